Source: an optimization exercise on an open RTL-to-GDS flow (aim: small area). Production flows keep margins and buffers that such runs may drop. Function was checked by simulation only, so behaviour that the tests miss may differ from the original. Order is by start time. A run may have started before the one above it ended, and the first run may already hold edits. The series may have gaps, and a smaller design here may also do less where the tests do not look. The flow treats the clock pin as an ideal source, which a real chip does not have. No activity file was given, so power comes from the tool's default toggle rates.

===== flow/run.sh =====
#!/bin/bash
# synth_recipe.tcl (not shown) runs the flow's synth.tcl, then flattens the netlist and writes it again
# the make line also repeats each setting of config.mk as NAME=value (left out here)
make -C /OpenROAD-flow-scripts/flow DESIGN_CONFIG=/design/flow/config.mk WORK_HOME=/design/flow/orfs CLKGATE_MAP_FILE= SYNTH_SCRIPT=/design/flow/synth_recipe.tcl finish

===== flow/config.mk =====
export PLATFORM = sky130hd
export DESIGN_NAME = regfile_mp
export DESIGN_NICKNAME = regfile_mp
export VERILOG_FILES = /design/flow/design.v
export SDC_FILE = /design/flow/constraint.sdc
export NUM_CORES = 8
export LEC_CHECK = 0
export CAP_MARGIN = 20
export CORE_MARGIN = 2
export CORE_UTILIZATION = 30
export SLEW_MARGIN = 20

===== flow/constraint.sdc =====
create_clock -name core_clock -period 8.0 [get_ports {clk}]
set_input_delay 1.6000 -clock core_clock [delete_from_list [all_inputs] [get_ports {clk}]]
set_output_delay 1.6000 -clock core_clock [all_outputs]
set_load 0.01 [all_outputs]

===== flow/design.v =====
module regfile_mp #(
  parameter int XLEN = 32,
  parameter int AW   = 5,
  parameter int NRP  = 2
) (
  input  logic                clk,
  input  logic                rst,
  input  logic [NRP*AW-1:0]   rd_addr,
  output logic [NRP*XLEN-1:0] rd_data,
  output logic [NRP-1:0]      rd_ready,
  input  logic                wa_en,
  input  logic [AW-1:0]       wa_addr,
  input  logic [XLEN-1:0]     wa_data,
  input  logic                wb_en,
  input  logic [AW-1:0]       wb_addr,
  input  logic [XLEN-1:0]     wb_data,
  input  logic                claim_en,
  input  logic [AW-1:0]       claim_addr,
  output logic [AW:0]         pend_cnt
);
  localparam int NREG = 1 << AW;
  logic [XLEN-1:0] mem [NREG];
  logic [NREG-1:0] pending;
  logic [NREG-1:0] pending_next;
  logic            wa_ok;
  logic            wb_ok;
  logic            claim_ok;
  logic            cnt_inc;
  logic            cnt_dec;
  assign wa_ok    = wa_en && (wa_addr != '0);
  assign wb_ok    = wb_en && (wb_addr != '0);
  assign claim_ok = claim_en && (claim_addr != '0);
  assign cnt_inc = claim_ok && !pending[claim_addr];
  assign cnt_dec = wb_ok && pending[wb_addr] && !(claim_ok && (claim_addr == wb_addr));
  always_comb begin
    pending_next = pending;
    if (wb_ok)    pending_next[wb_addr]    = 1'b0;
    if (claim_ok) pending_next[claim_addr] = 1'b1;
  end
  always_ff @(posedge clk or posedge rst) begin
    if (rst) begin
      for (int i = 0; i < NREG; i++) mem[i] <= '0;
      pending  <= '0;
      pend_cnt <= '0;
    end else begin
      if (wb_ok) mem[wb_addr] <= wb_data;
      if (wa_ok) mem[wa_addr] <= wa_data;
      pending  <= pending_next;
      pend_cnt <= pend_cnt + {{AW{1'b0}}, cnt_inc} - {{AW{1'b0}}, cnt_dec};
    end
  end
  always_comb begin : read_mux
    logic [AW-1:0] a;
    a        = '0;
    rd_data  = '0;
    rd_ready = '1;
    for (int k = 0; k < NRP; k++) begin
      a = rd_addr[k*AW +: AW];
      if (!rst && (a != '0)) begin
        rd_data[k*XLEN +: XLEN] = mem[a];
        rd_ready[k]             = !pending[a];
      end
    end
  end
endmodule

==> run_results.csv, run 1 <==
group,metric,value,unit
clock_tree,path_clk_slew,70,ps
layout,final_cell_mix,"dfrtp_1 (1,030), mux2i_1 (1,006), a22oi_1 (810)",
floorplanning,initial_core_util,30.19,%
layout,syn_to_final_growth,15.26,%
clock_tree,clockRootBuffer,"clkbuf_16",
logic_synthesis,yosysTopAreaCell,"dfrtp_1",
logic_synthesis,ys_ff_latch,1030,
clock_tree,cts_hold_buffers,0,
timing,fmax,0.1341,GHz
floorplanning,chipWidth,457.7,um
logic_synthesis,avgSynthCellArea,9.001,um2
floorplanning,io_pins,166,
layout,stdcell_area,71190,um2
timing,tightestPinTransition,1324,ps
worst_setup_path,critPathRequiredTime,6400,ps
routing,vias_per_cell,6.887,
logic_synthesis,netlist_top_cells_area,"dfrtp_1 (42%), mux2i_1 (16%), a22oi_1 (9.8%), a21oi_1 (6.1%), nor2_1 (4.9%)",
timing,relSlewSlack,11.03,%
clock_tree,clkLatencyLatePin,810,ps
logic_synthesis,synth_cell_type_count,68,
clock_tree,cts_buffers,119,
worst_setup_path,cp_max_fo,20,
layout,final_common_cell,"dfrtp_1",
floorplanning,row_count,166,
worst_setup_path,worst-setup-path-type,"input pin to primary output",
logic_synthesis,postSynth.asyncResetShare,100.0,%
layout,multi_input_area,33620,um2
global_routing,grt_pass1_vias,60088,
logic_synthesis,synth_edf_count,0,
routing,wl_per_cell,40.09,um
timing,fin_skew,9.333,ps
clock_tree,postCtsResizedCells,0,
logic_synthesis,ys_seq_area_share,41.73,%
global_routing,gr-total-overflow,0,
job,drv_cap,0,
status,status,"timing/DRC/antenna clean",
routing,ant_nets,0,
layout,fillers,20719,
logic_synthesis,synth.cell_area,61760,um2
timing,finalSetupTns,0,ps
floorplanning,chipHeight,457.7,um
routing,dr.pass1.iters,13,
timing,rsz0062_at_grt,"no",
timing,setup_violations,0,
timing,holdWs,519.5,ps
power,p_total,0.01784,W
clock_tree,cts_setup_buffers,0,
timing,drv_slew,0,
worst_setup_path,worstPathArrival,5860,ps
floorplanning,dieArea,209500,um2
timing,period_share,93.24,%
logic_synthesis,synth_top_area_share,41.73,%
clock_tree,clock_sinks,1030,
routing,drc,0,
timing,period_needed,7459,ps
placed_design,dpl.hpwl,232.8,mm
worst_hold_path,hold_class,"flop to flop",
clock_tree,clk_path_buf_depth,3,
placed_design,place_area,66920,um2
logic_synthesis,synth_nets,6973,
power,ir_drop,179.1,uV
routing,wl,382.9,mm
layout,fin_nets,6831,
clock_tree,cts_max_level,3,
power,power.leakage,31.43,nW
placed_design,port_buffers,165,
clock_tree,cts_tree,"built",
routing,route.vias.total,65773,
logic_synthesis,yosysWarnings,2,
layout,drive_above_1_share,10.66,%
global_routing,grt_usage,35.32,%
global_routing,antenna_found_initial,48,
layout,seqCellArea,25770,um2
timing,final_hold_viol_count,0,
power,powerDensity,250.6,nW/um2
logic_synthesis,synthCells,6862,
worst_setup_path,critPathLaunchType,"input pin",
worst_setup_path,crit_path_end_kind,"primary output",
placed_design,gp_congestion,1.089,
global_routing,grt_max_degree,166,
routing,dr.first_iter.drc_count,13722,
global_routing,grt_pass1_wl,516.8,mm
logic_synthesis,synth_flop_cell,"dfrtp_1",
floorplanning,core_area,204600,um2
[sequential cells by signal (all words and copies together) (netlist names)]
name and count:
pending 32, mem 992, pend_cnt 6
[metrics by stage]
stage               instances  utilization [%]  setup WS (ps)
finish                   9551            34.80          541.0
global route             9519            34.76          583.0
CTS                      9494            34.67          979.9
detailed placement       9276            32.71          981.2
global placement         9272            32.71           1026
floorplan                6862                -         -13210
[per-layer routing]
metal  track usage, %  wire length (um)  vias up
li1                 -                 -    24852
met1            42.22            131900    31360
met2            47.15            146700     7047
met3            17.81             64150     2482
met4            28.05             39830       32
met5            1.217               351        -
[synth_stat cells, drive strengths merged, types with 7 or more instances]
library cell and number:
a22o 29, nand3b 12, a21oi 754, ha 16
nor4 22, and2 11, mux2i 1006, a221oi 29
nor2 821, a2111oi 10, nand4 104, mux2 10
a222oi 25, a32oi 16, xnor2 14, nor3b 8
o21ai 412, or3 7, and3 19, a22oi 810
nor2b 26, inv 21, nand2 600, nand2b 25
and4 7, clkbuf 464, buf 266, mux4 37
nor3 89, dfrtp 1030, nand3 71, a31oi 31
[worst paths after layout]
path / from / end / slack [ps] / depth (start not counted)
min reg2reg: pend_cnt[0] / pend_cnt[0] / 520 / 1
max in group asynchronous: rst / mem[15][16] / 3420 / 6
min in group asynchronous: rst / pend_cnt[0] / 1200 / 2
min: pend_cnt[0] / pend_cnt[0] / 520 / 1
max reg2reg: pending[19] / pend_cnt[4] / 4790 / 11
max: rd_addr[4] / rd_data[21] / 540 / 10
[kinds of logic (layout without fill, tap and decap cells)]
logic type | Yosys count | after routing | synth area share, %
buffers and inverters | 751 | 706 | 5.285
AND/OR/NAND/NOR | 1843 | 1843 | 12.90
adder cells (fa/ha/maj) | 17 | 17 | 0.3565
flip-flops | 1030 | 1030 | 41.73
multiplexers | 1053 | 1053 | 17.83
other | 0 | 46 | 0
AO/OA/AOI/OAI | 2148 | 2148 | 21.61
XOR/XNOR | 20 | 20 | 0.2836
[power breakdown]
part	internal, W	total [W]	leakage (nW)	switching, W
sequential	0.00665	0.00854	12.4	0.00189
combinational	0.00154	0.00347	17.0	0.00193
clock	0.00330	0.00583	1.96	0.00253
total	0.0115	0.0178	31.4	0.00635
[cell type report]
| type | instances | area share (%) |
|---|---|---|
| Multi-Input combinational cell | 5081 | 47.22 |
| Sequential cell | 1030 | 36.20 |
| Timing Repair Buffer | 467 | 5.949 |
| Tap cell | 2688 | 4.724 |
| Clock buffer | 159 | 4.619 |
| Clock inverter | 59 | 1.007 |
| Antenna cell | 46 | 0.1617 |
| Inverter | 21 | 0.1160 |
[worst max-delay path: stages]
cell and delay, ps:
buf_2 420, nand2b_1 620, nor2_4 870, buf_4 490, a22o_1 200, a221oi_1 60, and3_1 270, a31oi_1 530
buf_4 240, clkdlybuf4s50_1 530
==> run 2, diff against run 1 <==
==> flow/design.v (replaced) <==
module regfile_mp #(
  parameter int XLEN = 32,
  parameter int AW   = 5,
  parameter int NRP  = 2
) (
  input  logic                clk,
  input  logic                rst,
  input  logic [NRP*AW-1:0]   rd_addr,
  output logic [NRP*XLEN-1:0] rd_data,
  output logic [NRP-1:0]      rd_ready,
  input  logic                wa_en,
  input  logic [AW-1:0]       wa_addr,
  input  logic [XLEN-1:0]     wa_data,
  input  logic                wb_en,
  input  logic [AW-1:0]       wb_addr,
  input  logic [XLEN-1:0]     wb_data,
  input  logic                claim_en,
  input  logic [AW-1:0]       claim_addr,
  output logic [AW:0]         pend_cnt
);
  localparam int NREG = 1 << AW;
  logic [XLEN-1:0] st [1:NREG-1];
  logic [XLEN-1:0] st_n [1:NREG-1];    
  logic [NREG-1:1] valid;
  logic [NREG-1:1] pending;
  logic            ph;
  logic [NREG-1:1] sa, sb, hold, clm;
  logic [XLEN-1:0] wa_x, wb_x;
  assign wa_x = wa_data ^ {XLEN{ph}};
  assign wb_x = wb_data ^ {XLEN{ph}};
  for (genvar i = 1; i < NREG; i++) begin : g_reg
    assign sa[i]   = wa_en && (wa_addr == i);
    assign sb[i]   = wb_en && (wb_addr == i) && !sa[i];
    assign hold[i] = !(sa[i] || sb[i]);
    assign clm[i]  = claim_en && (claim_addr == i);
    for (genvar b = 0; b < XLEN; b++) begin : g_bit
      rf_wbit u_w (.sa(sa[i]), .sb(sb[i]), .h(hold[i]), .a(wa_x[b]), .b(wb_x[b]), .q(st[i][b]), .d(st_n[i][b]));
    end
    always_ff @(posedge clk) begin
      st[i] <= st_n[i];
    end
    always_ff @(posedge clk or posedge rst) begin
      if (rst) begin
        valid[i]   <= 1'b0;
        pending[i] <= 1'b0;
      end else begin
        valid[i]   <= valid[i] | sa[i] | sb[i];
        pending[i] <= clm[i] | (pending[i] & !(wb_en && (wb_addr == i)));
      end
    end
  end
  always_ff @(posedge clk or posedge rst) begin
    if (rst) ph <= 1'b0;
    else     ph <= !ph;
  end
  logic wb_ok, claim_ok, cnt_inc, cnt_dec;
  logic pend_c, pend_b;
  assign wb_ok    = wb_en && (wb_addr != '0);
  assign claim_ok = claim_en && (claim_addr != '0);
  always_comb begin
    pend_c = 1'b0;
    pend_b = 1'b0;
    for (int i = 1; i < NREG; i++) begin
      if (claim_addr == i) pend_c = pending[i];
      if (wb_addr == i)    pend_b = pending[i];
    end
  end
  assign cnt_inc = claim_ok && !pend_c;
  assign cnt_dec = wb_ok && pend_b && !(claim_ok && (claim_addr == wb_addr));
  always_ff @(posedge clk or posedge rst) begin
    if (rst) pend_cnt <= '0;
    else     pend_cnt <= pend_cnt + {{AW{1'b0}}, cnt_inc} - {{AW{1'b0}}, cnt_dec};
  end
  for (genvar k = 0; k < NRP; k++) begin : g_rd
    logic [AW-1:0]   a;
    logic [NREG-1:1] rs;
    logic            any, rdy;
    assign a = rd_addr[k*AW +: AW];
    always_comb begin
      any = 1'b0;
      rdy = 1'b1;
      for (int i = 1; i < NREG; i++) begin
        rs[i] = (a == i) && valid[i] && !rst;
        any   = any | rs[i];
        if ((a == i) && !rst && pending[i]) rdy = 1'b0;
      end
    end
    for (genvar b = 0; b < XLEN; b++) begin : g_bit
      logic [NREG-1:1] col;
      for (genvar i = 1; i < NREG; i++) begin : g_col
        assign col[i] = st[i][b];
      end
      rf_rbit u_r (.sel(rs), .d(col), .x(any & ph), .y(rd_data[k*XLEN + b]));
    end
    assign rd_ready[k] = rdy;
  end
endmodule
module rf_wbit (
  input  logic sa, sb, h, a, b, q,
  output logic d
);
  assign d = ~((sa & a) | (sb & b) | (h & q));
endmodule
module rf_aoi3 (
  input  logic s0, d0, s1, d1, s2, d2,
  output logic y
);
  assign y = ~((s0 & d0) | (s1 & d1) | (s2 & d2));
endmodule
module rf_rbit (
  input  logic [30:0] sel,
  input  logic [30:0] d,
  input  logic        x,
  output logic        y
);
  logic [10:0] t;
  for (genvar g = 0; g < 10; g++) begin : g_t
    rf_aoi3 u_t (.s0(sel[3*g]), .d0(d[3*g]), .s1(sel[3*g+1]), .d1(d[3*g+1]),
                 .s2(sel[3*g+2]), .d2(d[3*g+2]), .y(t[g]));
  end
  assign t[10] = ~(sel[30] & d[30]);
  assign y = (~&t) ^ x;
endmodule
--- a/flow/config.mk
+++ b/flow/config.mk
@@ -9,3 +9,4 @@
 export CORE_MARGIN = 2
 export CORE_UTILIZATION = 30
 export SLEW_MARGIN = 20
+export SYNTH_HIERARCHICAL = 1
==> run 2 against run 1 <==
Sequential cell count grew 31. Synthesized area decreased by 26%. Synthesized cell count is 43% lower. Final area is 19% lower. Routed wire length is 29% lower. Clock power down 5.3%. Highest routed layer unchanged. First-iteration DRC count grew 54%. Global-route usage fell by 2.5 points. Register-to-register slack worse by 380 ps. Still clean on timing, DRC and antenna. Hold slack got worse by 37 ps.
==> run_results.csv, run 2 <==
group,metric,value,unit
logic_synthesis,synthCells,3887,
floorplanning,core_area,151500,um2
timing,period_needed,7719,ps
routing,route.vias.total,54339,
logic_synthesis,postSynth.asyncResetShare,6.503,%
clock_tree,path_clk_slew,60,ps
routing,dr.pass1.iters,23,
logic_synthesis,yosysTopAreaCell,"dfxtp_1",
floorplanning,io_pins,166,
timing,holdWs,482.1,ps
layout,final_cells,6536,
clock_tree,cts_hold_buffers,0,
layout,fin_nets,4514,
global_routing,antenna_found_initial,1,
placed_design,dpl.hpwl,162.7,mm
logic_synthesis,avgSynthCellArea,11.74,um2
routing,dr.first_iter.drc_count,21187,
logic_synthesis,synth_nets,3988,
timing,finalSetupTns,0,ps
logic_synthesis,synth.cell_area,45620,um2
clock_tree,cts_setup_buffers,0,
logic_synthesis,netlist_top_cells_area,"dfxtp_1 (44%), a222oi_1 (36%), dfrtp_1 (3.8%), a2111oi_2 (2.1%), nand4_1 (1.8%)",
timing,rsz0062_at_grt,"no",
worst_setup_path,worstPathArrival,6120,ps
clock_tree,cts_tree,"built",
floorplanning,row_count,143,
worst_setup_path,worst-setup-path-type,"input pin to primary output",
power,powerDensity,297.7,nW/um2
worst_setup_path,cp_num_buf_inv,3,
worst_setup_path,path_common_cell,"clkdlybuf4s50_1",
timing,setup_violations,0,
layout,drive_above_1_share,17.70,%
worst_hold_path,hold_class,"flop to flop",
worst_setup_path,critPathRequiredTime,6400,ps
logic_synthesis,yosysWarnings,10,
clock_tree,cts_max_level,3,
worst_setup_path,slowest_stage,"a2111oi_2",
logic_synthesis,synthTopCellsByCount,"a222oi_1 (1,634), dfxtp_1 (992), nand2_1 (173), nor2_1 (156), nand4_1 (133)",
floorplanning,chipHeight,394.0,um
logic_synthesis,ys_ff_latch,1061,
timing,relSlewSlack,13.28,%
logic_synthesis,synth_edf_count,0,
power,power.leakage,19.77,nW
job,drv_cap,0,
worst_setup_path,critPathLaunchType,"input pin",
layout,largest_reg_flops,992,
logic_synthesis,synth_cell_type_count,75,
worst_setup_path,worstPathCellList,"clkdlybuf4s50_1, buf_4, nor2b_1, and3_2, a222oi_1, nand4_1, a2111oi_2, xnor2_1, clkdlybuf4s50_1",
layout,regMostFlops,"st",
routing,drc,0,
global_routing,grt_pass1_vias,50205,
layout,reg.largest.list,"st (992), pending (31), valid (31)",
placed_design,port_buffers,165,
logic_synthesis,yosysMostFrequentCell,"a222oi_1",
timing,final_hold_viol_count,0,
clock_tree,clock_sinks,1061,
logic_synthesis,ys_seq_area_share,47.31,%
timing,fmax,0.1296,GHz
worst_setup_path,cp_top_family,"compound AO/OA/AOI/OAI gates",
timing,period_share,96.48,%
clock_tree,clk_path_buf_depth,3,
floorplanning,chipWidth,394.0,um
power,ir_drop,241.5,uV
clock_tree,clockRootBuffer,"clkbuf_16",
placed_design,dp_cells,6329,
timing,tightestPinTransition,1301,ps
global_routing,grt_pass1_wl,378.2,mm
clock_tree,clkLatencyLatePin,750,ps
timing,fin_skew,38.28,ps
routing,wl_per_cell,41.68,um
worst_setup_path,cp_max_fo,32,
timing,drv_slew,0,
clock_tree,postCtsResizedCells,0,
placed_design,gp_congestion,1.015,
logic_synthesis,synth_flop_cell,"dfxtp_1",
power,p_total,0.01713,W
floorplanning,dieArea,155200,um2
floorplanning,initial_core_util,30.10,%
logic_synthesis,synth_top_area_share,43.53,%
global_routing,gr-total-overflow,0,
clock_tree,cts_buffers,106,
global_routing,grt_usage,32.84,%
placed_design,pre_cts_slack,603.9,ps
routing,wl,272.4,mm
timing,layout_setup_ws,281.3,ps
layout,final_cell_mix,"a222oi_1 (1,634), dfxtp_1 (992), buf_4 (284)",
layout,fillers,14815,
worst_setup_path,slowest_delay,1030,ps
layout,syn_to_final_growth,26.15,%
layout,final_common_cell,"a222oi_1",
global_routing,grt_max_degree,71,
worst_setup_path,crit_path_end_kind,"primary output",
routing,vias_per_cell,8.314,
routing,ant_nets,0,
status,status,"timing/DRC/antenna clean",
==> run 2: cell count changes after synthesis, moves of 62 or more <==
cell,before,now
mux2i_1,1006,21
dfxtp_1,0,992
clkbuf_1,464,35
a222oi_1,25,1634
nand2_1,600,173
nor3_1,89,27
a21oi_1,754,32
a2111oi_2,0,64
nor2_1,800,156
buf_2,203,15
o21ai_0,392,40
a22oi_1,810,9
dfrtp_1,1030,69
==> run 2: per-module statistics from Yosys, one instance, submodules excluded <==
| module | flip-flops and latches | area [um2] | copies in the design | cells |
|---|---|---|---|---|
| regfile_mp | 1061 | 26720 | 1 | 1935 |
| rf_aoi3 | 0 | 10.01 | 640 | 1 |
| rf_wbit | 0 | 10.01 | 992 | 1 |
| rf_rbit | 0 | 40.04 | 64 | 5 |
==> run 2: layout make-up <==
type	instances	area [um2]	area share (%)
Multi-Input combinational cell	2742	25010	43.46
Sequential cell	1061	21590	37.51
Timing Repair Buffer	484	4537	7.883
Clock buffer	162	3184	5.533
Tap cell	2030	2540	4.413
Clock inverter	36	615.6	1.070
Inverter	18	67.56	0.1174
Antenna cell	3	7.507	0.01304
==> run 2: layer usage <==
metal	wire [um]	up-vias	track usage, %	share of wire, %
met4	21330	2	19.57	7.8
met5	165	-	1.139	0.061
met1	94790	26297	42.23	35
met2	101800	6316	43.11	37
li1	-	20345	-	-
met3	54380	1379	16.56	20
==> run 2: metrics by stage <==
stage               area, um2  util [%]
floorplan               45620         -
global placement        53470     35.28
detailed placement      53600     35.37
CTS                     57400     37.88
global route            57550     37.97
finish                  57550     37.98
==> run 2: cell families (layout without fill, tap and decap cells) <==
| group | after synthesis | in the layout | synth area share [%] |
|---|---|---|---|
| AOI/OAI and AO/OA | 1872 | 1872 | 40.54 |
| DFF | 1061 | 1061 | 47.31 |
| other | 0 | 3 | 0 |
| muxes | 34 | 34 | 0.8557 |
| buffers and inverters | 84 | 700 | 0.7569 |
| xor gates and xnor gates | 139 | 139 | 2.668 |
| and+or+nand+nor | 690 | 690 | 7.657 |
| adders and majority gates | 7 | 7 | 0.2084 |
==> run 2: worst paths after layout <==
| check | slack, ps | to | cells past startpoint | start |
|---|---|---|---|---|
| max in group asynchronous | 5400 | ph | 4 | rst |
| setup reg to reg | 4410 | st[15][8] | 5 | ph |
| min in group asynchronous | 1870 | pending[9] | 4 | rst |
| hold / removal | 480 | st[14][31] | 1 | st[14][31] |
| setup / recovery | 280 | rd_data[50] | 9 | rd_addr[6] |
| hold reg to reg | 480 | st[14][31] | 1 | st[14][31] |
==> run 2: power by group <==
| part | switching [W] | internal (W) | total (W) |
|---|---|---|---|
| registers | 0.00146 | 0.00697 | 0.00843 |
| clock network | 0.00234 | 0.00318 | 0.00552 |
| logic | 0.00151 | 0.00167 | 0.00318 |
| total | 0.00531 | 0.0118 | 0.0171 |
==> run 3, diff against run 2 <==
==> flow/design.v (replaced) <==
module regfile_mp #(
  parameter int XLEN = 32,
  parameter int AW   = 5,
  parameter int NRP  = 2
) (
  input  logic                clk,
  input  logic                rst,
  input  logic [NRP*AW-1:0]   rd_addr,
  output logic [NRP*XLEN-1:0] rd_data,
  output logic [NRP-1:0]      rd_ready,
  input  logic                wa_en,
  input  logic [AW-1:0]       wa_addr,
  input  logic [XLEN-1:0]     wa_data,
  input  logic                wb_en,
  input  logic [AW-1:0]       wb_addr,
  input  logic [XLEN-1:0]     wb_data,
  input  logic                claim_en,
  input  logic [AW-1:0]       claim_addr,
  output logic [AW:0]         pend_cnt
);
  localparam int NREG = 1 << AW;
  logic [XLEN-1:0] st   [1:NREG-1];    
  logic [XLEN-1:0] st_n [1:NREG-1];
  logic [NREG-1:1] valid;
  logic [NREG-1:1] pending;
  logic            ph;
  logic [NREG-1:1] sa, sb, hold, rel, clm;
  logic [XLEN-1:0] wa_x, wb_x;
  logic            wb_en_only;
  assign wa_x = wa_data ^ {XLEN{ph}};
  assign wb_x = wb_data ^ {XLEN{ph}};
  assign wb_en_only = wb_en && !(wa_en && (wa_addr == wb_addr));
  for (genvar i = 1; i < NREG; i++) begin : g_reg
    assign sa[i]   = wa_en && (wa_addr == i);
    assign sb[i]   = wb_en_only && (wb_addr == i);
    assign hold[i] = !(sa[i] || sb[i]);
    assign rel[i]  = wb_en && (wb_addr == i);
    assign clm[i]  = claim_en && (claim_addr == i);
    for (genvar b = 0; b < XLEN; b++) begin : g_bit
      rf_wbit u_w (.sa(sa[i]), .sb(sb[i]), .h(hold[i]), .a(wa_x[b]), .b(wb_x[b]), .q(st[i][b]),
                   .d(st_n[i][b]));
    end
    always_ff @(posedge clk) begin
      st[i] <= st_n[i];
    end
    always_ff @(posedge clk or posedge rst) begin
      if (rst) begin
        valid[i]   <= 1'b0;
        pending[i] <= 1'b0;
      end else begin
        valid[i]   <= valid[i] | !hold[i];
        pending[i] <= clm[i] | (pending[i] & !rel[i]);
      end
    end
  end
  always_ff @(posedge clk or posedge rst) begin
    if (rst) ph <= 1'b0;
    else     ph <= !ph;
  end
  logic cnt_inc, cnt_dec;
  assign cnt_inc = |(clm & ~pending);
  assign cnt_dec = |(rel & pending & ~clm);
  always_ff @(posedge clk or posedge rst) begin
    if (rst) pend_cnt <= '0;
    else     pend_cnt <= pend_cnt + {{AW{1'b0}}, cnt_inc} - {{AW{1'b0}}, cnt_dec};
  end
  for (genvar k = 0; k < NRP; k++) begin : g_rd
    logic [AW-1:0]   a;
    logic [NREG-1:1] dec, rs;
    logic            any;
    assign a = rd_addr[k*AW +: AW];
    for (genvar i = 1; i < NREG; i++) begin : g_dec
      assign dec[i] = (a == i);
    end
    assign rs  = dec & valid;
    assign any = |rs;
    assign rd_ready[k] = !(|(dec & pending));
    for (genvar b = 0; b < XLEN; b++) begin : g_bit
      logic [NREG-1:1] col;
      for (genvar i = 1; i < NREG; i++) begin : g_col
        assign col[i] = st[i][b];
      end
      rf_rbit u_r (.sel(rs), .d(col), .x(any & ph), .y(rd_data[k*XLEN + b]));
    end
  end
endmodule
module rf_wbit (
  input  logic sa, sb, h, a, b, q,
  output logic d
);
  assign d = ~((sa & a) | (sb & b) | (h & q));
endmodule
module rf_aoi3 (
  input  logic s0, d0, s1, d1, s2, d2,
  output logic y
);
  assign y = ~((s0 & d0) | (s1 & d1) | (s2 & d2));
endmodule
module rf_rbit (
  input  logic [30:0] sel,
  input  logic [30:0] d,
  input  logic        x,
  output logic        y
);
  logic [10:0] t;
  for (genvar g = 0; g < 10; g++) begin : g_t
    rf_aoi3 u_t (.s0(sel[3*g]), .d0(d[3*g]), .s1(sel[3*g+1]), .d1(d[3*g+1]),
                 .s2(sel[3*g+2]), .d2(d[3*g+2]), .y(t[g]));
  end
  assign t[10] = ~(sel[30] & d[30]);
  assign y = (~&t) ^ x;
endmodule
==> flow/flow/run.sh (new file) <==
#!/bin/bash
# Own layout flow: the standard flow (standard.sh, unchanged synthesis) with two changes:
#  - the port buffers are buf_1 cells (BUFFER_PORTS_ARGS);
#  - before each physical step, flow/hook.tcl marks logic cells of drive 2 and up and buffers
#    above buf_2 don't-use, so repair and rebuffering build from small cells.
# make's full output goes to flow_synth.log and flow_layout.log here; ORFS keeps each step's
# own log under orfs/logs.
set -euo pipefail
H="$PWD/flow/hook.tcl"
bash standard.sh synth > flow_synth.log 2>&1
bash standard.sh \
  "BUFFER_PORTS_ARGS=-buffer_cell sky130_fd_sc_hd__buf_1" \
  "PRE_FLOORPLAN_TCL=$H" "PRE_GLOBAL_PLACE_TCL=$H" "PRE_RESIZE_TCL=$H" \
  "PRE_DETAIL_PLACE_TCL=$H" "PRE_REPAIR_TIMING_POST_PLACE_TCL=$H" "PRE_CTS_TCL=$H" \
  "PRE_GLOBAL_ROUTE_TCL=$H" "PRE_DETAIL_ROUTE_TCL=$H" \
  finish > flow_layout.log 2>&1
==> flow/flow/hook.tcl (new file) <==
# Sourced before each physical step: keep the resizer to minimum-size logic cells and to
# buf_1/buf_2 buffers. Clock cells (clkbuf/clkinv) stay available for CTS.
set_dont_use {sky130_fd_sc_hd__a2111o_2 sky130_fd_sc_hd__a2111o_4 sky130_fd_sc_hd__a2111oi_2 sky130_fd_sc_hd__a2111oi_4 sky130_fd_sc_hd__a211o_2 sky130_fd_sc_hd__a211o_4 sky130_fd_sc_hd__a211oi_2 sky130_fd_sc_hd__a211oi_4 sky130_fd_sc_hd__a21bo_2 sky130_fd_sc_hd__a21bo_4 sky130_fd_sc_hd__a21boi_2 sky130_fd_sc_hd__a21boi_4 sky130_fd_sc_hd__a21o_2 sky130_fd_sc_hd__a21o_4 sky130_fd_sc_hd__a21oi_2 sky130_fd_sc_hd__a21oi_4 sky130_fd_sc_hd__a221o_2 sky130_fd_sc_hd__a221o_4 sky130_fd_sc_hd__a221oi_2 sky130_fd_sc_hd__a221oi_4 sky130_fd_sc_hd__a22o_2 sky130_fd_sc_hd__a22o_4 sky130_fd_sc_hd__a22oi_2 sky130_fd_sc_hd__a22oi_4 sky130_fd_sc_hd__a2bb2o_2 sky130_fd_sc_hd__a2bb2o_4 sky130_fd_sc_hd__a2bb2oi_2 sky130_fd_sc_hd__a2bb2oi_4 sky130_fd_sc_hd__a311o_2 sky130_fd_sc_hd__a311o_4 sky130_fd_sc_hd__a311oi_2 sky130_fd_sc_hd__a311oi_4 sky130_fd_sc_hd__a31o_2 sky130_fd_sc_hd__a31o_4 sky130_fd_sc_hd__a31oi_2 sky130_fd_sc_hd__a31oi_4 sky130_fd_sc_hd__a32o_2 sky130_fd_sc_hd__a32o_4 sky130_fd_sc_hd__a32oi_2 sky130_fd_sc_hd__a32oi_4 sky130_fd_sc_hd__a41o_2 sky130_fd_sc_hd__a41o_4 sky130_fd_sc_hd__a41oi_2 sky130_fd_sc_hd__a41oi_4 sky130_fd_sc_hd__and2_2 sky130_fd_sc_hd__and2_4 sky130_fd_sc_hd__and2b_2 sky130_fd_sc_hd__and2b_4 sky130_fd_sc_hd__and3_2 sky130_fd_sc_hd__and3_4 sky130_fd_sc_hd__and3b_2 sky130_fd_sc_hd__and3b_4 sky130_fd_sc_hd__and4_2 sky130_fd_sc_hd__and4_4 sky130_fd_sc_hd__and4b_2 sky130_fd_sc_hd__and4b_4 sky130_fd_sc_hd__and4bb_2 sky130_fd_sc_hd__and4bb_4 sky130_fd_sc_hd__buf_12 sky130_fd_sc_hd__buf_16 sky130_fd_sc_hd__buf_4 sky130_fd_sc_hd__buf_6 sky130_fd_sc_hd__buf_8 sky130_fd_sc_hd__bufbuf_16 sky130_fd_sc_hd__bufbuf_8 sky130_fd_sc_hd__bufinv_16 sky130_fd_sc_hd__bufinv_8 sky130_fd_sc_hd__dfbbn_2 sky130_fd_sc_hd__dfsbp_2 sky130_fd_sc_hd__dfxbp_2 sky130_fd_sc_hd__dlclkp_2 sky130_fd_sc_hd__dlclkp_4 sky130_fd_sc_hd__dlrbn_2 sky130_fd_sc_hd__dlrbp_2 sky130_fd_sc_hd__dlrtn_2 sky130_fd_sc_hd__dlrtn_4 sky130_fd_sc_hd__dlrtp_2 sky130_fd_sc_hd__dlrtp_4 sky130_fd_sc_hd__dlxbn_2 sky130_fd_sc_hd__dlxtn_2 sky130_fd_sc_hd__dlxtn_4 sky130_fd_sc_hd__ebufn_2 sky130_fd_sc_hd__ebufn_4 sky130_fd_sc_hd__ebufn_8 sky130_fd_sc_hd__einvn_2 sky130_fd_sc_hd__einvn_4 sky130_fd_sc_hd__einvn_8 sky130_fd_sc_hd__einvp_2 sky130_fd_sc_hd__einvp_4 sky130_fd_sc_hd__einvp_8 sky130_fd_sc_hd__fa_2 sky130_fd_sc_hd__fa_4 sky130_fd_sc_hd__ha_2 sky130_fd_sc_hd__ha_4 sky130_fd_sc_hd__inv_12 sky130_fd_sc_hd__inv_16 sky130_fd_sc_hd__inv_2 sky130_fd_sc_hd__inv_4 sky130_fd_sc_hd__inv_6 sky130_fd_sc_hd__inv_8 sky130_fd_sc_hd__maj3_2 sky130_fd_sc_hd__maj3_4 sky130_fd_sc_hd__mux2_2 sky130_fd_sc_hd__mux2_4 sky130_fd_sc_hd__mux2_8 sky130_fd_sc_hd__mux2i_2 sky130_fd_sc_hd__mux2i_4 sky130_fd_sc_hd__mux4_2 sky130_fd_sc_hd__mux4_4 sky130_fd_sc_hd__nand2_2 sky130_fd_sc_hd__nand2_4 sky130_fd_sc_hd__nand2_8 sky130_fd_sc_hd__nand2b_2 sky130_fd_sc_hd__nand2b_4 sky130_fd_sc_hd__nand3_2 sky130_fd_sc_hd__nand3_4 sky130_fd_sc_hd__nand3b_2 sky130_fd_sc_hd__nand3b_4 sky130_fd_sc_hd__nand4_2 sky130_fd_sc_hd__nand4_4 sky130_fd_sc_hd__nand4b_2 sky130_fd_sc_hd__nand4b_4 sky130_fd_sc_hd__nand4bb_2 sky130_fd_sc_hd__nand4bb_4 sky130_fd_sc_hd__nor2_2 sky130_fd_sc_hd__nor2_4 sky130_fd_sc_hd__nor2_8 sky130_fd_sc_hd__nor2b_2 sky130_fd_sc_hd__nor2b_4 sky130_fd_sc_hd__nor3_2 sky130_fd_sc_hd__nor3_4 sky130_fd_sc_hd__nor3b_2 sky130_fd_sc_hd__nor3b_4 sky130_fd_sc_hd__nor4_2 sky130_fd_sc_hd__nor4_4 sky130_fd_sc_hd__nor4b_2 sky130_fd_sc_hd__nor4b_4 sky130_fd_sc_hd__nor4bb_2 sky130_fd_sc_hd__nor4bb_4 sky130_fd_sc_hd__o2111a_2 sky130_fd_sc_hd__o2111a_4 sky130_fd_sc_hd__o2111ai_2 sky130_fd_sc_hd__o2111ai_4 sky130_fd_sc_hd__o211a_2 sky130_fd_sc_hd__o211a_4 sky130_fd_sc_hd__o211ai_2 sky130_fd_sc_hd__o211ai_4 sky130_fd_sc_hd__o21a_2 sky130_fd_sc_hd__o21a_4 sky130_fd_sc_hd__o21ai_2 sky130_fd_sc_hd__o21ai_4 sky130_fd_sc_hd__o21ba_2 sky130_fd_sc_hd__o21ba_4 sky130_fd_sc_hd__o21bai_2 sky130_fd_sc_hd__o21bai_4 sky130_fd_sc_hd__o221a_2 sky130_fd_sc_hd__o221a_4 sky130_fd_sc_hd__o221ai_2 sky130_fd_sc_hd__o221ai_4 sky130_fd_sc_hd__o22a_2 sky130_fd_sc_hd__o22a_4 sky130_fd_sc_hd__o22ai_2 sky130_fd_sc_hd__o22ai_4 sky130_fd_sc_hd__o2bb2a_2 sky130_fd_sc_hd__o2bb2a_4 sky130_fd_sc_hd__o2bb2ai_2 sky130_fd_sc_hd__o2bb2ai_4 sky130_fd_sc_hd__o311a_2 sky130_fd_sc_hd__o311a_4 sky130_fd_sc_hd__o311ai_2 sky130_fd_sc_hd__o311ai_4 sky130_fd_sc_hd__o31a_2 sky130_fd_sc_hd__o31a_4 sky130_fd_sc_hd__o31ai_2 sky130_fd_sc_hd__o31ai_4 sky130_fd_sc_hd__o32a_2 sky130_fd_sc_hd__o32a_4 sky130_fd_sc_hd__o32ai_2 sky130_fd_sc_hd__o32ai_4 sky130_fd_sc_hd__o41a_2 sky130_fd_sc_hd__o41a_4 sky130_fd_sc_hd__o41ai_2 sky130_fd_sc_hd__o41ai_4 sky130_fd_sc_hd__or2_2 sky130_fd_sc_hd__or2_4 sky130_fd_sc_hd__or2b_2 sky130_fd_sc_hd__or2b_4 sky130_fd_sc_hd__or3_2 sky130_fd_sc_hd__or3_4 sky130_fd_sc_hd__or3b_2 sky130_fd_sc_hd__or3b_4 sky130_fd_sc_hd__or4_2 sky130_fd_sc_hd__or4_4 sky130_fd_sc_hd__or4b_2 sky130_fd_sc_hd__or4b_4 sky130_fd_sc_hd__or4bb_2 sky130_fd_sc_hd__or4bb_4 sky130_fd_sc_hd__sdfbbn_2 sky130_fd_sc_hd__sdfsbp_2 sky130_fd_sc_hd__sdfxbp_2 sky130_fd_sc_hd__sdlclkp_2 sky130_fd_sc_hd__sdlclkp_4 sky130_fd_sc_hd__sedfxbp_2 sky130_fd_sc_hd__xnor2_2 sky130_fd_sc_hd__xnor2_4 sky130_fd_sc_hd__xnor3_2 sky130_fd_sc_hd__xnor3_4 sky130_fd_sc_hd__xor2_2 sky130_fd_sc_hd__xor2_4 sky130_fd_sc_hd__xor3_2 sky130_fd_sc_hd__xor3_4 }
==> flow/standard.sh (new file) <==
#!/bin/bash
# synth_recipe.tcl (not shown) runs the flow's synth.tcl, then flattens the netlist and writes it again
# the make line also repeats each setting of config.mk as NAME=value (left out here)
make -C /OpenROAD-flow-scripts/flow DESIGN_CONFIG=/design/flow/config.mk WORK_HOME=/design/flow/orfs CLKGATE_MAP_FILE= SYNTH_SCRIPT=/design/flow/synth_recipe.tcl "${@:-finish}"
--- a/flow/config.mk
+++ b/flow/config.mk
@@ -7,6 +7,9 @@
 export LEC_CHECK = 0
 export CAP_MARGIN = 20
 export CORE_MARGIN = 2
-export CORE_UTILIZATION = 30
+export CORE_UTILIZATION = 40
+export CTS_BUF_LIST = sky130_fd_sc_hd__clkbuf_16
+export CTS_CLUSTER_DIAMETER = 100
+export CTS_CLUSTER_SIZE = 25
 export SLEW_MARGIN = 20
 export SYNTH_HIERARCHICAL = 1
removed: flow/run.sh
==> run 3 against run 2 <==
Still clean on timing, DRC and antenna. Sequential cell count is the same. Fmax grew 5.0%. Clock power shrank 45%. Sequential power is essentially flat. Die area shrank 25%. First-iteration DRC count shrank 4.3%. Synthesized cell count shrank 2.9%. Global-route usage grew 8.2 points. Setup slack gained 370 ps. Non-clock buffer count grew 49. Final area shrank 12%. Critical path type unchanged. Largest cell class unchanged. Largest power group unchanged.
==> run_results.csv, run 3 <==
group,metric,value,unit
status,status,"timing/DRC/antenna clean",
logic_synthesis,synthCells,3774,
floorplanning,io_pins,166,
worst_setup_path,slowest_stage,"a2111oi_2",
floorplanning,dieArea,115900,um2
logic_synthesis,synth_nets,3875,
placed_design,dpl.hpwl,159.3,mm
logic_synthesis,yosysWarnings,10,
routing,drc,0,
routing,wl_met1,85.21,mm
logic_synthesis,postSynth.asyncResetShare,6.503,%
timing,setup_violations,0,
timing,final_hold_viol_count,0,
worst_setup_path,crit_path_end_kind,"primary output",
logic_synthesis,synth.cell_area,45280,um2
worst_setup_path,cp_top_family,"compound AO/OA/AOI/OAI gates",
clock_tree,clkLatencyLatePin,720,ps
routing,wl,253.9,mm
timing,period_needed,7351,ps
worst_setup_path,reg2reg_slack,4050,ps
worst_hold_path,hold_class,"flop to flop",
worst_setup_path,ff2ff_path_depth,4,
global_routing,antenna_found_initial,3,
logic_synthesis,avgSynthCellArea,12.00,um2
worst_setup_path,path_common_cell,"buf_1",
logic_synthesis,synthTopCellsByCount,"a222oi_1 (1,632), dfxtp_1 (992), nand4_1 (141), nand2_1 (118), nor2_1 (90)",
routing,dr.first_iter.drc_count,20272,
timing,rsz0062_at_grt,"no",
layout,final_cell_mix,"a222oi_1 (1,632), dfxtp_1 (992), buf_1 (283)",
logic_synthesis,synth_edf_count,0,
routing,wl_met2,97.08,mm
clock_tree,cts_setup_buffers,0,
job,drv_cap,0,
clock_tree,clock_sinks,1061,
routing,vias_per_cell,9.123,
worst_setup_path,cp_num_buf_inv,3,
layout,syn_to_final_growth,11.64,%
worst_setup_path,r2r_end,"st[28][25]",
layout,regMostFlops,"st",
worst_setup_path,worst-setup-path-type,"input pin to primary output",
global_routing,gr-total-overflow,0,
worst_setup_path,cp_max_fo,13,
layout,fin_nets,4386,
global_routing,grt_max_degree,37,
logic_synthesis,synth_cell_type_count,79,
worst_setup_path,critPathRequiredTime,6400,ps
logic_synthesis,netlist_top_cells_area,"dfxtp_1 (44%), a222oi_1 (36%), dfrtp_1 (3.8%), a2111oi_2 (2.1%), nand4_1 (1.9%)",
placed_design,gp_congestion,1.073,
power,ir_drop,194.1,uV
worst_setup_path,r2r-start,"ph",
routing,dr.pass1.iters,22,
routing,top_layer_used,"met5",
layout,reg.largest.list,"st (992), pending (31), valid (31)",
worst_hold_path,hold_end,"st[14][20]",
logic_synthesis,yosysTopAreaCell,"dfxtp_1",
timing,relSlewSlack,11.40,%
timing,tightestPinTransition,1324,ps
clock_tree,cts_buffers,50,
worst_setup_path,slowest_delay,1150,ps
floorplanning,row_count,123,
layout,drive_above_1_share,9.220,%
clock_tree,postCtsResizedCells,0,
worst_setup_path,critPathLaunchType,"input pin",
global_routing,grt_pass1_wl,354.2,mm
layout,final_common_cell,"a222oi_1",
layout,final_cells,5796,
worst_setup_path,worstPathArrival,5750,ps
layout,largest_reg_flops,992,
timing,fin_skew,42.50,ps
worst_setup_path,worstPathCellList,"buf_1, nor2b_1, and3_1, buf_2, a222oi_1, nand4_1, a2111oi_2, xnor2_1, buf_1",
clock_tree,cts_tree,"built",
logic_synthesis,ys_ff_latch,1061,
power,powerDensity,293.0,nW/um2
routing,wl_per_cell,43.81,um
placed_design,dp_cells,5730,
logic_synthesis,synth_flop_cell,"dfxtp_1",
power,power.leakage,17.25,nW
placed_design,port_buffers,165,
worst_hold_path,min_delay_path_depth,1,
floorplanning,core_area,112300,um2
floorplanning,chipWidth,340.5,um
timing,fmax,0.1360,GHz
routing,route.vias.total,52876,
routing,ant_nets,0,
logic_synthesis,ys_seq_area_share,47.67,%
routing,route.met3.wl,48.21,mm
global_routing,grt_pass1_vias,47665,
clock_tree,cts_hold_buffers,0,
floorplanning,chipHeight,340.5,um
clock_tree,path_clk_slew,100,ps
timing,drv_slew,0,
floorplanning,initial_core_util,40.31,%
global_routing,grt_usage,41.09,%
timing,period_share,91.89,%
timing,finalSetupTns,0,ps
logic_synthesis,synth_top_area_share,43.86,%
worst_hold_path,hp-start,"st[14][20]",
logic_synthesis,yosysMostFrequentCell,"a222oi_1",
==> run 3: cell count changes in the layout (fill, tap and decap cells not counted), moves of 51 or more <==
| cell | delta |
|---|---|
| buf_1 | +283 |
| clkdlybuf4s50_1 | -165 |
| and3_2 | -51 |
| xor2_2 | -64 |
| buf_2 | +245 |
| nand2_1 | -55 |
| buf_4 | -284 |
| clkbuf_16 | -55 |
| and3_1 | +52 |
| xor2_1 | +66 |
| nor2_4 | -92 |
==> run 3: modules after synthesis, one instance, submodules excluded <==
module	times used	flops+latches	cells	area, um2
rf_aoi3	640	0	1	10.01
regfile_mp	1	1061	1822	26380
rf_wbit	992	0	1	10.01
rf_rbit	64	0	5	40.04
==> run 3: cells by family after synthesis <==
| group | share of synthesized area (%) |
|---|---|
| adder cells (fa/ha/maj) | 0.2100 |
| XOR/XNOR | 2.669 |
| multiplexers | 0.3509 |
| buffers and inverters | 0.8648 |
| flip-flops | 47.67 |
| AO/OA/AOI/OAI | 41.51 |
| AND/OR/NAND/NOR | 6.725 |
==> run 3: routing by layer <==
metal / global-route usage (%) / vias up
met3: 15.82 / 1317
met1: 53.14 / 25370
li1: - / 20016
met2: 56.08 / 6167
met5: 0.7353 / -
met4: 27.71 / 6
==> run 3: per-stage QoR <==
stage,area (um2),setup slack [ps],power (W),util (%),hold slack [ps]
final,50550,648.5,0.01481,45.00,486.5
after detailed placement,49130,1101,0.01164,43.73,472.3
after global placement,49100,1014,0.01153,43.71,463.3
after CTS,50510,1088,0.01455,44.96,487.3
after floorplan,45280,1517,0.01027,-,442.5
after global routing,50550,649.6,0.01530,45.00,498.6
==> run 3: worst max path at each step <==
stage,from,endpoint,slack [ps],cells after the start
final,rd_addr[5],rd_data[52],650,9
after global placement,rd_addr[4],rd_data[18],1010,9
after floorplan,rd_addr[4],rd_data[0],1520,7
after detailed placement,rd_addr[4],rd_data[1],1100,10
after CTS,rd_addr[4],rd_data[18],1090,10
after global routing,rd_addr[4],rd_data[22],650,10
==> run 3: layout make-up <==
type / instances / area [um2]
antenna: 1 / 2.502
clock buffer: 51 / 1276
clock inverter: 11 / 108.9
fill: 10741 / 61790
inverter: 16 / 61.31
multi-input combinational: 2623 / 23300
sequential: 1061 / 21590
tap: 1500 / 1877
timing repair buffer: 533 / 2333
==> run 3: worst register-to-register path, delay by kind of cell, from the launching register on <==
kind	cells	cell delay (ps)
xor+xnor	1	1060
buf+inv	2	1780
compound gates	1	280
flops	1	600
==> run 3: where the power goes <==
group / internal (W) / leakage [nW] / switching, W
Clock: 0.00117 / 0.686 / 0.00187
Combinational: 0.00157 / 7.38 / 0.00180
Sequential: 0.00698 / 9.19 / 0.00143
==> run 4, diff against run 3 <==
--- a/flow/design.v
+++ b/flow/design.v
@@ -27,13 +27,25 @@
   logic [NREG-1:1] sa, sb, hold, rel, clm;
   logic [XLEN-1:0] wa_x, wb_x;
   logic            wb_en_only;
+  function automatic logic [3:0] pre_lo_n(input logic [AW-1:0] a);
+    for (int j = 0; j < 4; j++) pre_lo_n[j] = !(a[1:0] == j);
+  endfunction
+  function automatic logic [7:0] pre_hi_n(input logic en, input logic [AW-1:0] a);
+    for (int j = 0; j < 8; j++) pre_hi_n[j] = !(en && (a[4:2] == j));
+  endfunction
   assign wa_x = wa_data ^ {XLEN{ph}};
   assign wb_x = wb_data ^ {XLEN{ph}};
   assign wb_en_only = wb_en && !(wa_en && (wa_addr == wb_addr));
+  logic [3:0] wa_lo_n, wb_lo_n;
+  logic [7:0] wa_hi_n, wb_hi_n;
+  assign wa_lo_n = pre_lo_n(wa_addr);
+  assign wa_hi_n = pre_hi_n(wa_en, wa_addr);
+  assign wb_lo_n = pre_lo_n(wb_addr);
+  assign wb_hi_n = pre_hi_n(wb_en_only, wb_addr);
   for (genvar i = 1; i < NREG; i++) begin : g_reg
-    assign sa[i]   = wa_en && (wa_addr == i);
-    assign sb[i]   = wb_en_only && (wb_addr == i);
-    assign hold[i] = !(sa[i] || sb[i]);
+    rf_wsel u_sel (.a_lo_n(wa_lo_n[i % 4]), .a_hi_n(wa_hi_n[i / 4]),
+                   .b_lo_n(wb_lo_n[i % 4]), .b_hi_n(wb_hi_n[i / 4]),
+                   .sa(sa[i]), .sb(sb[i]), .h(hold[i]));
     assign rel[i]  = wb_en && (wb_addr == i);
     assign clm[i]  = claim_en && (claim_addr == i);
     for (genvar b = 0; b < XLEN; b++) begin : g_bit
@@ -67,12 +79,16 @@
   for (genvar k = 0; k < NRP; k++) begin : g_rd
     logic [AW-1:0]   a;
     logic [NREG-1:1] dec, rs;
+    logic [3:0]      lo;
+    logic [7:0]      hi;
     logic            any;
-    assign a = rd_addr[k*AW +: AW];
+    assign a  = rd_addr[k*AW +: AW];
+    assign lo = ~pre_lo_n(a);
+    assign hi = ~pre_hi_n(1'b1, a);
     for (genvar i = 1; i < NREG; i++) begin : g_dec
       assign dec[i] = (a == i);
+      rf_rsel u_rs (.lo(lo[i % 4]), .hi(hi[i / 4]), .v(valid[i]), .s(rs[i]));
     end
-    assign rs  = dec & valid;
     assign any = |rs;
     assign rd_ready[k] = !(|(dec & pending));
     for (genvar b = 0; b < XLEN; b++) begin : g_bit
@@ -83,6 +99,26 @@
       rf_rbit u_r (.sel(rs), .d(col), .x(any & ph), .y(rd_data[k*XLEN + b]));
     end
   end
+endmodule
+module rf_nor2 (
+  input  logic a, b,
+  output logic y
+);
+  assign y = ~(a | b);
+endmodule
+module rf_wsel (
+  input  logic a_lo_n, a_hi_n, b_lo_n, b_hi_n,
+  output logic sa, sb, h
+);
+  rf_nor2 u_a (.a(a_lo_n), .b(a_hi_n), .y(sa));
+  rf_nor2 u_b (.a(b_lo_n), .b(b_hi_n), .y(sb));
+  rf_nor2 u_h (.a(sa), .b(sb), .y(h));
+endmodule
+module rf_rsel (
+  input  logic lo, hi, v,
+  output logic s
+);
+  assign s = lo & hi & v;
 endmodule
 module rf_wbit (
   input  logic sa, sb, h, a, b, q,
@@ -108,5 +144,23 @@
                  .s2(sel[3*g+2]), .d2(d[3*g+2]), .y(t[g]));
   end
   assign t[10] = ~(sel[30] & d[30]);
-  assign y = (~&t) ^ x;
+  logic [2:0] p;
+  logic       o;
+  rf_nand4 u_p0 (.a(t[0]), .b(t[1]), .c(t[2]), .d(t[3]), .y(p[0]));
+  rf_nand4 u_p1 (.a(t[4]), .b(t[5]), .c(t[6]), .d(t[7]), .y(p[1]));
+  rf_nand3 u_p2 (.a(t[8]), .b(t[9]), .c(t[10]), .y(p[2]));
+  rf_or3   u_o  (.a(p[0]), .b(p[1]), .c(p[2]), .y(o));
+  rf_xor2  u_x  (.a(o), .b(x), .y(y));
 endmodule
+module rf_nand4 (input logic a, b, c, d, output logic y);
+  assign y = ~(a & b & c & d);
+endmodule
+module rf_nand3 (input logic a, b, c, output logic y);
+  assign y = ~(a & b & c);
+endmodule
+module rf_or3 (input logic a, b, c, output logic y);
+  assign y = a | b | c;
+endmodule
+module rf_xor2 (input logic a, b, output logic y);
+  assign y = a ^ b;
+endmodule
--- a/flow/config.mk
+++ b/flow/config.mk
@@ -10,6 +10,6 @@
 export CORE_UTILIZATION = 40
 export CTS_BUF_LIST = sky130_fd_sc_hd__clkbuf_16
 export CTS_CLUSTER_DIAMETER = 100
-export CTS_CLUSTER_SIZE = 25
+export CTS_CLUSTER_SIZE = 22
 export SLEW_MARGIN = 20
 export SYNTH_HIERARCHICAL = 1
==> run 4 against run 3 <==
Critical path depth did not move. Combinational power shrank 4%. Clock power increased by 5%.
==> run_results.csv, run 4 <==
group,metric,value,unit
placed_design,gp_congestion,1.019,
logic_synthesis,avgSynthCellArea,11.80,um2
routing,vias_per_cell,8.885,
power,switching_power,0.005025,W
timing,drv_slew,0,
clock_tree,postCtsResizedCells,0,
global_routing,antenna_found_initial,12,
logic_synthesis,synthTopCellsByCount,"a222oi_1 (1,632), dfxtp_1 (992), nand4_1 (144), xor2_1 (129), nor2_1 (117)",
power,intPower,0.009751,W
timing,period_needed,7575,ps
clock_tree,cts_setup_buffers,0,
floorplanning,row_count,122,
layout,final_common_cell,"a222oi_1",
worst_setup_path,setup.worst_path.end,"rd_data[24]",
global_routing,grt_max_degree,34,
worst_setup_path,worst-setup-path-type,"input pin to primary output",
routing,wl_per_cell,41.50,um
timing,fin_skew,28.47,ps
clock_tree,cts_tree,"built",
worst_setup_path,r2r-start,"ph",
logic_synthesis,yosys.area_share.simple,8.722,%
logic_synthesis,yosysMostFrequentCell,"a222oi_1",
floorplanning,io_pins,166,
worst_setup_path,critPathLaunchType,"input pin",
worst_hold_path,hold_class,"flop to flop",
global_routing,grt_pass1_vias,46911,
logic_synthesis,synthMuxAreaShare,0.4385,%
placed_design,port_buffers,165,
logic_synthesis,synth_nets,3874,
floorplanning,dieArea,114000,um2
layout,final_util,45.21,%
timing,finalSetupTns,0,ps
power,seqPwrFrac,56.6,%
logic_synthesis,postSynth.asyncResetShare,6.503,%
timing,tightestPinTransition,1271,ps
global_routing,grt_pass1_wl,338.7,mm
routing,route.vias.total,51522,
placed_design,dpl.hpwl,152.1,mm
timing,rsz0062_at_grt,"no",
timing,relSlewSlack,15.24,%
routing,dr.pass1.iters,19,
logic_synthesis,synth_top_area_share,44.61,%
logic_synthesis,synth_adder_area_share,0.2136,%
worst_setup_path,r2r_end,"st[3][8]",
timing,final_hold_viol_count,0,
routing,wl,240.6,mm
clock_tree,clkLatencyLatePin,740,ps
job,drv_cap,0,
status,status,"timing/DRC/antenna clean",
worst_setup_path,crit_path_end_kind,"primary output",
layout,syn_to_final_growth,12.24,%
power,pwr-share-clk,21.6,%
worst_setup_path,ff2ff_path_depth,4,
worst_setup_path,setup.worst_path.start,"rd_addr[1]",
logic_synthesis,yosysWarnings,10,
logic_synthesis,synth_cell_type_count,65,
clock_tree,clock_sinks,1061,
clock_tree,cts_hold_buffers,0,
floorplanning,chipWidth,337.6,um
routing,ant_nets,0,
logic_synthesis,synth_comb_area_leader,"compound AO/OA/AOI/OAI gates",
power,swShare,34.01,%
power,pwr-share-comb,21.8,%
layout,final_cell_mix,"a222oi_1 (1,632), dfxtp_1 (992), buf_1 (258)",
logic_synthesis,synth_compound_area_share,38.78,%
timing,setup_violations,0,
worst_setup_path,worstPathArrival,5970,ps
logic_synthesis,ys_seq_area_share,48.49,%
floorplanning,chipHeight,337.6,um
routing,dr.first_iter.drc_count,17893,
power,power.leakage,17.37,nW
logic_synthesis,synth_flop_cell,"dfxtp_1",
logic_synthesis,ys_ff_latch,1061,
global_routing,gr-total-overflow,0,
routing,drc,0,
logic_synthesis,synth-xor-area-share,2.715,%
power,ir_drop,196.0,uV
worst_setup_path,critPathRequiredTime,6400,ps
layout,drive_above_1_share,7.898,%
worst_hold_path,hp-start,"valid[28]",
layout,largest_reg_flops,992,
global_routing,grt_usage,40.07,%
logic_synthesis,synth_edf_count,0,
layout,regMostFlops,"st",
logic_synthesis,yosysTopAreaCell,"dfxtp_1",
floorplanning,initial_core_util,40.28,%
floorplanning,core_area,110500,um2
layout,reg.largest.list,"st (992), pending (31), valid (31)",
logic_synthesis,synthCells,3773,
layout,fin_nets,4393,
worst_setup_path,reg2reg_slack,4690,ps
layout,fillers,10550,
timing,period_share,94.68,%
worst_setup_path,cp_max_fo,32,
clock_tree,path_clk_slew,90,ps
power,powerDensity,295.8,nW/um2
logic_synthesis,netlist_top_cells_area,"dfxtp_1 (45%), a222oi_1 (37%), dfrtp_1 (3.9%), xor2_1 (2.5%), nand4_1 (2.0%)",
logic_synthesis,synth.cell_area,44510,um2
timing,fmax,0.1320,GHz
clock_tree,cts_buffers,55,
==> run 4: changes by cell type after synthesis, sizes merged, moves of 6 or more <==
cell | before | now
and3 | 56 | 63
a21oi | 45 | 10
xor2 | 69 | 129
nor3 | 25 | 16
or3 | 4 | 65
a2111oi | 65 | 0
clkbuf | 46 | 33
and3b | 6 | 0
buf | 28 | 19
a211o | 31 | 1
nor2 | 90 | 117
nand2b | 8 | 37
nand3 | 18 | 78
xnor2 | 69 | 9
==> run 4: per-module statistics from Yosys (local to each module, per instance), a selection <==
module      flip-flops and latches  copies in the design  area [um2]  cells
rf_rbit                          0                    64       3.754      1
regfile_mp                    1061                     1       25120   1602
rf_or3                           0                    64       6.256      1
rf_nand4                         0                   128       6.256      1
rf_rsel                          0                    62       6.256      1
rf_xor2                          0                    64       8.758      1
rf_aoi3                          0                   640       10.01      1
rf_wbit                          0                   992       10.01      1
rf_nand3                         0                    64       5.005      1
rf_nor2                          0                    93       3.754      1
==> run 4: worst min path at each step <==
stage | slack (ps) | cells after the start | endpoint
floorplan | 440 | 1 | valid[10]
global placement | 460 | 1 | valid[24]
detailed placement | 470 | 1 | valid[31]
CTS | 490 | 1 | st[26][3]
global route | 500 | 1 | st[31][0]
finish | 490 | 1 | valid[28]
==> run 4: through the flow <==
stage               cell area (um2)  hold WS (ps)  std cells  total power, W  worst slack (ps)
floorplan                     44510         442.7       3773         0.01012             842.8
global placement              48320         460.8       5704         0.01136             915.7
detailed placement            48370         465.6       5715         0.01148             798.3
CTS                           49900         486.4       5785         0.01453             798.1
global route                  49950         498.8       5793         0.01531             400.7
finish                        49960         487.2       5799         0.01478             425.3
==> run 4: layout make-up <==
class / count / area [um2] / share of cell area (%)
antenna: 6 / 15.01 / 0.03005
timing repair buffer: 514 / 2257 / 4.518
clock buffer: 57 / 1426 / 2.855
sequential: 1061 / 21590 / 43.21
inverter: 18 / 68.82 / 0.1377
multi-input combinational: 2642 / 22640 / 45.32
tap: 1488 / 1862 / 3.727
clock inverter: 13 / 100.1 / 0.2004
==> run 4: logic make-up after synthesis <==
logic type,after synthesis
flops,1061
mux,16
xor+xnor,138
buf+inv,70
compound gates,1769
simple gates,712
fa+ha+maj,7
==> run 4: routing by layer <==
metal  up-vias  track usage [%]  routed length [um]
li1      19854                -                   -
met1     24948            52.61               82920
met2      5566            55.33               93810
met3      1142            14.23               43790
met4        12            25.52               20010
met5         -           0.3404                 117
==> run 4: worst max-delay path: stages <==
cell and delay, ps:
buf_1 480, nor2b_1 910, and3_1 490, buf_2 920, a222oi_1 190, nand4_1 570
or3_1 320, xor2_1 270, buf_1 190
==> run 4: power by group through the flow <==
| stage | registers, W | clock network, W | logic (W) |
|---|---|---|---|
| finish | 0.00837 | 0.00319 | 0.00322 |
| global route | 0.00853 | 0.00336 | 0.00342 |
| CTS | 0.00828 | 0.00316 | 0.00309 |
| detailed placement | 0.00839 | 0 | 0.00309 |
| global placement | 0.00836 | 0 | 0.00300 |
| floorplan | 0.00799 | 0 | 0.00213 |
==> run 5, diff against run 4 <==
==> flow/flow/run.sh (replaced) <==
#!/bin/bash
# Own layout flow: the standard flow (standard.sh, unchanged synthesis) with these changes:
#  - the port buffers are buf_1 cells (BUFFER_PORTS_ARGS);
#  - before each physical step, flow/hook.tcl marks logic cells of drive 2 and up and buffers
#    above buf_2 don't-use, so repair and rebuffering build from small cells;
set -euo pipefail
H="$PWD/flow/hook.tcl"
bash standard.sh synth > flow_synth.log 2>&1
bash standard.sh \
  "BUFFER_PORTS_ARGS=-buffer_cell sky130_fd_sc_hd__buf_1" \
  "CTS_ARGS=-sink_clustering_enable -repair_clock_nets -sink_clustering_size 25 -sink_clustering_max_diameter 100 -buf_list sky130_fd_sc_hd__clkbuf_16 -dont_use_dummy_load" \
  "PRE_FLOORPLAN_TCL=$H" "PRE_GLOBAL_PLACE_TCL=$H" "PRE_RESIZE_TCL=$H" \
  "PRE_DETAIL_PLACE_TCL=$H" "PRE_REPAIR_TIMING_POST_PLACE_TCL=$H" "PRE_CTS_TCL=$H" \
  "PRE_GLOBAL_ROUTE_TCL=$H" "PRE_DETAIL_ROUTE_TCL=$H" \
  finish > flow_layout.log 2>&1
--- a/flow/config.mk
+++ b/flow/config.mk
@@ -10,6 +10,6 @@
 export CORE_UTILIZATION = 40
 export CTS_BUF_LIST = sky130_fd_sc_hd__clkbuf_16
 export CTS_CLUSTER_DIAMETER = 100
-export CTS_CLUSTER_SIZE = 22
+export CTS_CLUSTER_SIZE = 25
 export SLEW_MARGIN = 20
 export SYNTH_HIERARCHICAL = 1
==> run 5 against run 4 <==
Still clean. Fmax up 0.51%. Clock power down 8.2%. Final cell count decreased by 0.40%. Non-clock buffer count stayed put. Routed wire length is 0.16% lower. Setup slack improved by 39 ps. First-iteration DRC count is 1.5% lower. Die area unchanged. Hold slack got worse by 6.7 ps. Sequential cell count did not move. Via count shrank 0.42%.
==> run_results.csv, run 5 <==
group,metric,value,unit
logic_synthesis,yosysWarnings,10,
job,drv_cap,0,
global_routing,grt_pass1_vias,46793,
worst_setup_path,cp_max_fo,19,
logic_synthesis,postSynth.asyncResetShare,6.503,%
layout,fin_nets,4388,
worst_setup_path,ff2ff_path_depth,4,
floorplanning,initial_core_util,40.28,%
logic_synthesis,synth_cell_type_count,65,
placed_design,port_buffers,165,
logic_synthesis,ys_ff_latch,1061,
clock_tree,path_clk_slew,70,ps
routing,wl,240.3,mm
placed_design,dp_cells,5715,
floorplanning,core_area,110500,um2
worst_hold_path,hp-start,"valid[28]",
layout,regMostFlops,"st",
worst_setup_path,reg2reg_slack,4730,ps
worst_hold_path,hold_class,"flop to flop",
layout,fillers,10570,
floorplanning,io_pins,166,
floorplanning,dieArea,114000,um2
worst_setup_path,r2r_end,"st[3][8]",
logic_synthesis,ys_seq_area_share,48.49,%
layout,syn_to_final_growth,11.60,%
global_routing,antenna_found_initial,11,
logic_synthesis,synth.cell_area,44510,um2
logic_synthesis,yosysMostFrequentCell,"a222oi_1",
layout,seqCellArea,21590,um2
global_routing,gr-usage-met1,52.37,%
timing,fin_skew,56.34,ps
logic_synthesis,netlist_top_cells_area,"dfxtp_1 (45%), a222oi_1 (37%), dfrtp_1 (3.9%), xor2_1 (2.5%), nand4_1 (2.0%)",
logic_synthesis,yosysTopAreaCell,"dfxtp_1",
clock_tree,cts_hold_buffers,0,
placed_design,gp_congestion,1.019,
routing,dr.pass1.iters,17,
floorplanning,chipWidth,337.6,um
clock_tree,cts_buffers,50,
routing,drc,0,
layout,final_common_cell,"a222oi_1",
logic_synthesis,synth_flop_cell,"dfxtp_1",
timing,drv_slew,0,
timing,setup_violations,0,
clock_tree,cts_tree,"built",
power,powerDensity,292.2,nW/um2
timing,period_needed,7536,ps
clock_tree,clock_sinks,1061,
logic_synthesis,avgSynthCellArea,11.80,um2
routing,vias_per_cell,8.883,
logic_synthesis,synth_edf_count,0,
global_routing,grt_util_met2,55.13,%
timing,final_hold_viol_count,0,
layout,final_cells,5776,
worst_setup_path,crit_path_end_kind,"primary output",
timing,fmax,0.1327,GHz
clock_tree,cts_setup_buffers,0,
global_routing,gr-total-overflow,0,
timing,rsz0062_at_grt,"no",
layout,reg.largest.list,"st (992), pending (31), valid (31)",
power,ir_drop,173.9,uV
power,power.leakage,17.23,nW
timing,finalSetupTns,0,ps
worst_setup_path,critPathLaunchType,"input pin",
floorplanning,chipHeight,337.6,um
logic_synthesis,synth_top_area_share,44.61,%
layout,largest_reg_flops,992,
layout,final_cell_mix,"a222oi_1 (1,632), dfxtp_1 (992), buf_1 (258)",
timing,period_share,94.20,%
worst_setup_path,r2r-start,"ph",
global_routing,grt_pass1_wl,337.7,mm
routing,route.vias.total,51307,
worst_setup_path,worst-setup-path-type,"input pin to primary output",
global_routing,gr-usage-met3,14.27,%
routing,ant_nets,0,
timing,relSlewSlack,13.71,%
global_routing,busiest_layer,"met2",
clock_tree,clkLatencyLatePin,740,ps
logic_synthesis,synthTopCellsByCount,"a222oi_1 (1,632), dfxtp_1 (992), nand4_1 (144), xor2_1 (129), nor2_1 (117)",
worst_setup_path,critPathRequiredTime,6400,ps
global_routing,grt_usage,39.99,%
floorplanning,row_count,122,
placed_design,dpl.hpwl,152.1,mm
timing,tightestPinTransition,1294,ps
layout,drive_above_1_share,7.608,%
routing,dr.first_iter.drc_count,17616,
worst_setup_path,worstPathArrival,5940,ps
global_routing,grt_max_degree,34,
logic_synthesis,synth_nets,3874,
logic_synthesis,synthCells,3773,
worst_hold_path,min_delay_path_depth,1,
status,status,"timing/DRC/antenna clean",
worst_hold_path,hold_end,"valid[28]",
layout,multi_input_area,22640,um2
clock_tree,postCtsResizedCells,0,
routing,wl_per_cell,41.60,um
==> run 5: cell counts after synthesis <==
Identical to the previous run, type by type.
==> run 5: logic make-up after synthesis <==
group / count (synthesis) / synth area share, %
fa+ha+maj: 7 / 0.2136
mux: 16 / 0.4385
simple gates: 712 / 8.722
flops: 1061 / 48.49
buf+inv: 70 / 0.6437
compound gates: 1769 / 38.78
xor+xnor: 138 / 2.715
==> run 5: per-layer routing <==
layer / part of all wire (%) / routed length [um]
met3: 18 / 43630
met5: 0.084 / 203
met2: 39 / 93530
met4: 8.3 / 19960
met1: 35 / 82950
==> run 5: worst max path at each step <==
stage / start / endpoint / slack, ps / depth (start not counted)
global route: rd_addr[8] / rd_data[41] / 400 / 12
detailed placement: rd_addr[8] / rd_data[58] / 800 / 12
floorplan: rd_addr[2] / rd_data[0] / 840 / 9
CTS: rd_addr[8] / rd_data[58] / 800 / 12
finish: rd_addr[8] / rd_data[41] / 460 / 12
global placement: rd_addr[8] / rd_data[51] / 920 / 12
==> run 5: area by class of cell <==
cell class	instances	area share (%)
multi-input combinational	2642	45.58
sequential	1061	43.46
inverter	18	0.1385
timing repair buffer	514	4.544
antenna	3	0.01511
tap	1488	3.748
clock buffer	50	2.519
==> run 5: critical path, cell delays in order <==
cell	delay, ps
buf_1	570
nand2b_1	270
nor2_1	440
and3_1	1050
nor4_1	290
nand4_1	150
nor2_1	50
nor2_1	310
buf_2	460
buf_2	360
xor2_1	180
buf_1	170
==> run 5: metrics by stage <==
stage	util (%)	instance area, um2	hold WS (ps)	power [W]	worst slack, ps
2_1_floorplan	-	44510	442.7	0.01012	842.8
3_3_place_gp	43.72	48320	460.8	0.01136	915.7
3_5_place_dp	43.77	48370	465.6	0.01148	798.3
4_1_cts	44.90	49620	482.2	0.01428	798.1
5_1_grt	44.94	49670	500.4	0.01503	403.2
6_report	44.95	49680	480.5	0.01452	463.9
==> run 5: power breakdown <==
group          switching, W  leakage, nW  internal (W)  total (W)
clock network       0.00181        0.616       0.00112    0.00293
registers           0.00140         9.19       0.00698    0.00837
logic               0.00173         7.43       0.00149    0.00322
total               0.00493         17.2       0.00958     0.0145
==> run 5: per-module statistics from Yosys, one instance, submodules excluded, excerpt <==
module	cell area [um2]	flip-flops and latches	copies in the design
rf_wbit	10.01	0	992
rf_nor2	3.754	0	93
rf_rsel	6.256	0	62
rf_xor2	8.758	0	64
rf_aoi3	10.01	0	640
rf_rbit	3.754	0	64
rf_nand4	6.256	0	128
rf_or3	6.256	0	64
regfile_mp	25120	1061	1
rf_nand3	5.005	0	64
==> run 6, diff against run 5 <==
--- a/flow/flow/run.sh
+++ b/flow/flow/run.sh
@@ -8,7 +8,7 @@
 bash standard.sh synth > flow_synth.log 2>&1
 bash standard.sh \
   "BUFFER_PORTS_ARGS=-buffer_cell sky130_fd_sc_hd__buf_1" \
-  "CTS_ARGS=-sink_clustering_enable -repair_clock_nets -sink_clustering_size 25 -sink_clustering_max_diameter 100 -buf_list sky130_fd_sc_hd__clkbuf_16 -dont_use_dummy_load" \
+  "CTS_ARGS=-sink_clustering_enable -repair_clock_nets -sink_clustering_size 28 -sink_clustering_max_diameter 100 -buf_list sky130_fd_sc_hd__clkbuf_16 -dont_use_dummy_load" \
   "PRE_FLOORPLAN_TCL=$H" "PRE_GLOBAL_PLACE_TCL=$H" "PRE_RESIZE_TCL=$H" \
   "PRE_DETAIL_PLACE_TCL=$H" "PRE_REPAIR_TIMING_POST_PLACE_TCL=$H" "PRE_CTS_TCL=$H" \
   "PRE_GLOBAL_ROUTE_TCL=$H" "PRE_DETAIL_ROUTE_TCL=$H" \
--- a/flow/config.mk
+++ b/flow/config.mk
@@ -10,6 +10,6 @@
 export CORE_UTILIZATION = 40
 export CTS_BUF_LIST = sky130_fd_sc_hd__clkbuf_16
 export CTS_CLUSTER_DIAMETER = 100
-export CTS_CLUSTER_SIZE = 25
+export CTS_CLUSTER_SIZE = 28
 export SLEW_MARGIN = 20
 export SYNTH_HIERARCHICAL = 1
==> run 6 against run 5 <==
Still clean on timing, DRC and antenna. Core utilization decreased by 0.11 points. First-iteration DRC count increased by 1.3%. Synthesized cell count unchanged. Critical path depth unchanged.
==> run_results.csv, run 6 <==
group,metric,value,unit
timing,fin_skew,65.67,ps
power,intPower,0.009478,W
clock_tree,postCtsResizedCells,0,
layout,reg.largest.list,"st (992), pending (31), valid (31)",
logic_synthesis,ys_seq_area_share,48.49,%
power,pwr-share-comb,22.3,%
floorplanning,initial_core_util,40.28,%
routing,route.vias.total,51269,
clock_tree,cts_tree,"built",
logic_synthesis,yosysTopAreaCell,"dfxtp_1",
routing,dr.first_iter.drc_count,17846,
clock_tree,cts_setup_buffers,0,
logic_synthesis,yosysWarnings,10,
logic_synthesis,synth_cell_type_count,65,
logic_synthesis,synth.cell_area,44510,um2
routing,ant_nets,0,
timing,rsz0062_at_grt,"no",
logic_synthesis,synth_top_area_share,44.61,%
timing,fmax,0.1329,GHz
floorplanning,core_area,110500,um2
global_routing,grt_max_degree,34,
layout,final_util,44.84,%
clock_tree,cts_hold_buffers,0,
logic_synthesis,postSynth.asyncResetShare,6.503,%
logic_synthesis,synthTopCellsByCount,"a222oi_1 (1,632), dfxtp_1 (992), nand4_1 (144), xor2_1 (129), nor2_1 (117)",
routing,wl_per_cell,41.53,um
layout,largest_reg_flops,992,
power,seqPwrFrac,58.2,%
layout,fin_nets,4384,
floorplanning,chipHeight,337.6,um
layout,syn_to_final_growth,11.33,%
logic_synthesis,synth_nets,3874,
logic_synthesis,ys_ff_latch,1061,
worst_hold_path,hold_class,"flop to flop",
placed_design,port_buffers,165,
timing,period_needed,7523,ps
logic_synthesis,synthCells,3773,
power,switching_power,0.004895,W
job,drv_cap,0,
logic_synthesis,synth_edf_count,0,
logic_synthesis,synth_flop_cell,"dfxtp_1",
worst_setup_path,worstPathArrival,5920,ps
worst_setup_path,cp_max_fo,19,
global_routing,antenna_found_initial,9,
floorplanning,row_count,122,
timing,period_share,94.04,%
worst_setup_path,crit_path_end_kind,"primary output",
routing,vias_per_cell,8.882,
power,ir_drop,165.6,uV
placed_design,pre_cts_slack,798.3,ps
timing,setup_violations,0,
timing,drv_slew,0,
layout,final_cell_mix,"a222oi_1 (1,632), dfxtp_1 (992), buf_1 (258)",
worst_setup_path,worst-setup-path-type,"input pin to primary output",
timing,holdWs,490.2,ps
timing,final_hold_viol_count,0,
floorplanning,io_pins,166,
layout,multi_input_area,22640,um2
worst_setup_path,critPathRequiredTime,6400,ps
placed_design,dpl.hpwl,152.1,mm
global_routing,gr-total-overflow,0,
timing,finalSetupTns,0,ps
logic_synthesis,yosysMostFrequentCell,"a222oi_1",
power,powerDensity,290.0,nW/um2
global_routing,grt_usage,39.96,%
clock_tree,cts_buffers,45,
power,power.leakage,17.17,nW
floorplanning,chipWidth,337.6,um
routing,drc,0,
placed_design,gp_congestion,1.019,
routing,dr.pass1.iters,23,
timing,relSlewSlack,13.48,%
layout,drive_above_1_share,7.522,%
clock_tree,clkLatencyLatePin,730,ps
logic_synthesis,avgSynthCellArea,11.80,um2
layout,final_common_cell,"a222oi_1",
global_routing,grt_pass1_wl,337.7,mm
power,swShare,34.06,%
layout,seqCellArea,21590,um2
power,pwr-share-clk,19.4,%
routing,wl,239.7,mm
global_routing,grt_pass1_vias,46738,
timing,tightestPinTransition,1298,ps
floorplanning,dieArea,114000,um2
clock_tree,clock_sinks,1061,
logic_synthesis,netlist_top_cells_area,"dfxtp_1 (45%), a222oi_1 (37%), dfrtp_1 (3.9%), xor2_1 (2.5%), nand4_1 (2.0%)",
layout,fillers,10583,
status,status,"timing/DRC/antenna clean",
layout,regMostFlops,"st",
worst_setup_path,critPathLaunchType,"input pin",
timing,layout_setup_ws,477.0,ps
clock_tree,path_clk_slew,110,ps
run 6: critical path, cell delays in order:
cell and delay (ps):
buf_1 590, nand2b_1 280, nor2_1 430, and3_1 1030, nor4_1 300, nand4_1 150, nor2_1 50, nor2_1 280
buf_2 460, buf_2 360, xor2_1 180, buf_1 170
run 6: path summary, 6_finish.rpt:
path	start	endpoint	slack, ps	depth (start not counted)
worst min register to register	st[26][0]	st[26][0]	490	1
max in group asynchronous	rst	pending[30]	6030	3
worst max-delay path	rd_addr[8]	rd_data[41]	480	12
worst min-delay path	st[26][0]	st[26][0]	490	1
min in group asynchronous	rst	pend_cnt[5]	860	2
worst max register to register	ph	st[29][8]	4690	4
run 6: per-module statistics from Yosys, one instance, submodules excluded, a selection:
module / flip-flops and latches / cells
regfile_mp: 1061 / 1602
rf_aoi3: 0 / 1
rf_nor2: 0 / 1
rf_rbit: 0 / 1
rf_wbit: 0 / 1
rf_xor2: 0 / 1
run 6: cells by family (layout without fill, tap and decap cells):
logic type               count (synthesis)  count (layout)  share of synthesized area [%]
flip-flops                            1061            1061                          48.49
multiplexers                            16              16                         0.4385
AND/OR/NAND/NOR                        712             712                          8.722
buffers and inverters                   70             578                         0.6437
adder cells (fa/ha/maj)                  7               7                         0.2136
XOR/XNOR                               138             138                          2.715
AO/OA/AOI/OAI                         1769            1769                          38.78
other                                    0               3                              0
run 6: layout make-up:
cell class                      instances  share of cell area, %
Tap cell                             1488                  3.757
Multi-Input combinational cell       2642                  45.69
Inverter                               18                 0.1389
Sequential cell                      1061                  43.56
Clock buffer                           45                  2.272
Timing Repair Buffer                  515                  4.565
Antenna cell                            3                0.01515
run 6: stage by stage:
stage               cells  total power [W]  cell area, um2
floorplan            3773          0.01012           44510
global placement     5704          0.01136           48320
detailed placement   5715          0.01148           48370
CTS                  5760          0.01414           49500
global route         5769          0.01489           49550
finish               5772          0.01437           49560
run 6: power groups by stage:
stage / combinational (W) / clock [W] / sequential, W
floorplan: 0.00213 / 0 / 0.00799
finish: 0.00321 / 0.00279 / 0.00837
detailed placement: 0.00309 / 0 / 0.00839
CTS: 0.00309 / 0.00277 / 0.00827
global placement: 0.00300 / 0 / 0.00836
global route: 0.00341 / 0.00295 / 0.00853
run 6: metal layers:
metal	share of wire, %	track usage [%]	vias to the layer above
met5	0.015	0.3404	-
met4	8.3	25.20	6
met3	18	13.82	1083
met2	39	55.32	5629
met1	35	52.66	24755
li1	-	-	19796
==> run 7, diff against run 6 <==
--- a/flow/design.v
+++ b/flow/design.v
@@ -69,16 +69,26 @@
     if (rst) ph <= 1'b0;
     else     ph <= !ph;
   end
-  logic cnt_inc, cnt_dec;
-  assign cnt_inc = |(clm & ~pending);
-  assign cnt_dec = |(rel & pending & ~clm);
+  logic [3:0] cl_lo, wr_lo;
+  logic [7:0] cl_hi, wr_hi;
+  logic       pend_c_n, pend_b_n, claim_ok, cnt_inc, cnt_dec;
+  assign cl_lo = ~pre_lo_n(claim_addr);
+  assign cl_hi = ~pre_hi_n(claim_en, claim_addr);
+  assign wr_lo = ~pre_lo_n(wb_addr);
+  assign wr_hi = ~pre_hi_n(wb_en, wb_addr);
+  rf_mux31n u_pc (.v(pending), .lo(cl_lo), .hi(cl_hi), .y_n(pend_c_n));
+  rf_mux31n u_pb (.v(pending), .lo(wr_lo), .hi(wr_hi), .y_n(pend_b_n));
+  assign claim_ok = claim_en && (claim_addr != '0);
+  assign cnt_inc  = claim_ok && pend_c_n;
+  assign cnt_dec  = !pend_b_n && !(claim_ok && (claim_addr == wb_addr));
   always_ff @(posedge clk or posedge rst) begin
     if (rst) pend_cnt <= '0;
     else     pend_cnt <= pend_cnt + {{AW{1'b0}}, cnt_inc} - {{AW{1'b0}}, cnt_dec};
   end
   for (genvar k = 0; k < NRP; k++) begin : g_rd
     logic [AW-1:0]   a;
-    logic [NREG-1:1] dec, rs;
+    logic [NREG-1:1] rs;
+    logic            any_n;
     logic [3:0]      lo;
     logic [7:0]      hi;
     logic            any;
@@ -86,11 +96,11 @@
     assign lo = ~pre_lo_n(a);
     assign hi = ~pre_hi_n(1'b1, a);
     for (genvar i = 1; i < NREG; i++) begin : g_dec
-      assign dec[i] = (a == i);
       rf_rsel u_rs (.lo(lo[i % 4]), .hi(hi[i / 4]), .v(valid[i]), .s(rs[i]));
     end
-    assign any = |rs;
-    assign rd_ready[k] = !(|(dec & pending));
+    rf_mux31n u_any (.v(valid), .lo(lo), .hi(hi), .y_n(any_n));
+    rf_mux31n u_rdy (.v(pending), .lo(lo), .hi(hi), .y_n(rd_ready[k]));
+    assign any = !any_n;
     for (genvar b = 0; b < XLEN; b++) begin : g_bit
       logic [NREG-1:1] col;
       for (genvar i = 1; i < NREG; i++) begin : g_col
@@ -99,6 +109,40 @@
       rf_rbit u_r (.sel(rs), .d(col), .x(any & ph), .y(rd_data[k*XLEN + b]));
     end
   end
+endmodule
+module rf_mux31n (
+  input  logic [31:1] v,
+  input  logic [3:0]  lo,
+  input  logic [7:0]  hi,
+  output logic        y_n
+);
+  logic [7:0] g;
+  for (genvar h = 0; h < 8; h++) begin : g_h
+    logic [3:0] w;
+    for (genvar l = 0; l < 4; l++) begin : g_l
+      if (h == 0 && l == 0) begin : g_z
+        assign w[l] = 1'b0;
+      end else begin : g_v
+        assign w[l] = v[4 * h + l];
+      end
+    end
+    rf_ao4 u_g (.s(lo), .d(w), .y(g[h]));
+  end
+  rf_ao8n u_y (.s(hi), .d(g), .y(y_n));
+endmodule
+module rf_ao4 (
+  input  logic [3:0] s,
+  input  logic [3:0] d,
+  output logic       y
+);
+  assign y = |(s & d);
+endmodule
+module rf_ao8n (
+  input  logic [7:0] s,
+  input  logic [7:0] d,
+  output logic       y
+);
+  assign y = ~|(s & d);
 endmodule
 module rf_nor2 (
   input  logic a, b,
--- a/flow/flow/run.sh
+++ b/flow/flow/run.sh
@@ -8,7 +8,7 @@
 bash standard.sh synth > flow_synth.log 2>&1
 bash standard.sh \
   "BUFFER_PORTS_ARGS=-buffer_cell sky130_fd_sc_hd__buf_1" \
-  "CTS_ARGS=-sink_clustering_enable -repair_clock_nets -sink_clustering_size 28 -sink_clustering_max_diameter 100 -buf_list sky130_fd_sc_hd__clkbuf_16 -dont_use_dummy_load" \
+  "CTS_ARGS=-sink_clustering_enable -repair_clock_nets -sink_clustering_size 25 -sink_clustering_max_diameter 100 -buf_list sky130_fd_sc_hd__clkbuf_16 -dont_use_dummy_load" \
   "PRE_FLOORPLAN_TCL=$H" "PRE_GLOBAL_PLACE_TCL=$H" "PRE_RESIZE_TCL=$H" \
   "PRE_DETAIL_PLACE_TCL=$H" "PRE_REPAIR_TIMING_POST_PLACE_TCL=$H" "PRE_CTS_TCL=$H" \
   "PRE_GLOBAL_ROUTE_TCL=$H" "PRE_DETAIL_ROUTE_TCL=$H" \
--- a/flow/config.mk
+++ b/flow/config.mk
@@ -10,6 +10,6 @@
 export CORE_UTILIZATION = 40
 export CTS_BUF_LIST = sky130_fd_sc_hd__clkbuf_16
 export CTS_CLUSTER_DIAMETER = 100
-export CTS_CLUSTER_SIZE = 28
+export CTS_CLUSTER_SIZE = 25
 export SLEW_MARGIN = 20
 export SYNTH_HIERARCHICAL = 1
==> run 7 against run 6 <==
Synthesized cell count shrank 0.85%. Final cell count barely moved. Register-to-register slack lost 440 ps. Critical endpoint is now rd_data[31]. Setup slack better by 320 ps. Clock power up 4%. Critical path type unchanged. Sequential cell count did not move.
==> run_results.csv, run 7 <==
group,metric,value,unit
power,ir_drop,182.6,uV
logic_synthesis,yosysWarnings,10,
timing,finalSetupTns,0,ps
global_routing,grt_pass1_vias,45960,
worst_setup_path,cp_max_fo,16,
global_routing,gr-total-overflow,0,
clock_tree,postCtsResizedCells,0,
logic_synthesis,synth_adder_area_share,0.2152,%
worst_setup_path,worstPathCellList,"buf_1, nor3b_1, and3_1, buf_2, a222oi_1, nand4_1, or3_1, xor2_1, buf_1",
placed_design,gp_congestion,1.007,
logic_synthesis,synth_top_area_share,44.95,%
worst_setup_path,r2r_end,"st[20][21]",
routing,drc,0,
routing,vias_per_cell,8.778,
logic_synthesis,avgSynthCellArea,11.81,um2
power,powerDensity,291.8,nW/um2
floorplanning,io_pins,166,
power,power.leakage,17.57,nW
worst_setup_path,r2r-start,"ph",
placed_design,port_buffers,165,
global_routing,grt_usage,38.36,%
routing,ant_nets,0,
worst_setup_path,setup.worst_path.end,"rd_data[31]",
worst_setup_path,critPathRequiredTime,6400,ps
worst_setup_path,reg2reg_slack,4250,ps
worst_setup_path,ff2ff_path_depth,4,
worst_setup_path,worstPathArrival,5600,ps
floorplanning,chipHeight,336.4,um
global_routing,antenna_found_initial,10,
logic_synthesis,yosys.area_share.simple,7.736,%
timing,fin_skew,29.53,ps
layout,fin_nets,4396,
routing,wl_per_cell,39.80,um
layout,stdcell_area,49480,um2
logic_synthesis,ys_seq_area_share,48.85,%
global_routing,grt_pass1_wl,325.9,mm
worst_setup_path,path_common_cell,"buf_1",
routing,dr.first_iter.drc_count,17628,
floorplanning,core_area,109200,um2
power,p_total,0.01444,W
job,drv_cap,0,
logic_synthesis,netlist_top_cells_area,"dfxtp_1 (45%), a222oi_1 (37%), dfrtp_1 (3.9%), xor2_1 (2.7%), a22oi_1 (2.0%)",
logic_synthesis,synth_cell_type_count,37,
floorplanning,chipWidth,336.4,um
timing,rsz0062_at_grt,"no",
layout,final_cell_mix,"a222oi_1 (1,632), dfxtp_1 (992), buf_2 (264)",
logic_synthesis,postSynth.asyncResetShare,6.503,%
routing,dr.pass1.iters,21,
floorplanning,dieArea,113100,um2
logic_synthesis,synthCells,3741,
clock_tree,clock_sinks,1061,
clock_tree,path_clk_slew,80,ps
clock_tree,cts_hold_buffers,0,
clock_tree,cts_tree,"built",
logic_synthesis,synthMuxAreaShare,0,%
global_routing,grt_max_degree,34,
logic_synthesis,ys_ff_latch,1061,
floorplanning,row_count,121,
timing,drv_slew,0,
logic_synthesis,synthTopCellsByCount,"a222oi_1 (1,632), dfxtp_1 (992), nand2_1 (136), xor2_1 (135), nand4_1 (131)",
routing,route.vias.total,50677,
clock_tree,cts_setup_buffers,0,
layout,final_common_cell,"a222oi_1",
timing,fmax,0.1389,GHz
logic_synthesis,synth_edf_count,0,
layout,reg.largest.list,"st (992), pending (31), valid (31)",
timing,setup_violations,0,
worst_hold_path,hp-start,"st[20][30]",
worst_setup_path,critPathLaunchType,"input pin",
placed_design,place_area,48210,um2
worst_setup_path,setup.worst_path.start,"rd_addr[4]",
layout,syn_to_final_growth,11.98,%
status,status,"timing/DRC/antenna clean",
timing,final_hold_viol_count,0,
floorplanning,initial_core_util,40.48,%
logic_synthesis,synth.cell_area,44180,um2
placed_design,dpl.hpwl,148.1,mm
logic_synthesis,synth_comb_area_leader,"compound AO/OA/AOI/OAI gates",
logic_synthesis,synth-xor-area-share,2.835,%
worst_setup_path,slowest_stage,"and3_1",
worst_setup_path,slowest_delay,1080,ps
layout,fillers,10437,
clock_tree,clkLatencyLatePin,680,ps
logic_synthesis,synth_nets,3842,
timing,period_share,90.00,%
logic_synthesis,synth_compound_area_share,39.84,%
timing,relSlewSlack,11.69,%
logic_synthesis,synth_flop_cell,"dfxtp_1",
timing,tightestPinTransition,1325,ps
clock_tree,cts_buffers,49,
worst_hold_path,hold_class,"flop to flop",
layout,drive_above_1_share,7.570,%
timing,holdWs,486.4,ps
worst_setup_path,worst-setup-path-type,"input pin to primary output",
routing,wl,229.8,mm
layout,regMostFlops,"st",
worst_setup_path,crit_path_end_kind,"primary output",
timing,period_needed,7200,ps
layout,largest_reg_flops,992,
logic_synthesis,yosysTopAreaCell,"dfxtp_1",
logic_synthesis,yosysMostFrequentCell,"a222oi_1",
-- run 7: cell families (layout without fill, tap and decap cells) --
| family | after synthesis | count (layout) |
|---|---|---|
| buf+inv | 49 | 601 |
| flops | 1061 | 1061 |
| simple gates | 652 | 652 |
| compound gates | 1823 | 1823 |
| xor+xnor | 143 | 143 |
| fa+ha+maj | 7 | 7 |
| other cells | 6 | 10 |
-- run 7: final cells by class --
cell class / instances / area, um2 / area share (%)
multi-input combinational: 2631 / 22390 / 45.25
inverter: 32 / 121.4 / 0.2453
sequential: 1061 / 21590 / 43.63
tap: 1476 / 1847 / 3.732
timing repair buffer: 520 / 2293 / 4.635
clock buffer: 49 / 1226 / 2.478
antenna: 4 / 10.01 / 0.02023
-- run 7: worst max-delay path: cells and delay by family --
kind,cells,cell delay (ps)
AOI/OAI and AO/OA,1,190
xor gates and xnor gates,1,260
and+or+nand+nor,4,2530
buffers and inverters,3,1000
-- run 7: worst min path at each step --
stage / endpoint / slack (ps) / cells past startpoint
floorplan: st[10][0] / 460 / 1
global placement: st[22][1] / 460 / 1
detailed placement: st[28][4] / 470 / 1
CTS: st[11][28] / 490 / 1
global route: st[20][22] / 500 / 1
finish: st[20][30] / 490 / 1
-- run 7: layer usage --
layer / track usage [%] / wire length [um]
met5: 0 / 57
met4: 22.68 / 16690
met3: 11.55 / 40500
met2: 53.84 / 91650
met1: 51.63 / 80900
-- run 7: power breakdown --
| part | switching, W | internal [W] |
|---|---|---|
| Clock | 0.00180 | 0.00110 |
| Combinational | 0.00170 | 0.00149 |
| Sequential | 0.00138 | 0.00698 |
| Total | 0.00487 | 0.00956 |
-- run 7: Yosys stat by module (local to each module, per instance), excerpt --
| module | cells | flops+latches | copies in the design | area (um2) |
|---|---|---|---|---|
| rf_wbit | 1 | 0 | 992 | 10.01 |
| regfile_mp | 1390 | 1061 | 1 | 23630 |
| rf_xor2 | 1 | 0 | 64 | 8.758 |
| rf_or3 | 1 | 0 | 64 | 6.256 |
| rf_mux31n | 1 | 0 | 6 | 3.754 |
| rf_ao4 | 3 | 0 | 48 | 18.77 |
| rf_nor2 | 1 | 0 | 93 | 3.754 |
| rf_nand3 | 1 | 0 | 64 | 5.005 |
| rf_ao8n | 5 | 0 | 6 | 38.79 |
-- run 7: per-stage QoR --
stage                     cells  worst slack, ps  util (%)
after floorplan            3741             1365         -
after global placement     5711             1148     44.14
after detailed placement   5716             1102     44.17
after CTS                  5765             1091     45.29
after global routing       5770            783.1     45.32
final                      5773            800.2     45.33
==> run 8, diff against run 7 <==
--- a/flow/flow/run.sh
+++ b/flow/flow/run.sh
@@ -8,7 +8,7 @@
 bash standard.sh synth > flow_synth.log 2>&1
 bash standard.sh \
   "BUFFER_PORTS_ARGS=-buffer_cell sky130_fd_sc_hd__buf_1" \
-  "CTS_ARGS=-sink_clustering_enable -repair_clock_nets -sink_clustering_size 25 -sink_clustering_max_diameter 100 -buf_list sky130_fd_sc_hd__clkbuf_16 -dont_use_dummy_load" \
+  "CTS_ARGS=-sink_clustering_enable -repair_clock_nets -sink_clustering_size 28 -sink_clustering_max_diameter 100 -buf_list sky130_fd_sc_hd__clkbuf_16 -dont_use_dummy_load" \
   "PRE_FLOORPLAN_TCL=$H" "PRE_GLOBAL_PLACE_TCL=$H" "PRE_RESIZE_TCL=$H" \
   "PRE_DETAIL_PLACE_TCL=$H" "PRE_REPAIR_TIMING_POST_PLACE_TCL=$H" "PRE_CTS_TCL=$H" \
   "PRE_GLOBAL_ROUTE_TCL=$H" "PRE_DETAIL_ROUTE_TCL=$H" \
--- a/flow/config.mk
+++ b/flow/config.mk
@@ -10,6 +10,6 @@
 export CORE_UTILIZATION = 40
 export CTS_BUF_LIST = sky130_fd_sc_hd__clkbuf_16
 export CTS_CLUSTER_DIAMETER = 100
-export CTS_CLUSTER_SIZE = 25
+export CTS_CLUSTER_SIZE = 28
 export SLEW_MARGIN = 20
 export SYNTH_HIERARCHICAL = 1
==> run 8 against run 7 <==
Final area is 0.13% lower. Synthesized area stayed put. Still clean on timing, DRC and antenna. Clock power decreased by 3%. Sequential share of layout area is 0.056 points higher.
==> run_results.csv, run 8 <==
group,metric,value,unit
logic_synthesis,synthCells,3741,
worst_setup_path,cp_top_family,"simple AND/OR/NAND/NOR gates",
clock_tree,cts_hold_buffers,0,
timing,fin_skew,60.70,ps
clock_tree,path_clk_slew,60,ps
clock_tree,clock_sinks,1061,
power,switching_power,0.004854,W
logic_synthesis,netlist_top_cells_area,"dfxtp_1 (45%), a222oi_1 (37%), dfrtp_1 (3.9%), xor2_1 (2.7%), a22oi_1 (2.0%)",
timing,layout_setup_ws,697.5,ps
timing,period_share,91.28,%
clock_tree,cts_tree,"built",
layout,final_common_cell,"a222oi_1",
timing,tightestPinTransition,1310,ps
logic_synthesis,yosysMostFrequentCell,"a222oi_1",
worst_setup_path,slowest_stage,"and3_1",
worst_hold_path,hold_class,"flop to flop",
logic_synthesis,synth_edf_count,0,
placed_design,gp_congestion,1.007,
global_routing,grt_pass1_wl,325.7,mm
layout,final_cell_mix,"a222oi_1 (1,632), dfxtp_1 (992), buf_2 (265)",
global_routing,grt_usage,38.35,%
global_routing,antenna_found_initial,11,
routing,ant_nets,0,
layout,regMostFlops,"st",
global_routing,gr-total-overflow,0,
floorplanning,chipWidth,336.4,um
worst_setup_path,critPathLaunchType,"input pin",
logic_synthesis,yosysWarnings,10,
logic_synthesis,synth_flop_cell,"dfxtp_1",
global_routing,grt_max_degree,34,
layout,drive_above_1_share,7.506,%
logic_synthesis,synth_cell_type_count,37,
layout,reg.largest.list,"st (992), pending (31), valid (31)",
power,intPower,0.009498,W
clock_tree,clkLatencyLatePin,690,ps
logic_synthesis,synthTopCellsByCount,"a222oi_1 (1,632), dfxtp_1 (992), nand2_1 (136), xor2_1 (135), nand4_1 (131)",
logic_synthesis,ys_ff_latch,1061,
power,swShare,33.82,%
routing,wl,229.9,mm
routing,drc,0,
routing,wl_per_cell,39.82,um
worst_setup_path,cp_num_buf_inv,3,
worst_setup_path,worstPathArrival,5700,ps
timing,finalSetupTns,0,ps
placed_design,dpl.hpwl,148.1,mm
routing,dr.first_iter.drc_count,17888,
floorplanning,initial_core_util,40.48,%
timing,final_hold_viol_count,0,
worst_setup_path,worst-setup-path-type,"input pin to primary output",
logic_synthesis,avgSynthCellArea,11.81,um2
logic_synthesis,yosysTopAreaCell,"dfxtp_1",
status,status,"timing/DRC/antenna clean",
floorplanning,io_pins,166,
timing,relSlewSlack,12.68,%
power,powerDensity,290.5,nW/um2
layout,fin_nets,4393,
clock_tree,postCtsResizedCells,0,
worst_setup_path,worstPathCellList,"buf_1, nor3b_1, and3_1, buf_2, a222oi_1, nand4_1, or3_1, xor2_1, buf_1",
placed_design,port_buffers,165,
worst_setup_path,slowest_delay,1070,ps
worst_setup_path,crit_path_end_kind,"primary output",
power,ir_drop,173.7,uV
routing,vias_per_cell,8.802,
timing,fmax,0.1369,GHz
layout,syn_to_final_growth,11.84,%
logic_synthesis,postSynth.asyncResetShare,6.503,%
power,pwr-share-comb,22.2,%
logic_synthesis,synth_top_area_share,44.95,%
clock_tree,cts_buffers,46,
worst_setup_path,cp_max_fo,16,
timing,period_needed,7303,ps
routing,route.vias.total,50816,
layout,largest_reg_flops,992,
floorplanning,row_count,121,
floorplanning,dieArea,113100,um2
timing,setup_violations,0,
timing,rsz0062_at_grt,"no",
placed_design,pre_cts_slack,1102,ps
global_routing,grt_pass1_vias,45903,
routing,dr.pass1.iters,17,
power,seqPwrFrac,58.2,%
timing,drv_slew,0,
worst_setup_path,path_common_cell,"buf_1",
logic_synthesis,ys_seq_area_share,48.85,%
logic_synthesis,synth.cell_area,44180,um2
logic_synthesis,synth_nets,3842,
floorplanning,chipHeight,336.4,um
worst_setup_path,critPathRequiredTime,6400,ps
power,pwr-share-clk,19.6,%
clock_tree,cts_setup_buffers,0,
floorplanning,core_area,109200,um2
job,drv_cap,0,
power,power.leakage,17.53,nW
## run 8: cells by family (layout without fill, tap and decap cells)
logic type / count (synthesis) / count (layout) / share of synthesized area (%)
other cells: 6 / 13 / 0.05097
xor+xnor: 143 / 143 / 2.835
simple gates: 652 / 652 / 7.736
fa+ha+maj: 7 / 7 / 0.2152
compound gates: 1823 / 1823 / 39.84
flops: 1061 / 1061 / 48.85
buf+inv: 49 / 598 / 0.4701
## run 8: area by class of cell
class                   count  area [um2]
fillers                 10437       59740
well taps                1476        1847
inverters                  32       121.4
repair buffers            520        2297
clock buffers              46        1151
diodes                      7       17.52
flip-flops and latches   1061       21590
multi-input cells        2631       22390
## run 8: worst paths after layout
path | start | endpoint | slack [ps] | cells past startpoint
max | rd_addr[4] | rd_data[31] | 700 | 9
min | st[20][30] | st[20][30] | 480 | 1
max reg2reg | ph | st[19][21] | 4230 | 4
min reg2reg | st[20][30] | st[20][30] | 480 | 1
max in group asynchronous | rst | ph | 5770 | 3
min in group asynchronous | rst | pend_cnt[4] | 930 | 2
## run 8: layer usage
metal	track usage, %	share of wire (%)	vias up
li1	-	-	19724
met1	51.47	35	24747
met2	53.87	40	5421
met3	11.81	18	914
met4	22.57	7.2	10
met5	0	0.028	-
## run 8: stage by stage
stage	util, %	power [W]	std cells	hold slack, ps	cell area, um2
2_1_floorplan	-	0.01012	3741	455.8	44180
3_3_place_gp	44.14	0.01135	5711	463.4	48190
3_5_place_dp	44.17	0.01146	5716	471.5	48210
4_1_cts	45.22	0.01416	5762	486.9	49360
5_1_grt	45.26	0.01486	5767	499.8	49400
6_report	45.27	0.01435	5773	483.8	49410
## run 8: power by group through the flow
| stage | registers, W | logic, W | clock network (W) |
|---|---|---|---|
| 2_1_floorplan | 0.00800 | 0.00212 | 0 |
| 3_3_place_gp | 0.00835 | 0.00300 | 0 |
| 3_5_place_dp | 0.00838 | 0.00308 | 0 |
| 4_1_cts | 0.00827 | 0.00308 | 0.00281 |
| 5_1_grt | 0.00853 | 0.00337 | 0.00297 |
| 6_report | 0.00836 | 0.00318 | 0.00281 |
## run 8: modules after synthesis, one instance, submodules excluded, excerpt
module | times used | cell area, um2
regfile_mp | 1 | 23630
rf_ao8n | 6 | 38.79
rf_ao4 | 48 | 18.77
rf_aoi3 | 640 | 10.01
rf_wbit | 992 | 10.01
rf_xor2 | 64 | 8.758
rf_nand4 | 128 | 6.256
rf_or3 | 64 | 6.256
rf_rsel | 62 | 6.256
rf_nand3 | 64 | 5.005
rf_mux31n | 6 | 3.754
rf_nor2 | 93 | 3.754
rf_rbit | 64 | 3.754
## run 8: worst register-to-register path, stage by stage, from the launching register on
cell      delay (ps)
dfrtp_4          840
buf_2            720
xor2_1           940
buf_1            910
a222oi_1         190
==> run 9, diff against run 8 <==
--- a/flow/flow/run.sh
+++ b/flow/flow/run.sh
@@ -8,7 +8,7 @@
 bash standard.sh synth > flow_synth.log 2>&1
 bash standard.sh \
   "BUFFER_PORTS_ARGS=-buffer_cell sky130_fd_sc_hd__buf_1" \
-  "CTS_ARGS=-sink_clustering_enable -repair_clock_nets -sink_clustering_size 28 -sink_clustering_max_diameter 100 -buf_list sky130_fd_sc_hd__clkbuf_16 -dont_use_dummy_load" \
+  "CTS_ARGS=-sink_clustering_enable -repair_clock_nets -sink_clustering_size 30 -sink_clustering_max_diameter 100 -buf_list sky130_fd_sc_hd__clkbuf_16 -dont_use_dummy_load" \
   "PRE_FLOORPLAN_TCL=$H" "PRE_GLOBAL_PLACE_TCL=$H" "PRE_RESIZE_TCL=$H" \
   "PRE_DETAIL_PLACE_TCL=$H" "PRE_REPAIR_TIMING_POST_PLACE_TCL=$H" "PRE_CTS_TCL=$H" \
   "PRE_GLOBAL_ROUTE_TCL=$H" "PRE_DETAIL_ROUTE_TCL=$H" \
--- a/flow/config.mk
+++ b/flow/config.mk
@@ -10,6 +10,6 @@
 export CORE_UTILIZATION = 40
 export CTS_BUF_LIST = sky130_fd_sc_hd__clkbuf_16
 export CTS_CLUSTER_DIAMETER = 100
-export CTS_CLUSTER_SIZE = 28
+export CTS_CLUSTER_SIZE = 30
 export SLEW_MARGIN = 20
 export SYNTH_HIERARCHICAL = 1
==> run 9 against run 8 <==
Still clean. Setup slack improved by 120 ps. Sequential power about the same. Highest routed layer unchanged. Core utilization barely moved. Register-to-register slack better by 30 ps. Die area stayed put. Final cell count barely moved. Sequential share of layout area barely moved. First-iteration DRC count is 1.1% lower. Critical path type unchanged. Non-clock buffer count grew 1. Via count decreased by 0.50%. Global-route usage about the same.
==> run_results.csv, run 9 <==
group,metric,value,unit
floorplanning,io_pins,166,
clock_tree,path_clk_slew,110,ps
routing,ant_nets,0,
logic_synthesis,synth_cell_type_count,37,
timing,finalSetupTns,0,ps
worst_setup_path,r2r-start,"ph",
logic_synthesis,synthCells,3741,
worst_setup_path,worstPathCellList,"buf_1, nor3b_1, and3_1, buf_2, a222oi_1, nand4_1, or3_1, xor2_1, buf_1",
floorplanning,chipWidth,336.4,um
layout,syn_to_final_growth,11.73,%
floorplanning,core_area,109200,um2
power,pwr-share-clk,19.3,%
clock_tree,cts_hold_buffers,0,
placed_design,dpl.hpwl,148.1,mm
timing,fmax,0.1392,GHz
clock_tree,cts_setup_buffers,0,
global_routing,grt_pass1_vias,45726,
logic_synthesis,synth_nets,3842,
status,status,"timing/DRC/antenna clean",
timing,drv_slew,0,
layout,regMostFlops,"st",
logic_synthesis,synth_edf_count,0,
worst_setup_path,reg2reg_slack,4260,ps
worst_setup_path,slowest_delay,1060,ps
layout,final_cell_mix,"a222oi_1 (1,632), dfxtp_1 (992), buf_2 (265)",
clock_tree,clock_sinks,1061,
logic_synthesis,yosysTopAreaCell,"dfxtp_1",
logic_synthesis,netlist_top_cells_area,"dfxtp_1 (45%), a222oi_1 (37%), dfrtp_1 (3.9%), xor2_1 (2.7%), a22oi_1 (2.0%)",
worst_setup_path,path_common_cell,"buf_1",
routing,drc,0,
timing,relSlewSlack,17.26,%
power,switching_power,0.004845,W
floorplanning,dieArea,113100,um2
global_routing,grt_max_degree,34,
clock_tree,cts_buffers,44,
global_routing,grt_pass1_wl,325.7,mm
logic_synthesis,yosysWarnings,10,
timing,rsz0062_at_grt,"no",
power,pwr-share-comb,22.2,%
timing,holdWs,488.3,ps
worst_setup_path,ff2ff_path_depth,4,
power,powerDensity,289.7,nW/um2
job,drv_cap,0,
power,power.leakage,17.52,nW
routing,vias_per_cell,8.764,
logic_synthesis,avgSynthCellArea,11.81,um2
worst_setup_path,setup.worst_path.start,"rd_addr[4]",
worst_setup_path,slowest_stage,"and3_1",
global_routing,grt_usage,38.35,%
timing,period_needed,7186,ps
timing,tightestPinTransition,1236,ps
timing,final_hold_viol_count,0,
layout,fin_nets,4392,
clock_tree,cts_tree,"built",
layout,drive_above_1_share,7.508,%
worst_hold_path,hold_class,"flop to flop",
logic_synthesis,yosysMostFrequentCell,"a222oi_1",
layout,reg.largest.list,"st (992), pending (31), valid (31)",
layout,final_common_cell,"a222oi_1",
worst_hold_path,hold_end,"st[20][13]",
floorplanning,row_count,121,
global_routing,gr-total-overflow,0,
worst_setup_path,critPathLaunchType,"input pin",
routing,dr.pass1.iters,17,
routing,route.vias.total,50562,
worst_setup_path,r2r_end,"st[16][21]",
clock_tree,clkLatencyLatePin,710,ps
worst_setup_path,worst-setup-path-type,"input pin to primary output",
power,ir_drop,169.8,uV
routing,wl,229.5,mm
power,swShare,33.88,%
timing,setup_violations,0,
placed_design,gp_congestion,1.007,
logic_synthesis,synth_flop_cell,"dfxtp_1",
timing,fin_skew,53.13,ps
layout,fillers,10439,
routing,dr.first_iter.drc_count,17694,
floorplanning,initial_core_util,40.48,%
power,seqPwrFrac,58.4,%
worst_setup_path,critPathRequiredTime,6400,ps
logic_synthesis,synth_top_area_share,44.95,%
routing,wl_per_cell,39.78,um
worst_hold_path,min_delay_path_depth,1,
logic_synthesis,ys_seq_area_share,48.85,%
logic_synthesis,synth.cell_area,44180,um2
global_routing,antenna_found_initial,16,
logic_synthesis,synthTopCellsByCount,"a222oi_1 (1,632), dfxtp_1 (992), nand2_1 (136), xor2_1 (135), nand4_1 (131)",
worst_setup_path,worstPathArrival,5590,ps
worst_setup_path,crit_path_end_kind,"primary output",
clock_tree,postCtsResizedCells,0,
timing,period_share,89.83,%
floorplanning,chipHeight,336.4,um
worst_hold_path,hp-start,"st[20][13]",
layout,largest_reg_flops,992,
worst_setup_path,cp_max_fo,16,
logic_synthesis,ys_ff_latch,1061,
placed_design,port_buffers,165,
power,intPower,0.009455,W
logic_synthesis,postSynth.asyncResetShare,6.503,%
## run 9: area by class of cell
| class | instances | area (um2) | share of cell area, % |
|---|---|---|---|
| timing repair buffer | 521 | 2306 | 4.671 |
| multi-input combinational | 2631 | 22390 | 45.36 |
| antenna | 4 | 10.01 | 0.02028 |
| sequential | 1061 | 21590 | 43.73 |
| clock buffer | 44 | 1101 | 2.230 |
| tap | 1476 | 1847 | 3.741 |
| inverter | 32 | 121.4 | 0.2458 |
## run 9: cells by family after synthesis
logic type | count (synthesis) | synth area share (%)
other | 6 | 0.05097
and+or+nand+nor | 652 | 7.736
buffers and inverters | 49 | 0.4701
adders and majority gates | 7 | 0.2152
DFF | 1061 | 48.85
xor gates and xnor gates | 143 | 2.835
AOI/OAI and AO/OA | 1823 | 39.84
## run 9: how the worst max path moves through the flow
stage	endpoint	slack, ps	cells past startpoint
after floorplan	rd_data[0]	1370	7
after global placement	rd_data[0]	1150	10
after detailed placement	rd_data[31]	1100	9
after CTS	rd_data[31]	1090	9
after global routing	rd_data[31]	780	9
final	rd_data[31]	810	9
## run 9: power groups by stage
stage | clock (W) | combinational (W) | sequential, W
global route | 0.00291 | 0.00337 | 0.00853
CTS | 0.00276 | 0.00308 | 0.00827
global placement | 0 | 0.00300 | 0.00835
finish | 0.00276 | 0.00318 | 0.00836
floorplan | 0 | 0.00212 | 0.00800
detailed placement | 0 | 0.00308 | 0.00838
## run 9: metal layers
metal  vias up  GRT usage, %  part of all wire, %
met4        12         22.60                  7.1
met5         -             0                0.031
li1      19716             -                    -
met1     24726         51.32                   35
met2      5233         53.80                   40
met3       875         12.13                   17
## run 9: per-module statistics from Yosys, one instance, submodules excluded, excerpt
module      cells inside  cell area, um2  flip-flops and latches  times used
rf_rsel                1           6.256                       0          62
rf_wbit                1           10.01                       0         992
rf_mux31n              1           3.754                       0           6
rf_xor2                1           8.758                       0          64
rf_nand3               1           5.005                       0          64
regfile_mp          1390           23630                    1061           1
rf_nor2                1           3.754                       0          93
## run 9: critical path, delay by kind of cell
family                 cells  cell delay, ps
buffers and inverters      3            1000
AO/OA/AOI/OAI              1             190
AND/OR/NAND/NOR            4            2510
XOR/XNOR                   1             260
## run 9: stage by stage
stage | cells | setup WS (ps) | utilization [%] | cell area (um2) | power, W
floorplan | 3741 | 1365 | - | 44180 | 0.01012
finish | 5769 | 814.0 | 45.23 | 49370 | 0.01430
CTS | 5760 | 1091 | 45.18 | 49310 | 0.01411
global placement | 5711 | 1148 | 44.14 | 48190 | 0.01135
detailed placement | 5716 | 1102 | 44.17 | 48210 | 0.01146
global route | 5766 | 783.8 | 45.22 | 49360 | 0.01482
==> run 10, diff against run 9 <==
--- a/flow/design.v
+++ b/flow/design.v
@@ -88,25 +88,23 @@
   for (genvar k = 0; k < NRP; k++) begin : g_rd
     logic [AW-1:0]   a;
     logic [NREG-1:1] rs;
-    logic            any_n;
     logic [3:0]      lo;
     logic [7:0]      hi;
-    logic            any;
+    logic            x;
     assign a  = rd_addr[k*AW +: AW];
     assign lo = ~pre_lo_n(a);
     assign hi = ~pre_hi_n(1'b1, a);
     for (genvar i = 1; i < NREG; i++) begin : g_dec
       rf_rsel u_rs (.lo(lo[i % 4]), .hi(hi[i / 4]), .v(valid[i]), .s(rs[i]));
     end
-    rf_mux31n u_any (.v(valid), .lo(lo), .hi(hi), .y_n(any_n));
+    rf_anyph u_x (.s(rs), .p(ph), .y(x));
     rf_mux31n u_rdy (.v(pending), .lo(lo), .hi(hi), .y_n(rd_ready[k]));
-    assign any = !any_n;
     for (genvar b = 0; b < XLEN; b++) begin : g_bit
       logic [NREG-1:1] col;
       for (genvar i = 1; i < NREG; i++) begin : g_col
         assign col[i] = st[i][b];
       end
-      rf_rbit u_r (.sel(rs), .d(col), .x(any & ph), .y(rd_data[k*XLEN + b]));
+      rf_rbit u_r (.sel(rs), .d(col), .x(x), .y(rd_data[k*XLEN + b]));
     end
   end
 endmodule
@@ -130,6 +128,13 @@
   end
   rf_ao8n u_y (.s(hi), .d(g), .y(y_n));
 endmodule
+module rf_anyph (
+  input  logic [30:0] s,
+  input  logic        p,
+  output logic        y
+);
+  assign y = (|s) & p;
+endmodule
 module rf_ao4 (
   input  logic [3:0] s,
   input  logic [3:0] d,
--- a/flow/flow/run.sh
+++ b/flow/flow/run.sh
@@ -8,7 +8,7 @@
 bash standard.sh synth > flow_synth.log 2>&1
 bash standard.sh \
   "BUFFER_PORTS_ARGS=-buffer_cell sky130_fd_sc_hd__buf_1" \
-  "CTS_ARGS=-sink_clustering_enable -repair_clock_nets -sink_clustering_size 30 -sink_clustering_max_diameter 100 -buf_list sky130_fd_sc_hd__clkbuf_16 -dont_use_dummy_load" \
+  "CTS_ARGS=-sink_clustering_enable -repair_clock_nets -sink_clustering_size 28 -sink_clustering_max_diameter 100 -buf_list sky130_fd_sc_hd__clkbuf_16 -dont_use_dummy_load" \
   "PRE_FLOORPLAN_TCL=$H" "PRE_GLOBAL_PLACE_TCL=$H" "PRE_RESIZE_TCL=$H" \
   "PRE_DETAIL_PLACE_TCL=$H" "PRE_REPAIR_TIMING_POST_PLACE_TCL=$H" "PRE_CTS_TCL=$H" \
   "PRE_GLOBAL_ROUTE_TCL=$H" "PRE_DETAIL_ROUTE_TCL=$H" \
--- a/flow/config.mk
+++ b/flow/config.mk
@@ -10,6 +10,6 @@
 export CORE_UTILIZATION = 40
 export CTS_BUF_LIST = sky130_fd_sc_hd__clkbuf_16
 export CTS_CLUSTER_DIAMETER = 100
-export CTS_CLUSTER_SIZE = 30
+export CTS_CLUSTER_SIZE = 28
 export SLEW_MARGIN = 20
 export SYNTH_HIERARCHICAL = 1
==> run 10 against run 9 <==
Still clean. Die area is 0.56% lower. Clock skew is 8.8 ps lower. Sequential power is 0.6% lower. Hold slack worse by 1.5 ps. Setup slack worse by 180 ps. Non-clock buffer count is 48 lower. First-iteration DRC count is 5.3% lower. Core utilization is 0.37 points lower. Synthesized area is 0.56% lower. Clock power hardly changed. Fmax is 2.4% lower. Critical path depth is 1 higher. Critical endpoint is now rd_data[50].
==> run_results.csv, run 10 <==
group,metric,value,unit
worst_hold_path,hold_end,"st[23][20]",
routing,dr.pass1.iters,17,
logic_synthesis,synth_flop_cell,"dfxtp_1",
clock_tree,cts_buffers,45,
layout,seqCellArea,21590,um2
worst_setup_path,cp_max_fo,11,
logic_synthesis,synth.cell_area,43940,um2
floorplanning,core_area,108900,um2
layout,final_cell_mix,"a222oi_1 (1,632), dfxtp_1 (992), buf_1 (243)",
status,status,"timing/DRC/antenna clean",
layout,final_common_cell,"a222oi_1",
logic_synthesis,netlist_top_cells_area,"dfxtp_1 (45%), a222oi_1 (37%), dfrtp_1 (3.9%), xor2_1 (2.7%), nand4_1 (1.9%)",
layout,drive_above_1_share,6.759,%
timing,finalSetupTns,0,ps
floorplanning,chipHeight,335.4,um
worst_setup_path,critPathRequiredTime,6400,ps
global_routing,antenna_found_initial,7,
timing,fin_skew,44.38,ps
clock_tree,clock_sinks,1061,
routing,route.vias.total,49677,
power,p_total,0.01422,W
power,ir_drop,199.3,uV
worst_setup_path,worst-setup-path-type,"input pin to primary output",
routing,vias_per_cell,8.844,
timing,relSlewSlack,14.28,%
power,powerDensity,291.3,nW/um2
timing,fmax,0.1358,GHz
placed_design,gp_congestion,1.006,
logic_synthesis,ys_seq_area_share,49.13,%
worst_setup_path,r2r_end,"st[23][0]",
routing,dr.first_iter.drc_count,16760,
layout,multi_input_area,22150,um2
floorplanning,chipWidth,335.4,um
timing,final_hold_viol_count,0,
timing,drv_slew,0,
logic_synthesis,postSynth.asyncResetShare,6.503,%
timing,rsz0062_at_grt,"no",
timing,setup_violations,0,
layout,fillers,10331,
timing,period_needed,7366,ps
clock_tree,postCtsResizedCells,0,
logic_synthesis,yosysTopAreaCell,"dfxtp_1",
global_routing,grt_pass1_vias,45084,
layout,syn_to_final_growth,11.12,%
timing,period_share,92.08,%
worst_hold_path,hold_class,"flop to flop",
job,drv_cap,0,
clock_tree,cts_setup_buffers,0,
logic_synthesis,yosysMostFrequentCell,"a222oi_1",
worst_setup_path,crit_path_end_kind,"primary output",
power,power.leakage,17.14,nW
worst_setup_path,critPathLaunchType,"input pin",
logic_synthesis,synthCells,3700,
worst_setup_path,worstPathArrival,5770,ps
routing,ant_nets,0,
routing,drc,0,
logic_synthesis,synth_edf_count,0,
logic_synthesis,synth_top_area_share,45.20,%
logic_synthesis,yosysWarnings,10,
logic_synthesis,synth_cell_type_count,40,
clock_tree,cts_tree,"built",
layout,fin_nets,4305,
floorplanning,row_count,121,
worst_setup_path,ff2ff_path_depth,4,
worst_hold_path,hp-start,"st[23][20]",
clock_tree,path_clk_slew,70,ps
layout,final_util,44.85,%
global_routing,gr-total-overflow,0,
worst_setup_path,slowest_delay,880,ps
global_routing,grt_max_degree,37,
logic_synthesis,ys_ff_latch,1061,
logic_synthesis,synthTopCellsByCount,"a222oi_1 (1,632), dfxtp_1 (992), nand4_1 (135), xor2_1 (135), nand2_1 (120)",
floorplanning,initial_core_util,40.36,%
placed_design,dpl.hpwl,143.1,mm
layout,regMostFlops,"st",
logic_synthesis,synth_nets,3801,
layout,reg.largest.list,"st (992), pending (31), valid (31)",
routing,wl_per_cell,39.97,um
floorplanning,io_pins,166,
global_routing,grt_usage,37.66,%
floorplanning,dieArea,112500,um2
clock_tree,clkLatencyLatePin,680,ps
worst_setup_path,reg2reg_slack,4280,ps
worst_setup_path,slowest_stage,"nor2b_1",
layout,largest_reg_flops,992,
clock_tree,cts_hold_buffers,0,
routing,wl,224.5,mm
logic_synthesis,avgSynthCellArea,11.87,um2
global_routing,grt_pass1_wl,319.2,mm
worst_setup_path,worstPathCellList,"buf_1, nor2b_1, and3_1, nor4_1, nand4_1, o21a_1, buf_2, buf_2, xor2_1, buf_1",
placed_design,port_buffers,165,
timing,tightestPinTransition,1286,ps
worst_hold_path,min_delay_path_depth,1,
worst_setup_path,r2r-start,"ph",
[run 10: cell count changes in the layout (fill, tap and decap cells not counted), sizes merged]
cell,change
diode,-3
nand2,-16
and4,-2
a22oi,-40
o21a,+2
buf,-46
nand4,+4
nor4,+14
conb,-2
nor3,+2
clkbuf,-1
nor2,-2
[run 10: area by class of cell]
type | count | share of cell area [%]
timing repair buffer | 473 | 4.231
sequential | 1061 | 44.22
inverter | 32 | 0.2486
tap | 1414 | 3.624
antenna | 1 | 0.005125
clock buffer | 45 | 2.306
multi-input combinational | 2591 | 45.37
[run 10: worst max-delay path by stage]
stage	startpoint	cells past startpoint	endpoint	slack, ps
after floorplan	rd_addr[1]	6	rd_data[0]	1940
after global placement	rd_addr[6]	10	rd_data[42]	940
after detailed placement	rd_addr[6]	10	rd_data[50]	850
after CTS	rd_addr[6]	10	rd_data[50]	850
after global routing	rd_addr[6]	10	rd_data[50]	670
final	rd_addr[6]	10	rd_data[50]	630
[run 10: per-module statistics from Yosys (local to each module, per instance), a selection]
module / copies in the design / cells inside / cell area, um2 / flip-flops and latches
rf_anyph: 2 / 11 / 75.07 / 0
rf_ao8n: 4 / 5 / 38.79 / 0
rf_aoi3: 640 / 1 / 10.01 / 0
rf_nand3: 64 / 1 / 5.005 / 0
rf_nor2: 93 / 1 / 3.754 / 0
rf_wbit: 992 / 1 / 10.01 / 0
rf_xor2: 64 / 1 / 8.758 / 0
[run 10: kinds of logic after synthesis]
kind of cell    synth area share [%]
other cells                  0.03416
simple gates                   7.894
compound gates                 39.42
buf+inv                       0.4613
flops                          49.13
fa+ha+maj                     0.2164
xor+xnor                       2.851
[run 10: through the flow]
step,hold slack (ps),cell area [um2],instances,setup WS (ps)
2_1_floorplan,442.7,43940,3700,1936
3_3_place_gp,461.6,47610,5556,935.5
3_5_place_dp,467.3,47650,5564,851.8
4_1_cts,485.2,48780,5609,848.0
5_1_grt,502.9,48820,5617,671.2
6_report,486.7,48820,5617,633.8
[run 10: power breakdown]
group	switching (W)	leakage (nW)	internal, W
logic	0.00168	7.40	0.00148
registers	0.00133	9.19	0.00698
clock network	0.00173	0.555	0.00102
total	0.00475	17.1	0.00948
[run 10: routing by layer]
layer  track usage (%)  wire length, um  vias up
met5                 0               40        -
met2             52.38            89510     5243
met1             51.46            77870    24087
met3             10.85            40670      871
li1                  -                -    19470
met4             22.10            16450        6
[run 10: critical path, delay by kind of cell]
family | cells | cell delay (ps)
AOI/OAI and AO/OA | 1 | 670
buffers and inverters | 4 | 1300
and+or+nand+nor | 4 | 1980
xor gates and xnor gates | 1 | 190

==> port drivers added, routing unchanged <==
No port has a modelled driver above. Below, the same layouts with a new extraction and two added sets of constraints.
Step 1 (the two cells are an assumption about what drives the block):
set clk [get_ports {clk}]
set_driving_cell -lib_cell sky130_fd_sc_hd__clkbuf_16 $clk
set_driving_cell -lib_cell sky130_fd_sc_hd__buf_2 [delete_from_list [all_inputs] $clk]
Step 2 adds t to the input delays and takes it off the output delays; t is the mean of the earliest and latest rising clock arrival at the registers after step 1. Input paths then give back, and output paths get back, about the clock's delay inside the block.
Three values: ideal, step 1, step 2; two values: the first two.
run | shift t [ns] | setup WS [ns] | clock arrival spread, ns
run 1 | 0.887 | 0.541 / 0.321 / 0.321 | 0.053 / 0.053
run 2 | 0.823 | 0.281 / 0.258 / 0.258 | 0.060 / 0.059
run 3 | 0.779 | 0.649 / 0.621 / 0.621 | 0.066 / 0.066
run 4 | 0.800 | 0.425 / 0.369 / 0.369 | 0.037 / 0.038
run 5 | 0.765 | 0.464 / 0.412 / 0.412 | 0.110 / 0.110
run 6 | 0.752 | 0.477 / 0.416 / 0.416 | 0.101 / 0.100
run 7 | 0.751 | 0.800 / 0.776 / 0.776 | 0.058 / 0.058
run 8 | 0.736 | 0.697 / 0.674 / 0.674 | 0.070 / 0.070
run 9 | 0.740 | 0.814 / 0.790 / 0.790 | 0.084 / 0.083
run 10 | 0.720 | 0.634 / 0.608 / 0.608 | 0.072 / 0.072
After both steps setup and hold are still met in every run listed. The setup slack of run 1, which loses most, moves by -0.220 ns with the drivers and by -0.220 ns with both steps.
